Context: an optimization exercise on an open-source flow, tuned for small area. The choices shown serve that exercise and are no tape-out recipe. RTL that was checked went through simulation tests only; none was proved equivalent to the original. Runs are listed by start time; runs that overlapped did not see each other's results, and the first one shown may already differ from the original design. Some runs may be left out. An edit can pass the tests and still lose a function that they never use. Function not checked in run 4: the RTL went through the layout flow alone.

$ cat flow/config.mk
export PLATFORM = sky130hd
export DESIGN_NAME = multi_color_centroid_tracker
export DESIGN_NICKNAME = multi_color_centroid_tracker
export VERILOG_FILES = /design/flow/design.v
export SDC_FILE = /design/flow/constraint.sdc
export NUM_CORES = 4
export LEC_CHECK = 0
export CAP_MARGIN = 20
export CORE_MARGIN = 2
export CORE_UTILIZATION = 40
export SLEW_MARGIN = 20
$ cat flow/constraint.sdc
create_clock -name core_clock -period 8.0 [get_ports {iCLK}]
set_input_delay 1.6000 -clock core_clock [delete_from_list [all_inputs] [get_ports {iCLK}]]
set_output_delay 1.6000 -clock core_clock [all_outputs]
set_load 0.01 [all_outputs]
$ cat flow/design.v
module multi_color_centroid_tracker #(
  parameter int NUM_COLORS = 2,
  parameter int DATA_W     = 12,
  parameter int COORD_W    = 16,
  parameter int CNT_W      = 24,
  parameter int SUM_W      = 40,
  parameter int MIN_PIXELS = 64,
  localparam int SEL_W     = (NUM_COLORS > 1) ? $clog2(NUM_COLORS) : 1,
  localparam int C_W       = DATA_W / 3
) (
  input  logic                          iCLK,
  input  logic                          iRST,
  input  logic                          iEN,
  input  logic                          iFVAL,
  input  logic                          iDATA_VAL,
  input  logic [DATA_W-1:0]             iDATA,
  input  logic [COORD_W-1:0]            iX_Cont,
  input  logic [COORD_W-1:0]            iY_Cont,
  input  logic                          iCFG_WE,
  input  logic [SEL_W-1:0]              iCFG_SEL,
  input  logic [DATA_W-1:0]             iCFG_MEAN,
  input  logic [C_W-1:0]                iCFG_THRESH,
  output logic [NUM_COLORS-1:0]         oOBJ_VAL,
  output logic [NUM_COLORS*COORD_W-1:0] oX_POS,
  output logic [NUM_COLORS*COORD_W-1:0] oY_POS,
  output logic                          oDONE,
  output logic                          oBUSY,
  output logic                          oOVERRUN
);
  localparam int               BIT_W    = $clog2(SUM_W);
  localparam logic [BIT_W-1:0] LAST_BIT = BIT_W'(SUM_W - 1);
  localparam logic [CNT_W-1:0] MIN_CNT  = CNT_W'(MIN_PIXELS);
  localparam logic [SEL_W-1:0] LAST_CH  = SEL_W'(NUM_COLORS - 1);
  typedef enum logic [2:0] {S_IDLE, S_DIV_X, S_DIV_Y, S_NEXT, S_DONE} state_t;
  function automatic logic [C_W-1:0] abs_diff(input logic [C_W-1:0] a, input logic [C_W-1:0] b);
    abs_diff = (a >= b) ? (a - b) : (b - a);
  endfunction
  function automatic logic color_match(input logic [DATA_W-1:0] pix,
                                       input logic [DATA_W-1:0] mean,
                                       input logic [C_W-1:0]    thr);
    logic ok;
    ok = 1'b1;
    for (int c = 0; c < 3; c++) begin
      if (abs_diff(pix[c*C_W +: C_W], mean[c*C_W +: C_W]) > thr) ok = 1'b0;
    end
    color_match = ok;
  endfunction
  logic fval_q, fval_d, fall_q, fall_d, frame_rise;
  assign frame_rise = iFVAL & ~fval_q;
  always_comb begin
    fval_d = iFVAL;
    fall_d = fval_q & ~iFVAL;
  end
  logic [NUM_COLORS-1:0][DATA_W-1:0] stg_mean_q, stg_mean_d;
  logic [NUM_COLORS-1:0][C_W-1:0] stg_thr_q, stg_thr_d;
  logic [NUM_COLORS-1:0][DATA_W-1:0] act_mean_q, act_mean_d;
  logic [NUM_COLORS-1:0][C_W-1:0] act_thr_q, act_thr_d;
  always_comb begin
    stg_mean_d = stg_mean_q;
    stg_thr_d  = stg_thr_q;
    act_mean_d = act_mean_q;
    act_thr_d  = act_thr_q;
    if (iCFG_WE && (int'(iCFG_SEL) < NUM_COLORS)) begin
      stg_mean_d[iCFG_SEL] = iCFG_MEAN;
      stg_thr_d[iCFG_SEL]  = iCFG_THRESH;
    end
    if (frame_rise) begin
      act_mean_d = stg_mean_q;
      act_thr_d  = stg_thr_q;
    end
  end
  logic [NUM_COLORS-1:0] p_match_q, p_match_d;
  logic [COORD_W-1:0]    p_x_q, p_x_d, p_y_q, p_y_d;
  always_comb begin
    p_x_d = iX_Cont;
    p_y_d = iY_Cont;
    for (int k = 0; k < NUM_COLORS; k++) begin
      p_match_d[k] = iEN & iFVAL & iDATA_VAL &
                     color_match(iDATA,
                                 frame_rise ? stg_mean_q[k] : act_mean_q[k],
                                 frame_rise ? stg_thr_q[k]  : act_thr_q[k]);
    end
  end
  logic [NUM_COLORS-1:0][SUM_W-1:0] acc_x_q, acc_x_d;
  logic [NUM_COLORS-1:0][SUM_W-1:0] acc_y_q, acc_y_d;
  logic [NUM_COLORS-1:0][CNT_W-1:0] acc_cnt_q, acc_cnt_d;
  logic [NUM_COLORS-1:0] acc_ovf_q, acc_ovf_d;
  logic [NUM_COLORS-1:0][SUM_W:0] nx_x, nx_y;
  logic [NUM_COLORS-1:0][CNT_W:0] nx_cnt;
  always_comb begin
    acc_x_d   = acc_x_q;
    acc_y_d   = acc_y_q;
    acc_cnt_d = acc_cnt_q;
    acc_ovf_d = acc_ovf_q;
    for (int k = 0; k < NUM_COLORS; k++) begin
      nx_x[k]   = {1'b0, acc_x_q[k]} + (SUM_W+1)'(p_x_q);
      nx_y[k]   = {1'b0, acc_y_q[k]} + (SUM_W+1)'(p_y_q);
      nx_cnt[k] = {1'b0, acc_cnt_q[k]} + (CNT_W+1)'(1);
      if (p_match_q[k]) begin
        if (nx_x[k][SUM_W] || nx_y[k][SUM_W] || nx_cnt[k][CNT_W]) begin
          acc_ovf_d[k] = 1'b1;
        end else begin
          acc_x_d[k]   = nx_x[k][SUM_W-1:0];
          acc_y_d[k]   = nx_y[k][SUM_W-1:0];
          acc_cnt_d[k] = nx_cnt[k][CNT_W-1:0];
        end
      end
    end
    if (frame_rise || fall_q) begin
      for (int k = 0; k < NUM_COLORS; k++) begin
        acc_x_d[k]   = '0;
        acc_y_d[k]   = '0;
        acc_cnt_d[k] = '0;
      end
      acc_ovf_d = '0;
    end
  end
  state_t                state_q, state_d;
  logic [NUM_COLORS-1:0][SUM_W-1:0] op_x_q, op_x_d;
  logic [NUM_COLORS-1:0][SUM_W-1:0] op_y_q, op_y_d;
  logic [NUM_COLORS-1:0][CNT_W-1:0] op_cnt_q, op_cnt_d;
  logic [NUM_COLORS-1:0] op_ovf_q, op_ovf_d;
  always_comb begin
    op_x_d   = op_x_q;
    op_y_d   = op_y_q;
    op_cnt_d = op_cnt_q;
    op_ovf_d = op_ovf_q;
    if (fall_q && (state_q == S_IDLE)) begin
      op_x_d   = acc_x_q;
      op_y_d   = acc_y_q;
      op_cnt_d = acc_cnt_q;
      op_ovf_d = acc_ovf_q;
    end
  end
  logic [SEL_W-1:0]             ch_q, ch_d;
  logic [BIT_W-1:0]             bit_q, bit_d;
  logic [CNT_W-1:0]             rem_q, rem_d, rem_src, rem_step;
  logic [SUM_W-1:0]             qr_q, qr_d, div_src, qr_step;
  logic [COORD_W-1:0]           qx_q, qx_d, qy_q, qy_d;
  logic [CNT_W:0]               rem_sh;
  logic                         div_ge, ch_valid;
  logic [NUM_COLORS-1:0]        obj_val_q, obj_val_d;
  logic [NUM_COLORS*COORD_W-1:0] x_pos_q, x_pos_d, y_pos_q, y_pos_d;
  assign ch_valid = (op_cnt_q[ch_q] >= MIN_CNT) && !op_ovf_q[ch_q];
  always_comb begin
    if (bit_q == '0) begin
      div_src = (state_q == S_DIV_X) ? op_x_q[ch_q] : op_y_q[ch_q];
      rem_src = '0;
    end else begin
      div_src = qr_q;
      rem_src = rem_q;
    end
    rem_sh   = {rem_src, div_src[SUM_W-1]};
    div_ge   = rem_sh >= {1'b0, op_cnt_q[ch_q]};
    rem_step = div_ge ? (rem_sh[CNT_W-1:0] - op_cnt_q[ch_q]) : rem_sh[CNT_W-1:0];
    qr_step  = {div_src[SUM_W-2:0], div_ge};
  end
  always_comb begin
    state_d = state_q;
    case (state_q)
      S_IDLE:  if (fall_q) state_d = S_DIV_X;
      S_DIV_X: begin
        if (!ch_valid)              state_d = S_NEXT;
        else if (bit_q == LAST_BIT) state_d = S_DIV_Y;
      end
      S_DIV_Y: if (bit_q == LAST_BIT) state_d = S_NEXT;
      S_NEXT:  state_d = (ch_q == LAST_CH) ? S_DONE : S_DIV_X;
      S_DONE:  state_d = S_IDLE;
      default: state_d = S_IDLE;
    endcase
  end
  always_comb begin
    oBUSY    = (state_q != S_IDLE);
    oDONE    = (state_q == S_DONE);
    oOVERRUN = fall_q && (state_q != S_IDLE);
  end
  always_comb begin
    ch_d      = ch_q;
    bit_d     = bit_q;
    rem_d     = rem_q;
    qr_d      = qr_q;
    qx_d      = qx_q;
    qy_d      = qy_q;
    obj_val_d = obj_val_q;
    x_pos_d   = x_pos_q;
    y_pos_d   = y_pos_q;
    case (state_q)
      S_IDLE: begin
        ch_d  = '0;
        bit_d = '0;
      end
      S_DIV_X, S_DIV_Y: begin
        if (ch_valid) begin
          rem_d = rem_step;
          qr_d  = qr_step;
          if (bit_q == LAST_BIT) begin
            bit_d = '0;
            if (state_q == S_DIV_X) qx_d = qr_step[COORD_W-1:0];
            else                    qy_d = qr_step[COORD_W-1:0];
          end else begin
            bit_d = bit_q + 1'b1;
          end
        end
      end
      S_NEXT: begin
        obj_val_d[ch_q]                   = ch_valid;
        x_pos_d[ch_q*COORD_W +: COORD_W]  = ch_valid ? qx_q : '0;
        y_pos_d[ch_q*COORD_W +: COORD_W]  = ch_valid ? qy_q : '0;
        if (ch_q != LAST_CH) ch_d = ch_q + 1'b1;
      end
      default: ;
    endcase
  end
  always_ff @(posedge iCLK) begin
    if (iRST) begin
      fval_q    <= 1'b0;
      fall_q    <= 1'b0;
      p_match_q <= '0;
      p_x_q     <= '0;
      p_y_q     <= '0;
      acc_ovf_q <= '0;
      op_ovf_q  <= '0;
      for (int k = 0; k < NUM_COLORS; k++) begin
        stg_mean_q[k] <= '0;
        stg_thr_q[k]  <= '0;
        act_mean_q[k] <= '0;
        act_thr_q[k]  <= '0;
        acc_x_q[k]    <= '0;
        acc_y_q[k]    <= '0;
        acc_cnt_q[k]  <= '0;
        op_x_q[k]     <= '0;
        op_y_q[k]     <= '0;
        op_cnt_q[k]   <= '0;
      end
      state_q   <= S_IDLE;
      ch_q      <= '0;
      bit_q     <= '0;
      rem_q     <= '0;
      qr_q      <= '0;
      qx_q      <= '0;
      qy_q      <= '0;
      obj_val_q <= '0;
      x_pos_q   <= '0;
      y_pos_q   <= '0;
    end else begin
      fval_q     <= fval_d;
      fall_q     <= fall_d;
      p_match_q  <= p_match_d;
      p_x_q      <= p_x_d;
      p_y_q      <= p_y_d;
      stg_mean_q <= stg_mean_d;
      stg_thr_q  <= stg_thr_d;
      act_mean_q <= act_mean_d;
      act_thr_q  <= act_thr_d;
      acc_x_q    <= acc_x_d;
      acc_y_q    <= acc_y_d;
      acc_cnt_q  <= acc_cnt_d;
      acc_ovf_q  <= acc_ovf_d;
      op_x_q     <= op_x_d;
      op_y_q     <= op_y_d;
      op_cnt_q   <= op_cnt_d;
      op_ovf_q   <= op_ovf_d;
      state_q    <= state_d;
      ch_q       <= ch_d;
      bit_q      <= bit_d;
      rem_q      <= rem_d;
      qr_q       <= qr_d;
      qx_q       <= qx_d;
      qy_q       <= qy_d;
      obj_val_q  <= obj_val_d;
      x_pos_q    <= x_pos_d;
      y_pos_q    <= y_pos_d;
    end
  end
  assign oOBJ_VAL = obj_val_q;
  assign oX_POS   = x_pos_q;
  assign oY_POS   = y_pos_q;
endmodule
$ cat flow/run.sh
#!/bin/bash
# synth_recipe.tcl (not shown) runs the flow's synth.tcl, then flattens the netlist and writes it again
# the make line also repeats each setting of config.mk as NAME=value (left out here)
make -C /OpenROAD-flow-scripts/flow DESIGN_CONFIG=/design/flow/config.mk WORK_HOME=/design/flow/orfs CLKGATE_MAP_FILE= SYNTH_SCRIPT=/design/flow/synth_recipe.tcl finish
==> results of run 1 <==
[worst max path at each step]
stage,start,to,slack (ns)
floorplan,iFVAL,p_match_q[0],2.97
global placement,iFVAL,p_match_q[0],2.01
CTS,iFVAL,p_match_q[0],2.55
detailed placement,iFVAL,p_match_q[0],1.94
global route,iFVAL,p_match_q[0],2.19
finish,iFVAL,p_match_q[0],2.56
[routing by layer]
metal,part of all wire,vias up,track usage,wire [um]
li1,-,14700,-,-
met1,0.48,14300,0.309,46900
met2,0.45,644,0.334,43800
met3,0.047,129,0.0259,4600
met4,0.022,0,0.0587,2100
met5,0,-,0,0
[metrics by stage]
| stage | setup WS (ns) | std cells | util |
|---|---|---|---|
| 6_report | 2.56 | 5344 | 0.458 |
| 5_1_grt | 2.19 | 5344 | 0.458 |
| 4_1_cts | 2.55 | 5343 | 0.458 |
| 3_5_place_dp | 1.94 | 5195 | 0.425 |
| 3_3_place_gp | 2.01 | 5195 | 0.425 |
| 2_1_floorplan | 2.97 | 4153 | - |
[cells in the mapped netlist (39+ instances only)]
| library cell | count | area share |
|---|---|---|
| xnor2_1 | 47 | 0.012 |
| and3_1 | 39 | 0.0070 |
| inv_1 | 73 | 0.0079 |
| or4_1 | 76 | 0.016 |
| nand4_1 | 52 | 0.0094 |
| clkbuf_1 | 235 | 0.025 |
| nor2_1 | 205 | 0.022 |
| o31ai_1 | 74 | 0.016 |
| and2_1 | 49 | 0.0088 |
| nand2b_1 | 56 | 0.010 |
| xor2_1 | 41 | 0.010 |
| nand3_1 | 170 | 0.025 |
| dfxtp_1 | 692 | 0.40 |
| ha_1 | 164 | 0.059 |
| o21ai_0 | 108 | 0.016 |
| mux4_2 | 40 | 0.026 |
| a21oi_1 | 560 | 0.081 |
| nor3_1 | 42 | 0.0061 |
| a211oi_1 | 90 | 0.019 |
| a21o_1 | 52 | 0.011 |
| mux2i_1 | 145 | 0.042 |
| nor2b_1 | 52 | 0.0094 |
| nand2_1 | 761 | 0.082 |
[kinds of logic (layout without fill, tap and decap cells)]
logic type                 count (synthesis)  in the layout
and+or+nand+nor                         1591           1591
AOI/OAI and AO/OA                       1055           1055
DFF                                      692            692
buffers and inverters                    356            392
muxes                                    190            190
adders and majority gates                181            181
xor gates and xnor gates                  88             88
[final cells by class]
type                    instances  area [sq um]  share of cell area
clock inverters                37           509              0.0129
inverters                      74           278             0.00703
well taps                    1155          1450              0.0365
repair buffers                170          1660              0.0419
clock buffers                 111          2290              0.0579
multi-input cells            3105         19500               0.493
flip-flops and latches        692         13900               0.350
[worst max-delay path, cell delays in order]
cell	delay (ns)
clkdlybuf4s50_1	0.45
nand2b_2	0.59
buf_4	0.38
mux2i_1	0.41
inv_1	0.14
ha_1	0.33
nand2_1	0.08
nand2_1	0.06
a21o_1	0.17
a21oi_1	0.34
mux2i_1	0.30
xor2_1	0.18
ha_1	0.26
o21ai_0	0.08
nand2b_1	0.07
a21oi_1	0.14
a41oi_1	0.07
nor4_1	0.28
==> metrics.cfg, run 1 <==
[route]
wl_per_cell_um = 18.2
first_pass_iters = 5
wirelength_um = 97400
vias_per_cell = 5.58
vias = 29800
ant_nets = 0
dr.first_iter.drc_count = 2064
post-route-drc-count = 0

[grt]
first_global_vias = 27700
grt_max_degree = 211
grt_pass1_wl_um = 156000
grt_usage = 0.213
grt-ovfl-total = 0
antenna_found_initial = 0

[logic_synthesis]
synth_edf_count = 0
syn_area_per_cell_sq_um = 8.36
synth_area_sq_um = 34700
synthSimpleGateAreaFrac = 0.216
synth_seq_cells = 692
yosysWarnings = 1
synthAdderAreaFrac = 0.0689
synthCells = 4153
synthMuxAreaShare = 0.0694
synth_xor_area_frac = 0.0222
synth_flop_cell = dfxtp_1
synth_comb_area_leader = simple AND/OR/NAND/NOR gates
ys_seq_area_frac = 0.399
synthArstFlopShare = 0
synth_cell_type_count = 89
synth_nets = 4401
synth_compound_area_frac = 0.183

[sta]
max_freq_mhz = 184
slew_viol_final = 0
fin_crit_ns = 5.44
fin_skew_ns = 0.0269
holdWs_ns = 0.451
maxSlewHeadroom = 0.246
final-setup-viol-count = 0
rsz0062_at_grt = no
min_period_over_period = 0.679
worst_slew_pin_slew_ns = 1.13
finalHoldViolCount = 0
fin_setup_tns_ns = 0

[cts]
htreeDepth = 3
clk_pin_slew_ns = 0.06
ctsResizeCount = 0
postCtsSetupRepairBufs = 0
root_buffer = clkbuf_16
cts_tree = done
cts_buffers = 79
hold_buffers = 0
clk_latency_ns = 0.64
cts_sinks = 692
clockBufferDepth = 3

[cells_and_area]
area_growth_pct = 13.9
drive_gt1_frac = 0.0630
layout_common_cells = nand2_1, dfxtp_1, a21oi_1
final_nets = 4370
nFillCells = 8475
layout_commonest_cell = nand2_1
final_cell_area_sq_um = 39500
n_antenna_cell = 0

[place]
numPortBuffers = 135
gp_congestion = 0.859
post-dp-hpwl_um = 65100
place_area_sq_um = 36700

[status]
status = no timing/DRC/antenna violations

[setup_path]
rrSetupSlack_ns = 3.26
rr_worst_depth = 12
path_max_fanout = 23
end_kind = flip-flop
start_kind = input pin
r2r_end = acc_y_q[65]
required_ns = 8.53
path_class = input pin to flip-flop
r2r_start = p_y_q[0]
cp.arrival_ns = 5.96

[floorplanning]
die-height_um = 299
die-area_sq_um = 89100
initial_core_util = 0.402
io_pins = 136
fp-row-count = 108
fp.coreArea_sq_um = 86300
die-width_um = 299

[min_path]
hp-start = op_y_q[32]
min_delay_path_depth = 2
hold_class = flip-flop to flip-flop
hold_end = op_y_q[32]

[job]
drv_cap = 0

Power of run 1 is not shown: the default activity estimate is doubtful for this run.
==> run 2: changes to the inputs <==
==> flow/design.v (replaced) <==
module multi_color_centroid_tracker #(
  parameter int NUM_COLORS = 2,
  parameter int DATA_W     = 12,
  parameter int COORD_W    = 16,
  parameter int CNT_W      = 24,
  parameter int SUM_W      = 40,
  parameter int MIN_PIXELS = 64,
  localparam int SEL_W     = (NUM_COLORS > 1) ? $clog2(NUM_COLORS) : 1,
  localparam int C_W       = DATA_W / 3
) (
  input  logic                          iCLK,
  input  logic                          iRST,
  input  logic                          iEN,
  input  logic                          iFVAL,
  input  logic                          iDATA_VAL,
  input  logic [DATA_W-1:0]             iDATA,
  input  logic [COORD_W-1:0]            iX_Cont,
  input  logic [COORD_W-1:0]            iY_Cont,
  input  logic                          iCFG_WE,
  input  logic [SEL_W-1:0]              iCFG_SEL,
  input  logic [DATA_W-1:0]             iCFG_MEAN,
  input  logic [C_W-1:0]                iCFG_THRESH,
  output logic [NUM_COLORS-1:0]         oOBJ_VAL,
  output logic [NUM_COLORS*COORD_W-1:0] oX_POS,
  output logic [NUM_COLORS*COORD_W-1:0] oY_POS,
  output logic                          oDONE,
  output logic                          oBUSY,
  output logic                          oOVERRUN
);
  localparam int               BIT_W    = $clog2(SUM_W);
  localparam logic [BIT_W-1:0] LAST_BIT = BIT_W'(SUM_W - 1);
  localparam int               Q_W      = SUM_W - CNT_W;    
  typedef enum logic [2:0] {S_IDLE, S_DIV_X, S_DIV_Y, S_NEXT, S_DONE} state_t;
  function automatic logic [C_W-1:0] abs_diff(input logic [C_W-1:0] a, input logic [C_W-1:0] b);
    abs_diff = (a >= b) ? (a - b) : (b - a);
  endfunction
  function automatic logic color_match(input logic [DATA_W-1:0] pix,
                                       input logic [DATA_W-1:0] mean,
                                       input logic [C_W-1:0]    thr);
    logic ok;
    ok = 1'b1;
    for (int c = 0; c < 3; c++) begin
      if (abs_diff(pix[c*C_W +: C_W], mean[c*C_W +: C_W]) > thr) ok = 1'b0;
    end
    color_match = ok;
  endfunction
  logic fval_q, fall_q, frame_rise, acc_clr;
  assign frame_rise = iFVAL & ~fval_q;
  assign acc_clr    = frame_rise | fall_q;
  logic [1:0][DATA_W-1:0] stg_mean_q, stg_mean_d, act_mean_q;
  logic [1:0][C_W-1:0]    stg_thr_q, stg_thr_d, act_thr_q;
  always_comb begin
    stg_mean_d = stg_mean_q;
    stg_thr_d  = stg_thr_q;
    if (iRST) begin
      stg_mean_d = '0;
      stg_thr_d  = '0;
    end else if (iCFG_WE) begin
      stg_mean_d[iCFG_SEL] = iCFG_MEAN;
      stg_thr_d[iCFG_SEL]  = iCFG_THRESH;
    end
  end
  always_ff @(posedge iCLK) begin
    stg_mean_q <= stg_mean_d;
    stg_thr_q  <= stg_thr_d;
    if (iRST || !iFVAL) begin
      act_mean_q <= stg_mean_d;
      act_thr_q  <= stg_thr_d;
    end
  end
  logic [1:0]             match;
  logic [1:0][SUM_W-1:0]  acc_x_q, acc_y_q;
  logic [1:0][CNT_W-1:0]  acc_cnt_q;
  logic [1:0]             acc_ovf_q;
  always_comb begin
    for (int k = 0; k < 2; k++)
      match[k] = iEN & iFVAL & iDATA_VAL & color_match(iDATA, act_mean_q[k], act_thr_q[k]);
  end
  always_ff @(posedge iCLK) begin
    for (int k = 0; k < 2; k++) begin
      if (acc_clr) begin
        acc_x_q[k]   <= match[k] ? SUM_W'(iX_Cont) : '0;
        acc_y_q[k]   <= match[k] ? SUM_W'(iY_Cont) : '0;
        acc_cnt_q[k] <= CNT_W'(match[k]);
        acc_ovf_q[k] <= 1'b0;
      end else if (match[k]) begin
        if (&acc_cnt_q[k]) begin
          acc_ovf_q[k] <= 1'b1;
        end else begin
          acc_x_q[k]   <= acc_x_q[k] + SUM_W'(iX_Cont);
          acc_y_q[k]   <= acc_y_q[k] + SUM_W'(iY_Cont);
          acc_cnt_q[k] <= acc_cnt_q[k] + 1'b1;
        end
      end
    end
  end
  state_t                state_q, state_d;
  logic                  ch_q;
  logic [BIT_W-1:0]      bit_q;
  logic [1:0][SUM_W-1:0] op_x_q, op_y_q;
  logic [1:0][CNT_W-1:0] op_cnt_q;
  logic [1:0]            op_val_q;
  logic                  capture, ch_valid, step, div_ge;
  logic [SUM_W-1:0]      w_cur;
  logic [CNT_W-1:0]      d_cur, rem_new;
  logic [CNT_W:0]        rem_sh;
  logic [CNT_W+1:0]      diff;
  assign capture  = fall_q && (state_q == S_IDLE);
  assign ch_valid = op_val_q[ch_q];
  assign step     = ((state_q == S_DIV_X) || (state_q == S_DIV_Y)) && ch_valid &&
                    (bit_q < BIT_W'(Q_W));
  always_comb begin
    w_cur   = (state_q == S_DIV_Y) ? op_y_q[ch_q] : op_x_q[ch_q];
    d_cur   = op_cnt_q[ch_q];
    rem_sh  = {w_cur[SUM_W-1:Q_W], w_cur[Q_W-1]};
    diff    = {1'b0, rem_sh} - {2'b0, d_cur};
    div_ge  = ~diff[CNT_W+1];
    rem_new = div_ge ? diff[CNT_W-1:0] : rem_sh[CNT_W-1:0];
  end
  always_ff @(posedge iCLK) begin
    for (int k = 0; k < 2; k++) begin
      if (capture) begin
        op_x_q[k]   <= acc_x_q[k];
        op_y_q[k]   <= acc_y_q[k];
        op_cnt_q[k] <= acc_cnt_q[k];
        op_val_q[k] <= (acc_cnt_q[k] >= CNT_W'(MIN_PIXELS)) && !acc_ovf_q[k];
      end else if (step && (ch_q == k)) begin
        if (state_q == S_DIV_X) op_x_q[k] <= {rem_new, w_cur[Q_W-2:0], div_ge};
        else                    op_y_q[k] <= {rem_new, w_cur[Q_W-2:0], div_ge};
      end
    end
  end
  always_comb begin
    state_d = state_q;
    case (state_q)
      S_IDLE:  if (fall_q) state_d = S_DIV_X;
      S_DIV_X: begin
        if (!ch_valid)              state_d = S_NEXT;
        else if (bit_q == LAST_BIT) state_d = S_DIV_Y;
      end
      S_DIV_Y: if (bit_q == LAST_BIT) state_d = S_NEXT;
      S_NEXT:  state_d = ch_q ? S_DONE : S_DIV_X;
      S_DONE:  state_d = S_IDLE;
      default: state_d = S_IDLE;
    endcase
  end
  assign oBUSY    = (state_q != S_IDLE);
  assign oDONE    = (state_q == S_DONE);
  assign oOVERRUN = fall_q && (state_q != S_IDLE);
  always_ff @(posedge iCLK) begin
    case (state_q)
      S_IDLE: begin
        ch_q  <= 1'b0;
        bit_q <= '0;
      end
      S_DIV_X, S_DIV_Y: begin
        if (ch_valid) bit_q <= (bit_q == LAST_BIT) ? '0 : bit_q + 1'b1;
      end
      S_NEXT: ch_q <= 1'b1;
      default: ;
    endcase
  end
  logic [1:0]             obj_val_q;
  logic [1:0][COORD_W-1:0] x_pos_q, y_pos_q;
  always_ff @(posedge iCLK) begin
    if (iRST) begin
      fval_q    <= 1'b0;
      fall_q    <= 1'b0;
      state_q   <= S_IDLE;
      obj_val_q <= '0;
      x_pos_q   <= '0;
      y_pos_q   <= '0;
    end else begin
      fval_q  <= iFVAL;
      fall_q  <= fval_q & ~iFVAL;
      state_q <= state_d;
      if (state_q == S_NEXT) begin
        obj_val_q[ch_q] <= ch_valid;
        x_pos_q[ch_q]   <= ch_valid ? op_x_q[ch_q][COORD_W-1:0] : '0;
        y_pos_q[ch_q]   <= ch_valid ? op_y_q[ch_q][COORD_W-1:0] : '0;
      end
    end
  end
  assign oOBJ_VAL = obj_val_q;
  assign oX_POS   = x_pos_q;
  assign oY_POS   = y_pos_q;
endmodule
==> run 2 against run 1 <==
Still clean. First-iteration DRC count rose by 7.4%. Setup slack got worse by 0.97 ns. Utilization rose by 0.16 points. Synthesized cell count fell by 29%. Synthesized area fell by 12%. Fmax fell by 15%. Non-clock buffer count fell by 3. Wire length fell by 13%. Global-route usage barely moved. Critical path type unchanged.
==> metrics.cfg, run 2 <==
[grt]
grt_pass1_wl_um = 130000
grt_max_degree = 108
grt_usage = 0.213
antenna_found_initial = 0
first_global_vias = 22200
grt-ovfl-total = 0

[cells_and_area]
nFillCells = 6990
multi_input_area_sq_um = 14200
layout_commonest_cell = edfxtp_1
final_nets = 3266
layout_common_cells = edfxtp_1, nand2_1, nor2_1
drive_gt1_frac = 0.0651
n_antenna_cell = 0
regArea_sq_um = 15400
area_growth_pct = 14.2
final_util = 0.459
instances_no_fill = 4051

[logic_synthesis]
synth.most_common_cell = edfxtp_1
synth_area_leaders = edfxtp_1, dfxtp_1, ha_1
synth_seq_cells = 562
yosys-top-cells-count = edfxtp_1, nand2_1, nor2_1
synthCells = 2930
synth_edf_count = 411
synthArstFlopShare = 0
synth_comb_area_leader = simple AND/OR/NAND/NOR gates
synth_area_sq_um = 30400
synthSimpleGateAreaFrac = 0.163
synth_compound_area_frac = 0.121
ys_seq_area_frac = 0.505
synthAdderAreaFrac = 0.0765
synthMuxAreaShare = 0.0510
yosysWarnings = 1
synth_nets = 3173
syn_area_per_cell_sq_um = 10.4
synth_top_area_share = 0.405
synth_xor_area_frac = 0.0541
synth_flop_cell = edfxtp_1
synth_cell_type_count = 69
synth_area_leader_cell = edfxtp_1

[sta]
finalHoldViolCount = 0
final-setup-viol-count = 0
slew_viol_final = 0
rsz0062_at_grt = no
worst_slew_pin_slew_ns = 0.991
max_freq_mhz = 156
fin_skew_ns = 0.0512
min_period_over_period = 0.800
fin_setup_tns_ns = 0
fin_crit_ns = 6.40
maxSlewHeadroom = 0.331

[floorplanning]
die-width_um = 280
die-area_sq_um = 78300
fp-row-count = 101
fp.coreArea_sq_um = 75700
die-height_um = 280
io_pins = 136
initial_core_util = 0.402

[route]
wl_met2_um = 38500
ant_nets = 0
post-route-drc-count = 0
wl_met1_um = 38800
wirelength_um = 84700
vias_per_cell = 5.66
met3WireLength_um = 5630
first_pass_iters = 6
dr.first_iter.drc_count = 2216
wl_per_cell_um = 20.9
vias = 22900
top_layer_used = met4

[setup_path]
path_class = input pin to flip-flop
path_max_fanout = 8
rr_worst_depth = 13
r2r_start = state_q[1]
end_kind = flip-flop
required_ns = 8.48
rrSetupSlack_ns = 2.70
r2r_end = op_x_q[69]
start_kind = input pin
cp.arrival_ns = 6.89

[cts]
ctsResizeCount = 0
clockBufferDepth = 3
htreeDepth = 2
clk_pin_slew_ns = 0.06
postCtsSetupRepairBufs = 0
cts_sinks = 562
clk_latency_ns = 0.66
cts_tree = done
hold_buffers = 0
cts_buffers = 60
root_buffer = clkbuf_16

[min_path]
hold_class = flip-flop to flip-flop
min_delay_path_depth = 2

[place]
placedCellCount = 3938
post-dp-hpwl_um = 59500
gp_congestion = 0.861
numPortBuffers = 135

[job]
drv_cap = 0

[status]
status = no timing/DRC/antenna violations

[run 2: cell types whose count changed after synthesis, moves of 44 or more]
cell / previous run / this run
clkbuf_1: 235 / 114
xnor2_1: 47 / 111
mux2i_1: 145 / 56
nand2_1: 761 / 400
or4_1: 76 / 2
a21oi_1: 560 / 227
edfxtp_1: 0 / 411
a21o_1: 52 / 113
nand3_1: 170 / 73
dfxtp_1: 692 / 151
a211oi_1: 90 / 10
nand4_1: 52 / 96
o31ai_1: 74 / 7
[run 2: cell families after synthesis]
group	Yosys count
muxes	105
buffers and inverters	241
and+or+nand+nor	1053
xor gates and xnor gates	188
adders and majority gates	176
DFF	562
AOI/OAI and AO/OA	605
[run 2: cell type report]
| cell class | count | area share |
|---|---|---|
| Multi-Input combinational cell | 2127 | 0.409 |
| Clock inverter | 27 | 0.00680 |
| Timing Repair Buffer | 167 | 0.0471 |
| Inverter | 105 | 0.0115 |
| Sequential cell | 562 | 0.442 |
| Clock buffer | 85 | 0.0482 |
| Tap cell | 978 | 0.0352 |
[run 2: stage by stage]
step | hold slack, ns | setup slack, ns | instance area (sq um)
final | 0.450 | 1.60 | 34800
after global routing | 0.467 | 1.16 | 34800
after CTS | 0.451 | 1.55 | 34800
after detailed placement | 0.444 | 0.907 | 32900
after global placement | 0.442 | 0.970 | 32900
after floorplan | 0.431 | 0.903 | 30500
[run 2: worst max-delay path, cell delays in order]
cell,delay [ns]
clkdlybuf4s50_1,0.64
inv_1,0.19
ha_1,0.36
a21o_1,0.19
a21o_1,0.18
a21oi_1,0.32
mux2_2,0.39
ha_1,0.29
nor2b_1,0.14
o21a_1,0.17
o21a_1,0.17
o21ai_0,0.29
nand4_1,0.60
nor3_1,0.92
nand4_1,0.21
xor2_1,0.17
nor2_1,0.05
[run 2: metal layers]
metal / global-route usage / vias to the layer above
li1: - / 10800
met1: 0.308 / 11200
met2: 0.337 / 732
met3: 0.0317 / 117
met4: 0.0505 / 0
met5: 0 / -
[run 2: how the worst max path moves through the flow]
stage | startpoint | to | slack (ns) | cells past startpoint
after floorplan | iDATA[8] | acc_cnt_q[0] | 0.90 | 16
after global placement | iDATA[9] | acc_cnt_q[8] | 0.97 | 17
after detailed placement | iDATA[9] | acc_cnt_q[8] | 0.91 | 17
after CTS | iDATA[9] | acc_cnt_q[8] | 1.55 | 17
after global routing | iDATA[9] | acc_cnt_q[8] | 1.16 | 17
final | iDATA[9] | acc_cnt_q[8] | 1.60 | 17
Power of run 2 is not shown: the default activity estimate is doubtful for this run.
==> run 3: changes to the inputs <==
--- a/flow/design.v
+++ b/flow/design.v
@@ -31,4 +31,8 @@
   localparam logic [BIT_W-1:0] LAST_BIT = BIT_W'(SUM_W - 1);
   localparam int               Q_W      = SUM_W - CNT_W;    
+  localparam int               CL_W     = 8;                
+  localparam int               SL_W     = CL_W + COORD_W;   
+  localparam int               SH_W     = SUM_W - SL_W;
+  localparam int               CH_W     = CNT_W - CL_W;
   typedef enum logic [2:0] {S_IDLE, S_DIV_X, S_DIV_Y, S_NEXT, S_DONE} state_t;
   function automatic logic [C_W-1:0] abs_diff(input logic [C_W-1:0] a, input logic [C_W-1:0] b);
@@ -45,7 +49,11 @@
     color_match = ok;
   endfunction
-  logic fval_q, fall_q, frame_rise, acc_clr;
+  state_t state_q, state_d;
+  logic   busy;
+  assign busy = (state_q != S_IDLE);
+  logic fval_q, fall_q, frame_rise, clr_lo, clr_hi;
   assign frame_rise = iFVAL & ~fval_q;
-  assign acc_clr    = frame_rise | fall_q;
+  assign clr_lo     = frame_rise | fall_q;
+  assign clr_hi     = (frame_rise & ~busy & ~fall_q) | (state_q == S_DONE);
   logic [1:0][DATA_W-1:0] stg_mean_q, stg_mean_d, act_mean_q;
   logic [1:0][C_W-1:0]    stg_thr_q, stg_thr_d, act_thr_q;
@@ -69,63 +77,71 @@
     end
   end
-  logic [1:0]             match;
-  logic [1:0][SUM_W-1:0]  acc_x_q, acc_y_q;
-  logic [1:0][CNT_W-1:0]  acc_cnt_q;
-  logic [1:0]             acc_ovf_q;
-  always_comb begin
-    for (int k = 0; k < 2; k++)
-      match[k] = iEN & iFVAL & iDATA_VAL & color_match(iDATA, act_mean_q[k], act_thr_q[k]);
-  end
-  always_ff @(posedge iCLK) begin
-    for (int k = 0; k < 2; k++) begin
-      if (acc_clr) begin
-        acc_x_q[k]   <= match[k] ? SUM_W'(iX_Cont) : '0;
-        acc_y_q[k]   <= match[k] ? SUM_W'(iY_Cont) : '0;
-        acc_cnt_q[k] <= CNT_W'(match[k]);
-        acc_ovf_q[k] <= 1'b0;
-      end else if (match[k]) begin
-        if (&acc_cnt_q[k]) begin
-          acc_ovf_q[k] <= 1'b1;
-        end else begin
-          acc_x_q[k]   <= acc_x_q[k] + SUM_W'(iX_Cont);
-          acc_y_q[k]   <= acc_y_q[k] + SUM_W'(iY_Cont);
-          acc_cnt_q[k] <= acc_cnt_q[k] + 1'b1;
-        end
-      end
-    end
-  end
-  state_t                state_q, state_d;
+  logic [1:0] match, acc_inc;
+  logic [1:0][SUM_W-1:0] acc_x_q, acc_y_q;
+  logic [1:0][CNT_W-1:0] acc_cnt_q;
+  logic [1:0]            acc_ovf_q;
+  always_comb begin
+    for (int k = 0; k < 2; k++) begin
+      match[k]   = iEN & iFVAL & iDATA_VAL & color_match(iDATA, act_mean_q[k], act_thr_q[k]);
+      acc_inc[k] = match[k] & (clr_lo | ~&acc_cnt_q[k]);
+    end
+  end
   logic                  ch_q;
   logic [BIT_W-1:0]      bit_q;
-  logic [1:0][SUM_W-1:0] op_x_q, op_y_q;
-  logic [1:0][CNT_W-1:0] op_cnt_q;
+  logic [1:0][SL_W-1:0]  op_xl_q, op_yl_q;
+  logic [1:0][CL_W-1:0]  op_cl_q;
   logic [1:0]            op_val_q;
   logic                  capture, ch_valid, step, div_ge;
-  logic [SUM_W-1:0]      w_cur;
+  logic [1:0]            step_x, step_y;
+  logic [SUM_W-1:0]      w_cur, w_new;
   logic [CNT_W-1:0]      d_cur, rem_new;
   logic [CNT_W:0]        rem_sh;
   logic [CNT_W+1:0]      diff;
-  assign capture  = fall_q && (state_q == S_IDLE);
+  assign capture  = fall_q && !busy;
   assign ch_valid = op_val_q[ch_q];
   assign step     = ((state_q == S_DIV_X) || (state_q == S_DIV_Y)) && ch_valid &&
                     (bit_q < BIT_W'(Q_W));
   always_comb begin
-    w_cur   = (state_q == S_DIV_Y) ? op_y_q[ch_q] : op_x_q[ch_q];
-    d_cur   = op_cnt_q[ch_q];
+    for (int k = 0; k < 2; k++) begin
+      step_x[k] = step && (ch_q == k) && (state_q == S_DIV_X);
+      step_y[k] = step && (ch_q == k) && (state_q == S_DIV_Y);
+    end
+    w_cur   = (state_q == S_DIV_Y) ? {acc_y_q[ch_q][SUM_W-1:SL_W], op_yl_q[ch_q]}
+                                   : {acc_x_q[ch_q][SUM_W-1:SL_W], op_xl_q[ch_q]};
+    d_cur   = {acc_cnt_q[ch_q][CNT_W-1:CL_W], op_cl_q[ch_q]};
     rem_sh  = {w_cur[SUM_W-1:Q_W], w_cur[Q_W-1]};
     diff    = {1'b0, rem_sh} - {2'b0, d_cur};
     div_ge  = ~diff[CNT_W+1];
     rem_new = div_ge ? diff[CNT_W-1:0] : rem_sh[CNT_W-1:0];
+    w_new   = {rem_new, w_cur[Q_W-2:0], div_ge};
+  end
+  always_ff @(posedge iCLK) begin
+    for (int k = 0; k < 2; k++) begin
+      logic [SL_W:0] xl, yl;
+      logic [CL_W:0] cl;
+      xl = {1'b0, clr_lo ? '0 : acc_x_q[k][SL_W-1:0]} + (acc_inc[k] ? (SL_W+1)'(iX_Cont) : '0);
+      yl = {1'b0, clr_lo ? '0 : acc_y_q[k][SL_W-1:0]} + (acc_inc[k] ? (SL_W+1)'(iY_Cont) : '0);
+      cl = {1'b0, clr_lo ? '0 : acc_cnt_q[k][CL_W-1:0]} + (CL_W+1)'(acc_inc[k]);
+      acc_x_q[k][SL_W-1:0]   <= xl[SL_W-1:0];
+      acc_y_q[k][SL_W-1:0]   <= yl[SL_W-1:0];
+      acc_cnt_q[k][CL_W-1:0] <= cl[CL_W-1:0];
+      if (step_x[k]) acc_x_q[k][SUM_W-1:SL_W] <= w_new[SUM_W-1:SL_W];
+      else acc_x_q[k][SUM_W-1:SL_W] <= (clr_hi ? '0 : acc_x_q[k][SUM_W-1:SL_W]) + SH_W'(xl[SL_W]);
+      if (step_y[k]) acc_y_q[k][SUM_W-1:SL_W] <= w_new[SUM_W-1:SL_W];
+      else acc_y_q[k][SUM_W-1:SL_W] <= (clr_hi ? '0 : acc_y_q[k][SUM_W-1:SL_W]) + SH_W'(yl[SL_W]);
+      acc_cnt_q[k][CNT_W-1:CL_W] <= (clr_hi ? '0 : acc_cnt_q[k][CNT_W-1:CL_W]) + CH_W'(cl[CL_W]);
+      acc_ovf_q[k] <= (~clr_lo & acc_ovf_q[k]) | (match[k] & ~acc_inc[k]);
+    end
   end
   always_ff @(posedge iCLK) begin
     for (int k = 0; k < 2; k++) begin
       if (capture) begin
-        op_x_q[k]   <= acc_x_q[k];
-        op_y_q[k]   <= acc_y_q[k];
-        op_cnt_q[k] <= acc_cnt_q[k];
+        op_xl_q[k]  <= acc_x_q[k][SL_W-1:0];
+        op_yl_q[k]  <= acc_y_q[k][SL_W-1:0];
+        op_cl_q[k]  <= acc_cnt_q[k][CL_W-1:0];
         op_val_q[k] <= (acc_cnt_q[k] >= CNT_W'(MIN_PIXELS)) && !acc_ovf_q[k];
-      end else if (step && (ch_q == k)) begin
-        if (state_q == S_DIV_X) op_x_q[k] <= {rem_new, w_cur[Q_W-2:0], div_ge};
-        else                    op_y_q[k] <= {rem_new, w_cur[Q_W-2:0], div_ge};
+      end else begin
+        if (step_x[k]) op_xl_q[k] <= w_new[SL_W-1:0];
+        if (step_y[k]) op_yl_q[k] <= w_new[SL_W-1:0];
       end
     end
@@ -145,7 +161,7 @@
     endcase
   end
-  assign oBUSY    = (state_q != S_IDLE);
+  assign oBUSY    = busy;
   assign oDONE    = (state_q == S_DONE);
-  assign oOVERRUN = fall_q && (state_q != S_IDLE);
+  assign oOVERRUN = fall_q && busy;
   always_ff @(posedge iCLK) begin
     case (state_q)
@@ -161,5 +177,5 @@
     endcase
   end
-  logic [1:0]             obj_val_q;
+  logic [1:0]              obj_val_q;
   logic [1:0][COORD_W-1:0] x_pos_q, y_pos_q;
   always_ff @(posedge iCLK) begin
@@ -177,6 +193,6 @@
       if (state_q == S_NEXT) begin
         obj_val_q[ch_q] <= ch_valid;
-        x_pos_q[ch_q]   <= ch_valid ? op_x_q[ch_q][COORD_W-1:0] : '0;
-        y_pos_q[ch_q]   <= ch_valid ? op_y_q[ch_q][COORD_W-1:0] : '0;
+        x_pos_q[ch_q]   <= ch_valid ? op_xl_q[ch_q][COORD_W-1:0] : '0;
+        y_pos_q[ch_q]   <= ch_valid ? op_yl_q[ch_q][COORD_W-1:0] : '0;
       end
     end
==> run 3 against run 2 <==
Critical path depth grew 23. Synthesized cell count shrank 6.4%. Flip-flop and latch count shrank 96. Die area shrank 16%. Clock-buffer cell count shrank 16. Global-route usage grew 1.1 points. Critical path type unchanged. Critical endpoint is now acc_x_q[38]. Largest cell class is now multi-input gates.
==> metrics.cfg, run 3 <==
[sta]
fin_setup_tns_ns = 0
holdWs_ns = 0.437
maxSlewHeadroom = 0.372
final-setup-viol-count = 0
worst_slew_pin_slew_ns = 0.932
setup_ws_ns = 0.158
slew_viol_final = 0
fin_crit_ns = 7.84
fin_skew_ns = 0.0398
finalHoldViolCount = 0
max_freq_mhz = 128
min_period_over_period = 0.980

[logic_synthesis]
synth_area_sq_um = 25600
synthCells = 2743
synth_seq_cells = 466
synthArstFlopShare = 0
yosys-top-cells-count = nand2_1, dfxtp_1, a21oi_1
syn_area_per_cell_sq_um = 9.34
synth_area_leaders = dfxtp_1, edfxtp_1, ha_1
synth_nets = 2998
yosysWarnings = 1
synth_cell_type_count = 76
synth.most_common_cell = nand2_1
synth_edf_count = 153
ys_seq_area_frac = 0.424
synth_area_leader_cell = dfxtp_1
synth_top_area_share = 0.244
synth_flop_cell = dfxtp_1

[setup_path]
path_max_fanout = 8
endpoint = acc_x_q[38]
start_kind = input pin
cp_common_cell = ha_4
slowest_delay_ns = 0.57
r2r_start = act_mean_q[0]
r2r_end = acc_x_q[38]
cp_slowest_cell = or4_4
path_class = input pin to flip-flop
crit_path_start = iDATA[0]
required_ns = 8.52
end_kind = flip-flop
rr_worst_depth = 37
rrSetupSlack_ns = 0.95
cp.arrival_ns = 8.36

[floorplanning]
io_pins = 136
die-width_um = 257
die-area_sq_um = 66100
fp.coreArea_sq_um = 63200
initial_core_util = 0.406
die-height_um = 257
fp-row-count = 92

[job]
drv_cap = 0

[grt]
antenna_found_initial = 1
grt-ovfl-total = 0
first_global_vias = 21300
grt_pass1_wl_um = 118000
grt_usage = 0.224
grt_max_degree = 104

[cells_and_area]
n_antenna_cell = 0
final_util = 0.500
area_growth_pct = 23.3
layout_common_cells = nand2_1, dfxtp_1, buf_4
final_nets = 3323
layout_commonest_cell = nand2_1
drive_gt1_frac = 0.154

[cts]
root_buffer = clkbuf_16
clk_latency_ns = 0.62
clk_pin_slew_ns = 0.06
cts_buffers = 50
clockBufferDepth = 3
hold_buffers = 0
cts_tree = done
cts_sinks = 466
htreeDepth = 2

[route]
wirelength_um = 75800
vias = 21300
ant_nets = 0
wl_per_cell_um = 19.2
vias_per_cell = 5.40
post-route-drc-count = 0
first_pass_iters = 7
dr.first_iter.drc_count = 1486

[status]
status = no timing/DRC/antenna violations

[place]
gp_congestion = 0.907
numPortBuffers = 135
post-dp-hpwl_um = 56100
post-place-ws_ns = -1.34

[min_path]
hold_class = flip-flop to flip-flop

==> run 3: critical path: cells and delay by family <==
family	cells	cell delay, ns
AND/OR/NAND/NOR	8	1.90
XOR/XNOR	1	0.14
AO/OA/AOI/OAI	14	2.09
buffers and inverters	9	1.00
multiplexers	1	0.23
adder cells (fa/ha/maj)	7	1.37
==> run 3: what timing repair did <==
action | 4_1_cts | 5_1_grt
pin swaps | 19 | 46
setup endpoints to repair | 43 | 47
setup buffers | 5 | 10
gates resized for setup | 41 | 57
gates cloned | 1 | 0
==> run 3: layout make-up <==
class,instances,area [sq um]
fill,5718,31600
multi-input combinational,2076,14400
sequential,466,10900
timing repair buffer,386,3300
clock buffer,69,1380
tap,846,1060
inverter,88,337
clock inverter,24,298
==> run 3: per-layer routing <==
layer	vias to the layer above	global-route usage	wire length (um)
li1	10300	-	-
met4	0	0.0652	2050
met1	10300	0.311	34400
met3	124	0.0492	5470
met2	626	0.350	33900
met5	-	0	0
==> run 3: metrics by stage <==
| stage | instances | instance area (sq um) |
|---|---|---|
| after floorplan | 2743 | 25700 |
| after global placement | 3846 | 29500 |
| after detailed placement | 3846 | 29500 |
| after CTS | 3945 | 31400 |
| after global routing | 3955 | 31600 |
| final | 3955 | 31600 |
==> run 3: how the worst min path moves through the flow <==
stage | startpoint | to | slack [ns] | cells past startpoint
6_report | acc_cnt_q[24] | op_cl_q[8] | 0.44 | 0
3_3_place_gp | acc_cnt_q[24] | op_cl_q[8] | 0.41 | 0
5_1_grt | flip-flop | flip-flop | 0.47 | 2
4_1_cts | acc_cnt_q[0] | op_cl_q[0] | 0.44 | 0
2_1_floorplan | acc_cnt_q[24] | op_cl_q[8] | 0.40 | 0
3_5_place_dp | acc_cnt_q[0] | op_cl_q[0] | 0.43 | 0
==> run 3: logic make-up after synthesis <==
logic type / share of synthesized area
simple gates: 0.200
compound gates: 0.124
flops: 0.424
buf+inv: 0.0307
xor+xnor: 0.0653
fa+ha+maj: 0.0967
mux: 0.0591
Power of run 3 is not shown: the default activity estimate is doubtful for this run.
==> run 4: changes to the inputs <==
--- a/flow/design.v
+++ b/flow/design.v
@@ -94,5 +94,5 @@
   logic                  capture, ch_valid, step, div_ge;
   logic [1:0]            step_x, step_y;
-  logic [SUM_W-1:0]      w_cur, w_new;
+  logic [CNT_W:0]        w_top;
   logic [CNT_W-1:0]      d_cur, rem_new;
   logic [CNT_W:0]        rem_sh;
@@ -107,12 +107,11 @@
       step_y[k] = step && (ch_q == k) && (state_q == S_DIV_Y);
     end
-    w_cur   = (state_q == S_DIV_Y) ? {acc_y_q[ch_q][SUM_W-1:SL_W], op_yl_q[ch_q]}
-                                   : {acc_x_q[ch_q][SUM_W-1:SL_W], op_xl_q[ch_q]};
+    w_top   = (state_q == S_DIV_Y) ? {acc_y_q[ch_q][SUM_W-1:SL_W], op_yl_q[ch_q][SL_W-1:Q_W-1]}
+                                   : {acc_x_q[ch_q][SUM_W-1:SL_W], op_xl_q[ch_q][SL_W-1:Q_W-1]};
     d_cur   = {acc_cnt_q[ch_q][CNT_W-1:CL_W], op_cl_q[ch_q]};
-    rem_sh  = {w_cur[SUM_W-1:Q_W], w_cur[Q_W-1]};
+    rem_sh  = w_top;
     diff    = {1'b0, rem_sh} - {2'b0, d_cur};
     div_ge  = ~diff[CNT_W+1];
     rem_new = div_ge ? diff[CNT_W-1:0] : rem_sh[CNT_W-1:0];
-    w_new   = {rem_new, w_cur[Q_W-2:0], div_ge};
   end
   always_ff @(posedge iCLK) begin
@@ -126,7 +125,7 @@
       acc_y_q[k][SL_W-1:0]   <= yl[SL_W-1:0];
       acc_cnt_q[k][CL_W-1:0] <= cl[CL_W-1:0];
-      if (step_x[k]) acc_x_q[k][SUM_W-1:SL_W] <= w_new[SUM_W-1:SL_W];
+      if (step_x[k]) acc_x_q[k][SUM_W-1:SL_W] <= rem_new[CNT_W-1:SL_W-Q_W];
       else acc_x_q[k][SUM_W-1:SL_W] <= (clr_hi ? '0 : acc_x_q[k][SUM_W-1:SL_W]) + SH_W'(xl[SL_W]);
-      if (step_y[k]) acc_y_q[k][SUM_W-1:SL_W] <= w_new[SUM_W-1:SL_W];
+      if (step_y[k]) acc_y_q[k][SUM_W-1:SL_W] <= rem_new[CNT_W-1:SL_W-Q_W];
       else acc_y_q[k][SUM_W-1:SL_W] <= (clr_hi ? '0 : acc_y_q[k][SUM_W-1:SL_W]) + SH_W'(yl[SL_W]);
       acc_cnt_q[k][CNT_W-1:CL_W] <= (clr_hi ? '0 : acc_cnt_q[k][CNT_W-1:CL_W]) + CH_W'(cl[CL_W]);
@@ -142,6 +141,6 @@
         op_val_q[k] <= (acc_cnt_q[k] >= CNT_W'(MIN_PIXELS)) && !acc_ovf_q[k];
       end else begin
-        if (step_x[k]) op_xl_q[k] <= w_new[SL_W-1:0];
-        if (step_y[k]) op_yl_q[k] <= w_new[SL_W-1:0];
+        if (step_x[k]) op_xl_q[k] <= {rem_new[SL_W-Q_W-1:0], op_xl_q[k][Q_W-2:0], div_ge};
+        if (step_y[k]) op_yl_q[k] <= {rem_new[SL_W-Q_W-1:0], op_yl_q[k][Q_W-2:0], div_ge};
       end
     end
--- a/flow/config.mk
+++ b/flow/config.mk
@@ -9,3 +9,4 @@
 export CORE_MARGIN = 2
 export CORE_UTILIZATION = 40
+export CTS_BUF_LIST = sky130_fd_sc_hd__clkbuf_4
 export SLEW_MARGIN = 20
==> run 4 against run 3 <==
First-iteration DRC count fell by 27%. Still clean on timing, DRC and antenna. Die area is 0.19% higher. Highest routed layer is now met5. Utilization shrank 0.39 points. Setup slack better by 0.29 ns. Cell area shrank 0.59%. Synthesized cell count up 2.0%. Fmax grew 3.8%. Critical endpoint is now acc_x_q[36]. Flip-flop and latch count did not move. Synthesized area grew 0.20%. Critical path depth did not move. Hold slack got worse by 0.0069 ns.
==> metrics.cfg, run 4 <==
[grt]
grt-ovfl-total = 0
grt_pass1_wl_um = 115000
first_global_vias = 22200
grt_max_degree = 85
grt_usage = 0.216
antenna_found_initial = 3

[setup_path]
path_class = input pin to flip-flop
required_ns = 8.90
critPathBufInv = 7
slowest_delay_ns = 0.42
end_kind = flip-flop
cpLargestDelayFamily = compound AO/OA/AOI/OAI gates
path_max_fanout = 4
cp.arrival_ns = 8.45
cp_slowest_cell = clkdlybuf4s50_1
rr_worst_depth = 40
start_kind = input pin
cp.depth = 40

[logic_synthesis]
synthMuxAreaShare = 0.0530
synthSimpleGateAreaFrac = 0.206
synth_comb_area_leader = simple AND/OR/NAND/NOR gates
synth_cell_type_count = 74
synthArstFlopShare = 0
synth_edf_count = 153
synth_nets = 3054
synth_compound_area_frac = 0.131
synth_seq_cells = 466
synth_area_leaders = dfxtp_1, edfxtp_1, ha_1
synthCells = 2799
synth_xor_area_frac = 0.0600
yosys-top-cells-count = nand2_1, dfxtp_1, a21oi_1
yosysWarnings = 1
synth_top_area_share = 0.244
synth_area_sq_um = 25700
ys_seq_area_frac = 0.423
syn_area_per_cell_sq_um = 9.18
synth_area_leader_cell = dfxtp_1
synthAdderAreaFrac = 0.0966
synth_flop_cell = dfxtp_1
synth.most_common_cell = nand2_1

[sta]
finalHoldViolCount = 0
worst_slew_pin_slew_ns = 0.993
maxSlewHeadroom = 0.338
rsz0062_at_grt = yes
fin_skew_ns = 0.0674
fin_setup_tns_ns = 0
fin_crit_ns = 7.56
final-setup-viol-count = 0
min_period_over_period = 0.944
slew_viol_final = 0
max_freq_mhz = 132

[route]
wl_met1_um = 31300
top_layer_used = met5
wl_met2_um = 33300
ant_nets = 0
dr.first_iter.drc_count = 1083
vias_per_cell = 5.22
first_pass_iters = 5
wirelength_um = 70900
vias = 21600
post-route-drc-count = 0
wl_per_cell_um = 17.1
met3WireLength_um = 3690

[cts]
clockBufferDepth = 3
hold_buffers = 0
root_buffer = clkbuf_4
clk_pin_slew_ns = 0.07
cts_tree = done
htreeDepth = 4
cts_buffers = 135
cts_sinks = 466
clk_latency_ns = 1.00

[place]
gp_congestion = 0.906
post-dp-hpwl_um = 50900
place_area_sq_um = 29400
numPortBuffers = 135
placedCellCount = 3893

[min_path]
hold_class = flip-flop to flip-flop
min_delay_path_depth = 0

[floorplanning]
io_pins = 136
initial_core_util = 0.406
die-height_um = 257
fp-row-count = 92
die-area_sq_um = 66200
fp.coreArea_sq_um = 63300
die-width_um = 257

[cells_and_area]
final_nets = 3441
instances_no_fill = 4145
drive_gt1_frac = 0.178
final_cell_area_sq_um = 31400
layout_commonest_cell = nand2_1
final_util = 0.496
layout_common_cells = nand2_1, dfxtp_1, buf_4
area_growth_pct = 22.4

[status]
status = no timing/DRC/antenna violations

[job]
drv_cap = 0

run 4: changes by cell type in the layout (fill, tap and decap cells not counted), sizes merged, moves of 10 or more:
cell | previous run | this run
or3 | 18 | 34
mux2 | 11 | 23
o21ai | 79 | 109
clkinv | 15 | 29
mux4 | 40 | 24
clkbuf | 71 | 207
nand3 | 134 | 163
and3 | 42 | 32
nor2 | 161 | 142
buf | 252 | 236
xor2 | 89 | 77
nand2 | 436 | 485
run 4: cells by family (layout without fill, tap and decap cells):
group / Yosys count / count (layout)
simple gates: 1130 / 1130
compound gates: 535 / 535
flops: 466 / 466
buf+inv: 205 / 701
fa+ha+maj: 188 / 188
xor+xnor: 176 / 176
mux: 99 / 99
other cells: 0 / 4
run 4: area by class of cell:
class                      count  area [sq um]
clock buffer                 207          1550
tap                          846          1060
inverter                      85           320
multi-input combinational   2128         14200
timing repair buffer         370          3120
clock inverter                39           272
antenna                        4          10.0
sequential                   466         10900
fill                        6007         31900
run 4: per-layer routing:
metal  vias to the layer above  global-route usage
li1                      10700                   -
met1                     10300               0.269
met2                       541               0.356
met3                       165              0.0461
met4                         4              0.0996
met5                         -                   0
run 4: repair_timing:
item                                    4_1_cts  5_1_grt
endpoints found under the setup margin        0       33
resized for setup                             0       38
setup buffers                                 0        2
run 4: worst register-to-register path: cells and delay by family, from the launching register on:
family	cells	cell delay, ns
flip-flops	1	0.38
buffers and inverters	4	0.51
AO/OA/AOI/OAI	13	2.15
adder cells (fa/ha/maj)	7	1.90
AND/OR/NAND/NOR	12	1.02
multiplexers	2	0.51
XOR/XNOR	2	0.25
run 4: worst paths after layout:
kind	startpoint	to	slack, ns
worst min-delay path	acc_cnt_q[0]	op_cl_q[0]	0.43
worst max-delay path	iDATA[0]	acc_x_q[36]	0.44
worst min register to register	acc_cnt_q[0]	op_cl_q[0]	0.43
worst max register to register	act_mean_q[12]	acc_x_q[76]	1.20
run 4: through the flow:
stage	hold WS [ns]	setup WS, ns
2_1_floorplan	0.400	0.0494
3_3_place_gp	0.415	-0.687
3_5_place_dp	0.410	-0.907
4_1_cts	0.432	0.161
5_1_grt	0.466	-0.0336
6_report	0.430	0.444
Power of run 4 is not shown: the default activity estimate is doubtful for this run.
==> run 5: changes to the inputs <==
--- a/flow/design.v
+++ b/flow/design.v
@@ -115,19 +115,33 @@
     rem_new = div_ge ? diff[CNT_W-1:0] : rem_sh[CNT_W-1:0];
   end
-  always_ff @(posedge iCLK) begin
-    for (int k = 0; k < 2; k++) begin
-      logic [SL_W:0] xl, yl;
-      logic [CL_W:0] cl;
-      xl = {1'b0, clr_lo ? '0 : acc_x_q[k][SL_W-1:0]} + (acc_inc[k] ? (SL_W+1)'(iX_Cont) : '0);
-      yl = {1'b0, clr_lo ? '0 : acc_y_q[k][SL_W-1:0]} + (acc_inc[k] ? (SL_W+1)'(iY_Cont) : '0);
-      cl = {1'b0, clr_lo ? '0 : acc_cnt_q[k][CL_W-1:0]} + (CL_W+1)'(acc_inc[k]);
-      acc_x_q[k][SL_W-1:0]   <= xl[SL_W-1:0];
-      acc_y_q[k][SL_W-1:0]   <= yl[SL_W-1:0];
-      acc_cnt_q[k][CL_W-1:0] <= cl[CL_W-1:0];
+  logic [1:0] cx_q, cy_q, cc_q;
+  always_ff @(posedge iCLK) begin
+    for (int k = 0; k < 2; k++) begin
+      logic [COORD_W-1:0]        xb, yb;
+      logic [COORD_W:0]          xs, ys;
+      logic [SL_W-COORD_W:0]     xm, ym;
+      logic [CL_W-1:0]           cb;
+      logic [CL_W:0]             cs;
+      xb = clr_lo ? '0 : acc_x_q[k][COORD_W-1:0];
+      yb = clr_lo ? '0 : acc_y_q[k][COORD_W-1:0];
+      cb = clr_lo ? '0 : acc_cnt_q[k][CL_W-1:0];
+      xs = {1'b0, xb} + {1'b0, iX_Cont};
+      ys = {1'b0, yb} + {1'b0, iY_Cont};
+      cs = {1'b0, cb} + (CL_W+1)'(acc_inc[k]);
+      xm = {1'b0, clr_lo ? '0 : acc_x_q[k][SL_W-1:COORD_W]} + (SL_W-COORD_W+1)'(~clr_lo & cx_q[k]);
+      ym = {1'b0, clr_lo ? '0 : acc_y_q[k][SL_W-1:COORD_W]} + (SL_W-COORD_W+1)'(~clr_lo & cy_q[k]);
+      acc_x_q[k][COORD_W-1:0] <= acc_inc[k] ? xs[COORD_W-1:0] : xb;
+      acc_y_q[k][COORD_W-1:0] <= acc_inc[k] ? ys[COORD_W-1:0] : yb;
+      acc_cnt_q[k][CL_W-1:0]  <= cs[CL_W-1:0];
+      cx_q[k] <= acc_inc[k] & xs[COORD_W];
+      cy_q[k] <= acc_inc[k] & ys[COORD_W];
+      cc_q[k] <= cs[CL_W];
+      acc_x_q[k][SL_W-1:COORD_W] <= xm[SL_W-COORD_W-1:0];
+      acc_y_q[k][SL_W-1:COORD_W] <= ym[SL_W-COORD_W-1:0];
       if (step_x[k]) acc_x_q[k][SUM_W-1:SL_W] <= rem_new[CNT_W-1:SL_W-Q_W];
-      else acc_x_q[k][SUM_W-1:SL_W] <= (clr_hi ? '0 : acc_x_q[k][SUM_W-1:SL_W]) + SH_W'(xl[SL_W]);
+      else acc_x_q[k][SUM_W-1:SL_W] <= (clr_hi ? '0 : acc_x_q[k][SUM_W-1:SL_W]) + SH_W'(xm[SL_W-COORD_W]);
       if (step_y[k]) acc_y_q[k][SUM_W-1:SL_W] <= rem_new[CNT_W-1:SL_W-Q_W];
-      else acc_y_q[k][SUM_W-1:SL_W] <= (clr_hi ? '0 : acc_y_q[k][SUM_W-1:SL_W]) + SH_W'(yl[SL_W]);
-      acc_cnt_q[k][CNT_W-1:CL_W] <= (clr_hi ? '0 : acc_cnt_q[k][CNT_W-1:CL_W]) + CH_W'(cl[CL_W]);
+      else acc_y_q[k][SUM_W-1:SL_W] <= (clr_hi ? '0 : acc_y_q[k][SUM_W-1:SL_W]) + SH_W'(ym[SL_W-COORD_W]);
+      acc_cnt_q[k][CNT_W-1:CL_W] <= (clr_hi ? '0 : acc_cnt_q[k][CNT_W-1:CL_W]) + CH_W'(~clr_lo & cc_q[k]);
       acc_ovf_q[k] <= (~clr_lo & acc_ovf_q[k]) | (match[k] & ~acc_inc[k]);
     end
==> run 5 against run 4 <==
Synthesized area fell by 0.25%. Clock-buffer cell count rose by 5. Synthesized cell count down 0.14%. Still clean on timing, DRC and antenna. Critical endpoint is now acc_cnt_q[30].
==> metrics.cfg, run 5 <==
[sta]
fin_crit_ns = 5.96
fin_setup_tns_ns = 0
holdWs_ns = 0.453
final-setup-viol-count = 0
finalHoldViolCount = 0
rsz0062_at_grt = no
min_period_over_period = 0.745
worst_slew_pin_slew_ns = 1.07
setup_ws_ns = 2.04
slew_viol_final = 0
maxSlewHeadroom = 0.284
max_freq_mhz = 168
fin_skew_ns = 0.0582

[setup_path]
start_kind = input pin
crit_chain = clkdlybuf4s50_1 > inv_1 > ha_1 > a21o_1 > a21o_1 > a21oi_1 > mux2_2 > ha_1 > nor2b_1 > o21a_1 > o21a_1 > o21ai_0 > nand4_1 > nand2b_2 > buf_4 > inv_1 > ha_1 > ha_1 > nand2_1 > or3_1 > a21oi_1
end_kind = flip-flop
r2r_end = acc_y_q[25]
cp_common_cell = ha_1
required_ns = 8.86
r2r_start = state_q[1]
slowest_delay_ns = 0.63
cp_slowest_cell = clkdlybuf4s50_1
cp.arrival_ns = 6.82
critPathBufInv = 4
rrSetupSlack_ns = 2.66
path_class = input pin to flip-flop
cpLargestDelayFamily = compound AO/OA/AOI/OAI gates
path_max_fanout = 65
rr_worst_depth = 13

[logic_synthesis]
synth_edf_count = 153
synth_cell_type_count = 65
synthSimpleGateAreaFrac = 0.196
synthCells = 2795
yosysWarnings = 1
ys_seq_area_frac = 0.429
synth_comb_area_leader = simple AND/OR/NAND/NOR gates
synth_nets = 3058
synthAdderAreaFrac = 0.101
synth_area_sq_um = 25600
syn_area_per_cell_sq_um = 9.17
synth_compound_area_frac = 0.121
synth_flop_cell = dfxtp_1
synth.most_common_cell = nand2_1
yosys-top-cells-count = nand2_1, dfxtp_1, a21oi_1, ha_1, o21ai_0
synth_xor_area_frac = 0.0684
synth_seq_cells = 472
synthArstFlopShare = 0
synth_area_leader_cell = dfxtp_1
synthMuxAreaShare = 0.0517
synth_top_area_share = 0.249
synth_area_leaders = dfxtp_1, edfxtp_1, ha_1

[cells_and_area]
layout_common_cells = nand2_1, dfxtp_1, clkbuf_4
final_util = 0.468
drive_gt1_frac = 0.106
area_growth_pct = 15.6
final_nets = 3231
layout_commonest_cell = nand2_1

[place]
gp_congestion = 0.890
post-place-ws_ns = 1.08
post-dp-hpwl_um = 49300
numPortBuffers = 135

[min_path]
min_delay_path_depth = 2
hold_class = flip-flop to flip-flop

[route]
first_pass_iters = 5
dr.first_iter.drc_count = 1158
post-route-drc-count = 0
ant_nets = 0
wl_per_cell_um = 17.4
vias_per_cell = 5.26
wirelength_um = 68300
vias = 20600

[grt]
grt-busiest-layer = met2
first_global_vias = 20800
grt_util_met2 = 0.346
grt_usage = 0.206
grt-ovfl-total = 0
antenna_found_initial = 2
use_met3 = 0.0411
grt_pass1_wl_um = 110000
grt_max_degree = 87
met1_usage = 0.264

[cts]
cts_sinks = 472
hold_buffers = 0
root_buffer = clkbuf_4
htreeDepth = 4
clk_pin_slew_ns = 0.06
ctsResizeCount = 0
cts_buffers = 134
cts_tree = done
clockBufferDepth = 3
postCtsSetupRepairBufs = 0
clk_latency_ns = 0.96

[floorplanning]
fp-row-count = 92
die-area_sq_um = 66100
die-height_um = 257
die-width_um = 257
initial_core_util = 0.405
fp.coreArea_sq_um = 63200
io_pins = 136

[job]
drv_cap = 0

[status]
status = no timing/DRC/antenna violations

==> run 5: cell types whose count changed in the layout (fill, tap and decap cells not counted), sizes merged, moves of 20 or more <==
cell,change
buf,-211
nand2,+30
xor2,+34
o21ai,+71
a21oi,-41
and2,-41
nor2,-20
==> run 5: cells by family (layout without fill, tap and decap cells) <==
| family | count (synthesis) | after routing |
|---|---|---|
| DFF | 472 | 472 |
| other | 0 | 3 |
| muxes | 96 | 96 |
| adders and majority gates | 196 | 196 |
| and+or+nand+nor | 1090 | 1090 |
| AOI/OAI and AO/OA | 525 | 525 |
| xor gates and xnor gates | 200 | 200 |
| buffers and inverters | 216 | 499 |
==> run 5: tightest hold or removal path: stages (launching register included) <==
cell and delay (ns):
dfxtp_1 0.31, nand2_1 0.05, a21oi_1 0.05
==> run 5: layout make-up <==
type / instances / area, sq um
Fill cell: 5990 / 33600
Multi-Input combinational cell: 2107 / 13800
Sequential cell: 472 / 11000
Clock buffer: 212 / 1590
Timing Repair Buffer: 159 / 1530
Tap cell: 846 / 1060
Inverter: 94 / 355
Clock inverter: 34 / 256
Antenna cell: 3 / 7.51
==> run 5: metrics by stage <==
step	cells	instance area, sq um
finish	3927	29600
floorplan	2795	25600
CTS	3924	29600
global route	3927	29600
detailed placement	3678	27700
global placement	3678	27700
==> run 5: per-layer routing <==
metal | vias up | share of wire
li1 | 10200 | -
met5 | - | 0
met2 | 444 | 0.48
met1 | 9904 | 0.45
met4 | 0 | 0.026
met3 | 116 | 0.044
==> run 5: worst max path at each step <==
stage	start	end	slack [ns]	cells after the start
2_1_floorplan	iDATA[0]	acc_cnt_q[30]	2.32	23
3_3_place_gp	iDATA[5]	acc_cnt_q[30]	1.24	21
3_5_place_dp	iDATA[5]	acc_cnt_q[30]	1.08	21
4_1_cts	iDATA[5]	acc_cnt_q[30]	2.09	21
5_1_grt	iDATA[5]	acc_cnt_q[30]	1.77	21
6_report	iDATA[5]	acc_cnt_q[30]	2.04	21
Power of run 5 is not shown: the default activity estimate is doubtful for this run.
==> run 6: changes to the inputs <==
--- a/flow/design.v
+++ b/flow/design.v
@@ -35,15 +35,19 @@
   localparam int               SH_W     = SUM_W - SL_W;
   localparam int               CH_W     = CNT_W - CL_W;
+  localparam int               DL_W     = CNT_W / 2;        
   typedef enum logic [2:0] {S_IDLE, S_DIV_X, S_DIV_Y, S_NEXT, S_DONE} state_t;
-  function automatic logic [C_W-1:0] abs_diff(input logic [C_W-1:0] a, input logic [C_W-1:0] b);
-    abs_diff = (a >= b) ? (a - b) : (b - a);
-  endfunction
   function automatic logic color_match(input logic [DATA_W-1:0] pix,
                                        input logic [DATA_W-1:0] mean,
                                        input logic [C_W-1:0]    thr);
-    logic ok;
+    logic           ok, s;
+    logic [C_W:0]   d, t;
+    logic [C_W-1:0] e;
     ok = 1'b1;
     for (int c = 0; c < 3; c++) begin
-      if (abs_diff(pix[c*C_W +: C_W], mean[c*C_W +: C_W]) > thr) ok = 1'b0;
+      d = {1'b0, pix[c*C_W +: C_W]} - {1'b0, mean[c*C_W +: C_W]};
+      s = d[C_W];
+      e = d[C_W-1:0] ^ {C_W{s}};
+      t = {1'b0, thr} + {1'b0, ~e} + {{C_W{1'b0}}, ~s};
+      if (!t[C_W]) ok = 1'b0;
     end
     color_match = ok;
@@ -97,9 +101,12 @@
   logic [CNT_W-1:0]      d_cur, rem_new;
   logic [CNT_W:0]        rem_sh;
-  logic [CNT_W+1:0]      diff;
+  logic                  div_run, brw_q;
+  logic [DL_W:0]         diff_lo;
+  logic [CNT_W-DL_W+1:0] diff_hi;
   assign capture  = fall_q && !busy;
   assign ch_valid = op_val_q[ch_q];
-  assign step     = ((state_q == S_DIV_X) || (state_q == S_DIV_Y)) && ch_valid &&
-                    (bit_q < BIT_W'(Q_W));
+  assign div_run  = ((state_q == S_DIV_X) || (state_q == S_DIV_Y)) && ch_valid &&
+                    (bit_q < BIT_W'(2 * Q_W));
+  assign step     = div_run && bit_q[0];
   always_comb begin
     for (int k = 0; k < 2; k++) begin
@@ -111,7 +118,8 @@
     d_cur   = {acc_cnt_q[ch_q][CNT_W-1:CL_W], op_cl_q[ch_q]};
     rem_sh  = w_top;
-    diff    = {1'b0, rem_sh} - {2'b0, d_cur};
-    div_ge  = ~diff[CNT_W+1];
-    rem_new = div_ge ? diff[CNT_W-1:0] : rem_sh[CNT_W-1:0];
+    diff_lo = {1'b0, rem_sh[DL_W-1:0]} - {1'b0, d_cur[DL_W-1:0]};
+    diff_hi = {1'b0, rem_sh[CNT_W:DL_W]} - {2'b0, d_cur[CNT_W-1:DL_W]} - (CNT_W-DL_W+2)'(brw_q);
+    div_ge  = ~diff_hi[CNT_W-DL_W+1];
+    rem_new = div_ge ? {diff_hi[CNT_W-DL_W-1:0], diff_lo[DL_W-1:0]} : rem_sh[CNT_W-1:0];
   end
   logic [1:0] cx_q, cy_q, cc_q;
@@ -160,4 +168,7 @@
     end
   end
+  always_ff @(posedge iCLK) begin
+    if (div_run && !bit_q[0]) brw_q <= diff_lo[DL_W];
+  end
   always_comb begin
     state_d = state_q;
--- a/flow/config.mk
+++ b/flow/config.mk
@@ -9,4 +9,6 @@
 export CORE_MARGIN = 2
 export CORE_UTILIZATION = 40
-export CTS_BUF_LIST = sky130_fd_sc_hd__clkbuf_4
+export CTS_BUF_LIST = sky130_fd_sc_hd__clkbuf_8
+export CTS_CLUSTER_DIAMETER = 60
+export CTS_CLUSTER_SIZE = 12
 export SLEW_MARGIN = 20
==> run 6 against run 5 <==
Still clean on timing, DRC and antenna. Setup slack better by 0.43 ns. Cell area shrank 3.0%. Synthesized cell count is 0.43% higher. Final cell count decreased by 3.6%. Hold slack got worse by 0.0017 ns. First-iteration DRC count grew 8.5%.
==> metrics.cfg, run 6 <==
[cells_and_area]
drive_gt1_frac = 0.0640
area_growth_pct = 12.2
final_nets = 3147
nFillCells = 6010
layout_commonest_cell = nand2_1
layout_common_cells = nand2_1, dfxtp_1, a21oi_1
n_antenna_cell = 0

[job]
drv_cap = 0

[sta]
finalHoldViolCount = 0
rsz0062_at_grt = no
final-setup-viol-count = 0
slew_viol_final = 0
worst_slew_pin_slew_ns = 0.929
fin_crit_ns = 5.52
maxSlewHeadroom = 0.381
fin_setup_tns_ns = 0
fin_skew_ns = 0.0258
min_period_over_period = 0.690
max_freq_mhz = 181

[logic_synthesis]
synth_area_leaders = dfxtp_1, edfxtp_1, ha_1
synth_flop_cell = dfxtp_1
synth_compound_area_frac = 0.122
synthMuxAreaShare = 0.0544
ys_seq_area_frac = 0.430
synth.most_common_cell = nand2_1
synthSimpleGateAreaFrac = 0.203
synth_nets = 3051
yosys-top-cells-count = nand2_1, dfxtp_1, a21oi_1
synth_edf_count = 154
synth_xor_area_frac = 0.0661
synthCells = 2807
syn_area_per_cell_sq_um = 9.12
synth_cell_type_count = 72
synth_top_area_share = 0.250
synthArstFlopShare = 0
synthAdderAreaFrac = 0.0903
synth_comb_area_leader = simple AND/OR/NAND/NOR gates
synth_seq_cells = 473
synth_area_leader_cell = dfxtp_1
synth_area_sq_um = 25600
yosysWarnings = 1

[floorplanning]
io_pins = 136
die-area_sq_um = 66000
fp.coreArea_sq_um = 63200
fp-row-count = 92
initial_core_util = 0.405
die-height_um = 257
die-width_um = 257

[cts]
postCtsSetupRepairBufs = 0
htreeDepth = 2
root_buffer = clkbuf_8
clockBufferDepth = 3
cts_sinks = 473
cts_buffers = 47
clk_latency_ns = 0.66
hold_buffers = 0
ctsResizeCount = 0
cts_tree = done
clk_pin_slew_ns = 0.09

[setup_path]
cp.arrival_ns = 6.10
crit_chain = clkdlybuf4s50_1 > inv_1 > ha_1 > inv_1 > fa_1 > mux2_2 > a22o_1 > a22oi_1 > nor2_1 > a31oi_1 > ha_1 > o21ai_0 > o31ai_1 > nand4_1 > nand2b_2 > clkinv_1 > ha_1 > ha_1 > nand2_1 > or3_1 > a21oi_1
path_class = input pin to flip-flop
end_kind = flip-flop
cpLargestDelayFamily = adder cells
cp_slowest_cell = fa_1
required_ns = 8.58
start_kind = input pin
cp_common_cell = ha_1
critPathBufInv = 4
slowest_delay_ns = 0.48
path_max_fanout = 8

[grt]
grt-ovfl-total = 0
antenna_found_initial = 0
grt_usage = 0.200
first_global_vias = 20000
grt_pass1_wl_um = 107000
grt_max_degree = 65

[place]
post-dp-hpwl_um = 48600
numPortBuffers = 135
gp_congestion = 0.853

[route]
dr.first_iter.drc_count = 1257
vias = 20300
wirelength_um = 66900
ant_nets = 0
vias_per_cell = 5.36
first_pass_iters = 7
wl_per_cell_um = 17.7
post-route-drc-count = 0

[min_path]
hold_class = flip-flop to flip-flop

[status]
status = no timing/DRC/antenna violations

-- run 6: changes by cell type in the layout (fill, tap and decap cells not counted), sizes merged, moves of 20 or more --
cell    previous run  this run
nand2            515       494
clkinv            27         4
mux2              25        51
a21o              68        48
inv               95       133
clkbuf           212        52
o21ai            180       122
nor2             122       153
nor3              31        54
-- run 6: logic make-up after synthesis --
family                     Yosys count
and+or+nand+nor                   1124
AOI/OAI and AO/OA                  511
DFF                                473
buffers and inverters              225
xor gates and xnor gates           193
adders and majority gates          177
muxes                              104
-- run 6: cell type report --
type / count / area, sq um / area share
Inverter: 106 / 399 / 0.0139
Sequential cell: 473 / 11000 / 0.383
Clock buffer: 52 / 716 / 0.0249
Tap cell: 846 / 1060 / 0.0369
Clock inverter: 33 / 184 / 0.00640
Multi-Input combinational cell: 2109 / 13800 / 0.479
Timing Repair Buffer: 166 / 1600 / 0.0558
-- run 6: path summary, 6_finish.rpt --
kind | start | end | slack, ns | depth (start not counted)
setup / recovery | iDATA[4] | acc_cnt_q[6] | 2.48 | 21
hold / removal | flip-flop | flip-flop | 0.45 | 2
setup reg to reg | state_q[1] | op_xl_q[24] | 3.27 | 14
hold reg to reg | flip-flop | flip-flop | 0.45 | 2
-- run 6: per-layer routing --
layer  up-vias  part of all wire  track usage  routed length, um
met5         -                 0            0                  0
met3       111             0.040       0.0225               2680
met4         0             0.024       0.0554               1590
met2       431              0.48        0.340              32000
met1      9729              0.46        0.268              30600
li1      10000                 -            -                  -
-- run 6: per-stage QoR --
stage / std cells / utilization / hold WS (ns) / worst slack (ns) / instance area [sq um]
after floorplan: 2807 / - / 0.408 / 2.71 / 25600
final: 3785 / 0.455 / 0.452 / 2.48 / 28700
after detailed placement: 3699 / 0.440 / 0.417 / 1.79 / 27800
after global routing: 3785 / 0.455 / 0.451 / 2.20 / 28700
after global placement: 3699 / 0.440 / 0.435 / 1.71 / 27800
after CTS: 3784 / 0.454 / 0.437 / 2.49 / 28700
-- run 6: worst reg2reg max path, cell delays in order (launching register included) --
cell and delay [ns]:
dfxtp_1 0.53, nor3b_4 0.26, buf_4 0.30, mux4_2 0.57, inv_1 0.10, ha_1 0.23, inv_1 0.06, ha_1 0.27
and2_1 0.22, a221o_1 0.36, a31oi_4 0.27, a21oi_4 0.19, buf_4 0.29, nor2_1 0.63, nor2_1 0.17
Power of run 6 is not shown: the default activity estimate is doubtful for this run.

re-timing with driven ports:
Ports are ideal in the flow. The routed layouts listed here were re-timed in OpenROAD. Step 1: set_driving_cell puts a clkbuf_16 on iCLK and a buf_2 on each other input, an assumption about the parent block. Step 2 also shifts input and output timing later by t, the mid clock arrival at the registers, as if the neighbouring blocks saw the same clock. Slacks: ideal ports / drivers / drivers and shift; pairs: ideal ports / drivers.
run	shift t [ns]	setup slack, ns	worst hold slack (ns)	clock arrival spread, ns	slew at the worst register clock pin (ns)
run 1	0.684	2.565 / 2.605 / 1.921	0.451 / 0.451 / 0.451	0.028 / 0.029	0.07 / 0.07
run 2	0.692	1.598 / 1.631 / 0.940	0.450 / 0.450 / 0.450	0.051 / 0.051	0.07 / 0.07
run 3	0.662	0.158 / 0.185 / -0.477	0.437 / 0.437 / 0.437	0.039 / 0.040	0.07 / 0.07
run 4	1.027	0.444 / 0.479 / -0.548	0.430 / 0.430 / 0.430	0.068 / 0.068	0.07 / 0.07
run 5	0.982	2.042 / 2.062 / 1.080	0.453 / 0.453 / 0.453	0.058 / 0.059	0.07 / 0.07
run 6	0.704	2.476 / 2.512 / 1.808	0.452 / 0.452 / 0.452	0.026 / 0.026	0.09 / 0.09
Met with ideal ports but missed after step 2: setup timing in run 3 and run 4. For run 4, which loses most, drivers alone change the setup slack by +0.035 ns; drivers and shift together by -0.992 ns.
